This design comes from an exercise in tuning for small area and a short achievable clock period on the open sky130 flow, not from production work.
In this exercise RTL edits were held to simulation tests only and were not proved equivalent to the original.
Order is by start time. A run may have started before the one above it ended, and the first run may already hold edits.
The series may have gaps, and a smaller design here may also do less where the tests do not look.
Power is estimated from default activity; no workload was simulated. The clock port is modelled as an ideal driver; clocking choices that lean on that would not hold on a real chip.

<file path="design/flow/config.mk">
export PLATFORM = sky130hd
export DESIGN_NAME = data_memory_ws
export DESIGN_NICKNAME = data_memory_ws
export VERILOG_FILES = /design/flow/design.v
export SDC_FILE = /design/flow/constraint.sdc
export NUM_CORES = 4
export LEC_CHECK = 0
export CAP_MARGIN = 20
export CORE_MARGIN = 2
export CORE_UTILIZATION = 40
export SLEW_MARGIN = 20
</file>
<file path="design/flow/constraint.sdc">
create_clock -name core_clock -period 10.0 [get_ports {clk}]
set_input_delay 2.0000 -clock core_clock [delete_from_list [all_inputs] [get_ports {clk}]]
set_output_delay 2.0000 -clock core_clock [all_outputs]
set_load 0.01 [all_outputs]
</file>
<file path="design/flow/design.v">
module data_memory_ws #(
    parameter int unsigned DEPTH       = 64,
    parameter int unsigned BASE_ADDR   = 1024,
    parameter int unsigned WAIT_CYCLES = 2
) (
    input  logic        clk,
    input  logic        rst,
    input  logic        MEM_R_EN,
    input  logic        MEM_W_EN,
    input  logic [1:0]  MEM_SIZE,
    input  logic [31:0] alu_res,
    input  logic [31:0] rm_val,
    output logic [31:0] data_mem,
    output logic        mem_ready,
    output logic        mem_busy,
    output logic        addr_err
);
    localparam int unsigned IdxW = (DEPTH > 1) ? $clog2(DEPTH) : 1;
    localparam logic [31:0] Base = 32'(BASE_ADDR);
    localparam logic [31:0] Top  = 32'(BASE_ADDR) + 32'(DEPTH) * 32'd4;
    logic busy_q, s1_q, s2_q;
    logic [IdxW-1:0] idx_q;
    logic [1:0]      lo_q;
    logic [1:0]      size_q;
    logic            wr_q;
    logic            err_q;
    logic [31:0]     wdata_q;
    logic [DEPTH-1:0]       valid_q;
    logic [DEPTH-1:0][31:0] mem_q;
    logic req, accept;
    logic in_range, misaligned;
    logic [31:0] off;
    assign req    = MEM_R_EN | MEM_W_EN;
    assign accept = !busy_q && req;
    assign off      = alu_res - Base;
    assign in_range = (alu_res >= Base) && (alu_res < Top);
    always_comb begin
        case (MEM_SIZE)
            2'b10:   misaligned = 1'b0;
            2'b01:   misaligned = alu_res[0];
            default: misaligned = (alu_res[1:0] != 2'b00);
        endcase
    end
    always_ff @(posedge clk) begin
        if (!busy_q) begin
            idx_q   <= off[IdxW+1:2];
            lo_q    <= alu_res[1:0];
            size_q  <= MEM_SIZE;
            wr_q    <= MEM_W_EN;
            err_q   <= !in_range || misaligned;
            wdata_q <= rm_val;
        end
    end
    always_ff @(posedge clk or posedge rst) begin
        if (rst) begin
            busy_q    <= 1'b0;
            s1_q      <= 1'b0;
            s2_q      <= 1'b0;
            mem_ready <= 1'b0;
            addr_err  <= 1'b0;
        end else begin
            busy_q    <= accept || (busy_q && !mem_ready);
            s1_q      <= accept;
            s2_q      <= s1_q;
            mem_ready <= s2_q;
            addr_err  <= s2_q && err_q;
        end
    end
    assign mem_busy = busy_q;
    logic [DEPTH-1:0] sel;
    always_comb begin
        for (int w = 0; w < int'(DEPTH); w++) begin
            sel[w] = (idx_q == IdxW'(w));
        end
    end
    logic [31:0] rd_word;
    always_comb begin
        rd_word = '0;
        for (int w = 0; w < int'(DEPTH); w++) begin
            rd_word = rd_word | (mem_q[w] & {32{sel[w] & valid_q[w]}});
        end
    end
    logic [31:0] rd_data;
    always_comb begin
        case (size_q)
            2'b10:   rd_data = {24'h0, rd_word[{lo_q, 3'b000} +: 8]};
            2'b01:   rd_data = {16'h0, rd_word[{lo_q[1], 4'b0000} +: 16]};
            default: rd_data = rd_word;
        endcase
    end
    always_ff @(posedge clk or posedge rst) begin
        if (rst) begin
            data_mem <= '0;
        end else if (s2_q && !wr_q) begin
            data_mem <= err_q ? 32'h0 : rd_data;
        end
    end
    logic [3:0]  lane;
    logic [31:0] wal;
    always_comb begin
        case (size_q)
            2'b10: begin
                lane = 4'b0001 << lo_q;
                wal  = {4{wdata_q[7:0]}};
            end
            2'b01: begin
                lane = lo_q[1] ? 4'b1100 : 4'b0011;
                wal  = {2{wdata_q[15:0]}};
            end
            default: begin
                lane = 4'b1111;
                wal  = wdata_q;
            end
        endcase
    end
    logic do_wr;
    assign do_wr = s2_q && wr_q && !err_q;
    always_ff @(posedge clk) begin
        for (int w = 0; w < int'(DEPTH); w++) begin
            for (int l = 0; l < 4; l++) begin
                if (do_wr && sel[w] && (lane[l] || !valid_q[w])) begin
                    mem_q[w][8*l +: 8] <= lane[l] ? wal[8*l +: 8] : 8'h00;
                end
            end
        end
    end
    always_ff @(posedge clk or posedge rst) begin
        if (rst) begin
            valid_q <= '0;
        end else begin
            for (int w = 0; w < int'(DEPTH); w++) begin
                if (do_wr && sel[w]) valid_q[w] <= 1'b1;
            end
        end
    end
endmodule
</file>
<file path="design/flow/run.sh">
#!/bin/bash
# synth_recipe.tcl (not shown) runs the flow's synth.tcl, then flattens the netlist and writes it again
# the make line also repeats each setting of config.mk as NAME=value (left out here)
make -C /OpenROAD-flow-scripts/flow DESIGN_CONFIG=/design/flow/config.mk WORK_HOME=/design/flow/orfs CLKGATE_MAP_FILE= SYNTH_SCRIPT=/design/flow/synth_recipe.tcl finish
</file>
==> impl_metrics.toml, run 1 <==
[pwr]
cellInternalPower_mw = 15.3
power_mw = 20.0
netSwitchingPower_mw = 4.76
share_comb_of_total_power_pct = 5.7
power.share.switching_pct = 23.8
power_per_cell_area_nw_per_um2 = 200
power.static_leakage_nw = 32.6
share_seq_of_total_power_pct = 52.2
power_frac_clock_pct = 42.1
ir_drop_mv = 0.168

[logic_synthesis]
yosys_most_used_dff = "sky130_fd_sc_hd__edfxtp_1"
ys_seq_area_share_pct = 76.2
yosysWarningCount = 1
postSynth.asyncResetShare_pct = 4.61
ys_ff_latch = 2193
synth_area_um2 = 85800
synth_area_per_cell_um2 = 14.8
synth_enable_flop_cells = 2092
syn_nets = 5866
yosys_top_cell_area_share_pct = 73.2
netlist-cell-type-count = 71
post-synth-top-area-cell = "sky130_fd_sc_hd__edfxtp_1"
syn_inst = 5793
post_synth_main_area_contributors = "sky130_fd_sc_hd__edfxtp_1 73%, sky130_fd_sc_hd__nand3_1 7.2%, sky130_fd_sc_hd__dfrtp_1 2.9%, sky130_fd_sc_hd__nand4_1 2.3%, sky130_fd_sc_hd__a22oi_1 1.8%"

[global_route]
grt_util_all_layers_pct = 42.1
number_of_antenna_violations_at_the_first_check_in_global_routing = 45
grt_max_degree = 94
grt_pass1_vias = 60735
grt_pass1_wl_um = 598000
globalRouteOverflowTotal = 0

[detailed_routing]
viasPerCell = 7.46
route.detailed.drc = 0
route.detailed.wl_per_inst_um = 51.7
initialDrtViolationCount = 15358
detailroute.via_count = 67705
detail-route-antenna-nets = 0
drtPass1Iterations = 9
postRouteWirelength_um = 469000

[hold_path]
timing.hold.worst.class = "flop to flop"
hold_path_startpoint = "s1_q"

[timing]
fin_crit_sh_pct = 57.8
worstMarginPinSlew_ns = 1.40
clock-skew-final_ns = 0.0340
final-max-slew-violation-count = 0
final_period_minus_worst_setup_slack_ns = 5.78
maxSlewHeadroom_pct = 6.43
grt_setup_unrepaired = "no"
max_freq_ghz = 0.173
timing.setup.tns_ns = 0
setup-violations-final = 0
hold_viol_final = 0
setup_ws_ns = 4.22

[cts]
cts.hold.buffers_added = 0
h-tree-depth = 4
insertion_delay_ns = 0.91
root_buffer = "sky130_fd_sc_hd__clkbuf_16"
clk_pin_slew_ns = 0.06
postCtsSetupBuffers = 0
cts_max_path_buffers = 3
cts_num_sinks = 2193
post_cts_resize_count = 0
cts_tree = "built"
cts_bufs_inserted = 222

[floorplanning]
initial_standard_cell_utilization_of_the_core_pct = 40.4
width_of_the_die_um = 467
pin_count = 105
die_area_um2 = 218000
fp.coreArea_um2 = 213000
floorplan.die.height_um = 467
std_cell_rows = 169

[setup_path]
worst-endpoint-arrival_ns = 6.57
crit_start = "idx_q[5]"
worstPathBufferInverterCount = 3
cpPeakStageDelay_ns = 0.93
critical_path_cell_list = "buf_4 -> buf_4 -> and3b_2 -> buf_4 -> and2_1 -> a222oi_1 -> nor4bb_1 -> nand4_1 -> mux2_2 -> a211o_1"
critPathMostFrequentCell = "sky130_fd_sc_hd__buf_4"
timing.critical_path.from_type = "flop"
critical_path_peak_fanout = 35
worst_path_dominant_cell_family = "simple AND/OR/NAND/NOR gates"
worstPathRequired_ns = 10.78
regToRegStartpoint = "idx_q[5]"
critPathCaptureType = "flop"
criticalPathCategory = "flop to flop"
cp_slowest_cell = "sky130_fd_sc_hd__nand4_1"

[placed_design]
hpwl_um = 297000
place.detailed.instances = 8627
place.gp.congestion = 1.14
port_buffers = 104
dpl_worst_slack_ns = 4.59

[cells_and_area]
mostFrequentLayoutCells = "2,092 x sky130_fd_sc_hd__edfxtp_1, 1,239 x sky130_fd_sc_hd__nand3_1, 367 x sky130_fd_sc_hd__buf_4, 319 x sky130_fd_sc_hd__nand4_1, 229 x sky130_fd_sc_hd__clkbuf_16"
final_layout_size_suffix_gt1_share_pct = 15.9
most_common_cell_after_layout_fill_and_taps_aside = "sky130_fd_sc_hd__edfxtp_1"
area.growth.synth_to_final_pct = 16.8
finish.net_count = 6108
layout.cells.non_filler = 9081

[status]
run_status = "complete, no violations"

[flow_run]
drv_cap = 0
power groups by stage:
stage / Clock (mW) / Combinational, mW / Sequential, mW
finish: 8.43 / 1.15 / 10.5
global route: 8.70 / 1.13 / 10.4
floorplan: 0 / 0.444 / 10.6
CTS: 8.35 / 1.07 / 10.5
global placement: 0 / 1.05 / 10.6
detailed placement: 0 / 1.07 / 10.6
Yosys cell counts, types with 10 or more instances:
library cell and count:
sky130_fd_sc_hd__nor4_1 109, sky130_fd_sc_hd__nand3_1 1239, sky130_fd_sc_hd__a32oi_1 40, sky130_fd_sc_hd__nand4b_1 26, sky130_fd_sc_hd__a2111oi_0 10, sky130_fd_sc_hd__nand4_1 319
sky130_fd_sc_hd__dfrtp_1 101, sky130_fd_sc_hd__and3b_1 32, sky130_fd_sc_hd__nor2_1 49, sky130_fd_sc_hd__clkbuf_1 323, sky130_fd_sc_hd__nor3b_1 10, sky130_fd_sc_hd__nand2b_1 66
sky130_fd_sc_hd__a221o_1 28, sky130_fd_sc_hd__and2_1 38, sky130_fd_sc_hd__a22o_1 65, sky130_fd_sc_hd__edfxtp_1 2092, sky130_fd_sc_hd__buf_2 63, sky130_fd_sc_hd__inv_1 85
sky130_fd_sc_hd__a222oi_1 14, sky130_fd_sc_hd__o22ai_1 50, sky130_fd_sc_hd__buf_1 66, sky130_fd_sc_hd__and2_0 11, sky130_fd_sc_hd__nor3_1 13, sky130_fd_sc_hd__o2111ai_1 75
sky130_fd_sc_hd__buf_6 11, sky130_fd_sc_hd__and3_1 59, sky130_fd_sc_hd__nand2_1 128, sky130_fd_sc_hd__o21ai_0 30, sky130_fd_sc_hd__a22oi_1 204, sky130_fd_sc_hd__nor2b_1 12
sky130_fd_sc_hd__a21oi_1 284, sky130_fd_sc_hd__and4_1 10
final timing paths:
check / depth (start not counted) / end / slack, ns
min: 0 / s2_q / 0.35
max: 10 / data_mem[3] / 4.22
max reg2reg: 10 / data_mem[3] / 4.22
max in group asynchronous: 3 / valid_q[49] / 6.81
min reg2reg: 0 / s2_q / 0.35
min in group asynchronous: 2 / data_mem[28] / 1.63
cell families after synthesis:
logic type / after synthesis / share of synthesized area (%)
compound gates: 855 / 7.00
simple gates: 2187 / 14.1
fa+ha+maj: 3 / 0.0438
mux: 2 / 0.0248
flops: 2193 / 76.2
buf+inv: 553 / 2.63
cell type report:
type	instances	area (um2)
Timing Repair Buffer	485	4020
Inverter	86	325
Multi-Input combinational cell	3047	19700
Antenna cell	34	85.1
Fill cell	18467	112000
Tap cell	2821	3530
Clock buffer	298	6060
Clock inverter	117	1110
Sequential cell	2193	65300
flip-flops by register name, indices dropped and copies added, names as in the netlist:
register,flops
addr_err,1
busy_q,1
data_mem,32
err_q,1
idx_q,6
lo_q,2
mem_q,2048
mem_ready,1
s1_q,1
s2_q,1
size_q,2
valid_q,64
wdata_q,32
wr_q,1
per-stage QoR:
stage | cell area [um2] | hold WS [ns] | util (%)
after CTS | 99900 | 0.353 | 47.0
after floorplan | 85800 | 0.331 | -
after detailed placement | 92700 | 0.339 | 43.6
after global placement | 92500 | 0.334 | 43.5
after global routing | 100000 | 0.361 | 47.1
final | 100000 | 0.353 | 47.1
per-layer routing:
| metal | track usage (%) | vias to the layer above | part of all wire (%) |
|---|---|---|---|
| met5 | 0.132 | - | 0.11 |
| met4 | 35.2 | 30 | 11 |
| met3 | 20.9 | 2118 | 18 |
| met2 | 55.5 | 7974 | 39 |
| met1 | 51.0 | 33773 | 32 |
| li1 | - | 23810 | - |
==> run 2, diff against run 1 <==
==> design/flow/design.v (replaced) <==
module data_memory_ws #(
    parameter int unsigned DEPTH       = 64,
    parameter int unsigned BASE_ADDR   = 1024,
    parameter int unsigned WAIT_CYCLES = 2
) (
    input  logic        clk,
    input  logic        rst,
    input  logic        MEM_R_EN,
    input  logic        MEM_W_EN,
    input  logic [1:0]  MEM_SIZE,
    input  logic [31:0] alu_res,
    input  logic [31:0] rm_val,
    output logic [31:0] data_mem,
    output logic        mem_ready,
    output logic        mem_busy,
    output logic        addr_err
);
    localparam int unsigned IdxW = (DEPTH > 1) ? $clog2(DEPTH) : 1;
    localparam logic [31:0] Base = 32'(BASE_ADDR);
    localparam logic [31:0] Top  = 32'(BASE_ADDR) + 32'(DEPTH) * 32'd4;
    logic busy_q, s1_q, s2_q;
    logic [DEPTH-1:0] sel_q;
    logic [1:0]      lo_q;
    logic [1:0]      size_q;
    logic            wr_q;
    logic            err_q;
    logic [3:0]      lane_q;
    logic [31:0]     wal_q;
    logic [1:0]  lo1_q;
    logic [1:0]  size1_q;
    logic        rd1_q;
    logic        err1_q;
    logic [31:0] rword_q;
    logic                   valid_q;
    logic [DEPTH-1:0][31:0] mem_q;
    logic req, accept;
    logic in_range, misaligned;
    logic [31:0] off;
    assign req    = MEM_R_EN | MEM_W_EN;
    assign accept = !busy_q && req;
    assign off      = alu_res - Base;
    assign in_range = (alu_res >= Base) && (alu_res < Top);
    always_comb begin
        case (MEM_SIZE)
            2'b10:   misaligned = 1'b0;
            2'b01:   misaligned = alu_res[0];
            default: misaligned = (alu_res[1:0] != 2'b00);
        endcase
    end
    logic [3:0]  lane;
    logic [31:0] wal;
    always_comb begin
        case (MEM_SIZE)
            2'b10:   lane = 4'b0001 << alu_res[1:0];
            2'b01:   lane = alu_res[1] ? 4'b1100 : 4'b0011;
            default: lane = 4'b1111;
        endcase
        case (MEM_SIZE)
            2'b10:   wal = {4{rm_val[7:0]}};
            2'b01:   wal = {2{rm_val[15:0]}};
            default: wal = rm_val;
        endcase
    end
    always_ff @(posedge clk) begin
        sel_q   <= sel_d;
        lo_q    <= alu_res[1:0];
        size_q  <= MEM_SIZE;
        wr_q    <= MEM_W_EN;
        err_q   <= !in_range || misaligned;
        lane_q  <= lane;
        wal_q   <= wal;
    end
    always_ff @(posedge clk or posedge rst) begin
        if (rst) begin
            busy_q    <= 1'b0;
            s1_q      <= 1'b0;
            s2_q      <= 1'b0;
            mem_ready <= 1'b0;
            addr_err  <= 1'b0;
        end else begin
            busy_q    <= accept || (busy_q && !mem_ready);
            s1_q      <= accept;
            s2_q      <= s1_q;
            mem_ready <= s2_q;
            addr_err  <= s2_q && err1_q;
        end
    end
    assign mem_busy = busy_q;
    logic [DEPTH-1:0] sel_d;
    always_comb begin
        for (int w = 0; w < int'(DEPTH); w++) begin
            sel_d[w] = (off[IdxW+1:2] == IdxW'(w));
        end
    end
    logic [31:0] rd_word;
    for (genvar b = 0; b < 32; b++) begin : g_rd
        logic [DEPTH-1:0] col;
        for (genvar w = 0; w < int'(DEPTH); w++) begin : g_col
            assign col[w] = mem_q[w][b];
        end
        data_memory_ws_rd64 u_rd (.sel(sel_q), .d(col), .y(rd_word[b]));
    end
    always_ff @(posedge clk) begin
        rword_q <= rd_word;
        lo1_q   <= lo_q;
        size1_q <= size_q;
        rd1_q   <= !wr_q;
        err1_q  <= err_q;
    end
    logic [31:0] rd_data;
    always_comb begin
        case (size1_q)
            2'b10:   rd_data = {24'h0, rword_q[{lo1_q, 3'b000} +: 8]};
            2'b01:   rd_data = {16'h0, rword_q[{lo1_q[1], 4'b0000} +: 16]};
            default: rd_data = rword_q;
        endcase
    end
    always_ff @(posedge clk or posedge rst) begin
        if (rst) begin
            data_mem <= '0;
        end else if (s2_q && rd1_q) begin
            data_mem <= (err1_q || !valid_q) ? 32'h0 : rd_data;
        end
    end
    logic do_wr;
    assign do_wr = s1_q && wr_q && !err_q;
    logic [DEPTH-1:0][3:0]  ld, hold;
    logic [DEPTH-1:0][31:0] mem_d;
    always_comb begin
        for (int w = 0; w < int'(DEPTH); w++) begin
            for (int l = 0; l < 4; l++) begin
                ld[w][l]   = do_wr && sel_q[w] && lane_q[l];
                hold[w][l] = !(do_wr && (sel_q[w] || !valid_q) && (lane_q[l] || !valid_q));
            end
        end
    end
    for (genvar w = 0; w < int'(DEPTH); w++) begin : g_w
        for (genvar b = 0; b < 32; b++) begin : g_b
            data_memory_ws_upd u_upd (
                .ld  (ld[w][b / 8]),
                .wd  (wal_q[b]),
                .hold(hold[w][b / 8]),
                .q   (mem_q[w][b]),
                .d   (mem_d[w][b])
            );
        end
    end
    always_ff @(posedge clk) begin
        mem_q <= mem_d;
    end
    always_ff @(posedge clk or posedge rst) begin
        if (rst) begin
            valid_q <= '0;
        end else begin
            if (do_wr) valid_q <= 1'b1;
        end
    end
endmodule
module data_memory_ws_upd (
    input  logic ld,
    input  logic wd,
    input  logic hold,
    input  logic q,
    output logic d
);
    assign d = (ld & wd) | (hold & q);
endmodule
module data_memory_ws_rd64 (
    input  logic [63:0] sel,
    input  logic [63:0] d,
    output logic        y
);
    logic [21:0] n1;
    logic [5:0]  p2;
    logic [2:0]  n3;
    for (genvar i = 0; i < 21; i++) begin : g_aoi3
        data_memory_ws_aoi222 u (
            .a1(sel[3*i]),   .a2(d[3*i]),
            .b1(sel[3*i+1]), .b2(d[3*i+1]),
            .c1(sel[3*i+2]), .c2(d[3*i+2]),
            .y(n1[i])
        );
    end
    data_memory_ws_nand2 u_last (.a(sel[63]), .b(d[63]), .y(n1[21]));
    for (genvar i = 0; i < 5; i++) begin : g_nand4
        data_memory_ws_nand4 u (.a(n1[4*i]), .b(n1[4*i+1]), .c(n1[4*i+2]), .d(n1[4*i+3]),
                                .y(p2[i]));
    end
    data_memory_ws_nand2 u_nand2 (.a(n1[20]), .b(n1[21]), .y(p2[5]));
    for (genvar i = 0; i < 3; i++) begin : g_nor2
        data_memory_ws_nor2 u (.a(p2[2*i]), .b(p2[2*i+1]), .y(n3[i]));
    end
    data_memory_ws_nand3 u_nand3 (.a(n3[0]), .b(n3[1]), .c(n3[2]), .y(y));
endmodule
module data_memory_ws_aoi222 (
    input  logic a1, a2, b1, b2, c1, c2,
    output logic y
);
    assign y = !((a1 & a2) | (b1 & b2) | (c1 & c2));
endmodule
module data_memory_ws_nand4 (
    input  logic a, b, c, d,
    output logic y
);
    assign y = !(a & b & c & d);
endmodule
module data_memory_ws_nand2 (
    input  logic a, b,
    output logic y
);
    assign y = !(a & b);
endmodule
module data_memory_ws_nor2 (
    input  logic a, b,
    output logic y
);
    assign y = !(a | b);
endmodule
module data_memory_ws_nand3 (
    input  logic a, b, c,
    output logic y
);
    assign y = !(a & b & c);
endmodule
==> design/flow/flow/run.sh (new file) <==
#!/bin/bash
# The standard layout, with timing repair aimed at a 3 ns clock instead of the design's period so
# the repair keeps improving paths that already meet it. Constraints are the design's unchanged.
set -euo pipefail
bash standard.sh SETUP_SLACK_MARGIN=7 finish > standard.log 2>&1
==> design/flow/standard.sh (new file) <==
#!/bin/bash
# synth_recipe.tcl (not shown) runs the flow's synth.tcl, then flattens the netlist and writes it again
# the make line also repeats each setting of config.mk as NAME=value (left out here)
make -C /OpenROAD-flow-scripts/flow DESIGN_CONFIG=/design/flow/config.mk WORK_HOME=/design/flow/orfs CLKGATE_MAP_FILE= SYNTH_SCRIPT=/design/flow/synth_recipe.tcl "${@:-finish}"
--- a/design/flow/config.mk
+++ b/design/flow/config.mk
@@ -9,3 +9,6 @@
 export CORE_MARGIN = 2
-export CORE_UTILIZATION = 40
+export CORE_UTILIZATION = 50
+export CTS_CLUSTER_DIAMETER = 100
+export CTS_CLUSTER_SIZE = 30
 export SLEW_MARGIN = 20
+export SYNTH_HIERARCHICAL = 1
removed: design/flow/run.sh
==> impl_metrics.toml, run 2 <==
[pwr]
ir_drop_mv = 0.128
power.static_leakage_nw = 31.3
power_per_cell_area_nw_per_um2 = 168

[placed_design]
hpwl_um = 159000
place_area_um2 = 80000
port_buffers = 104
dpl_worst_slack_ns = 6.23
place.gp.congestion = 0.878

[setup_path]
cpPeakStageDelay_ns = 0.46
criticalPathCategory = "flop to output port"
critPathCaptureType = "output port"
worstPathBufferInverterCount = 1
critical_path_cell_list = "buf_2"
timing.critical_path.from_type = "flop"
worstPathRequired_ns = 8.00
worst-endpoint-arrival_ns = 1.38
worst_path_dominant_cell_family = "flip-flops"
critical_path_peak_fanout = 2
cp_slowest_cell = "sky130_fd_sc_hd__dfrtp_1"

[logic_synthesis]
postSynth.asyncResetShare_pct = 1.70
netlist-cell-type-count = 41
yosys_most_used_dff = "sky130_fd_sc_hd__dfxtp_1"
yosysWarningCount = 7
synth_enable_flop_cells = 0
post-synth-top-area-cell = "sky130_fd_sc_hd__dfxtp_1"
syn_inst = 6203
syn_nets = 6277
synth.most_common_cell = "sky130_fd_sc_hd__dfxtp_1"
ys_seq_area_share_pct = 59.0
synth_area_per_cell_um2 = 12.3
yosys_top_cell_area_share_pct = 57.7
synth_top_cells_by_count = "2,192 x sky130_fd_sc_hd__dfxtp_1, 2,067 x sky130_fd_sc_hd__a22o_1, 672 x sky130_fd_sc_hd__a222oi_1"
synth_area_um2 = 76000
post_synth_main_area_contributors = "sky130_fd_sc_hd__dfxtp_1 58%, sky130_fd_sc_hd__a22o_1 24%, sky130_fd_sc_hd__a222oi_1 8.9%, sky130_fd_sc_hd__and3_1 2.1%, sky130_fd_sc_hd__nor2_1 2.1%"
ys_ff_latch = 2230

[detailed_routing]
route.detailed.wl_per_inst_um = 30.9
drtPass1Iterations = 9
postRouteWirelength_um = 261000
viasPerCell = 7.14
initialDrtViolationCount = 9697
route.detailed.drc = 0
detailroute.via_count = 60387
detail-route-antenna-nets = 0

[timing]
grt_setup_unrepaired = "yes"
worstMarginPinSlew_ns = 1.18
final-max-slew-violation-count = 0
clock-skew-final_ns = 0.0344
final_period_minus_worst_setup_slack_ns = 3.38
timing.setup.tns_ns = 0
maxSlewHeadroom_pct = 21.1
setup-violations-final = 0
hold_viol_final = 0
max_freq_ghz = 0.296
setup_ws_ns = 6.62
fin_worst_hold_slack_ns = 0.377
fin_crit_sh_pct = 33.8

[global_route]
grtUsageMet1_pct = 46.9
met2_usage_pct = 47.9
globalRouteOverflowTotal = 0
grt_max_degree = 151
number_of_antenna_violations_at_the_first_check_in_global_routing = 9
globalRoute.busiestLayer = "met2"
grt_pass1_vias = 56617
grt_util_all_layers_pct = 32.0
gr-usage-met3_pct = 5.46
grt_pass1_wl_um = 383000

[cells_and_area]
most_common_cell_after_layout_fill_and_taps_aside = "sky130_fd_sc_hd__dfxtp_1"
finish.net_count = 6473
fin_area_um2 = 82400
nFillCells = 13074
largest_register = "mem_q"
biggestRegsByFlops = "mem_q: 2048 flops, sel_q: 64 flops"
max_reg_flops = 2048
mostFrequentLayoutCells = "2,133 x sky130_fd_sc_hd__dfxtp_1, 2,067 x sky130_fd_sc_hd__a22o_1, 672 x sky130_fd_sc_hd__a222oi_1, 419 x sky130_fd_sc_hd__nor2_1, 255 x sky130_fd_sc_hd__and3_1"
area.growth.synth_to_final_pct = 8.38
share_of_the_core_filled_with_cells_in_the_final_layout_pct = 54.4
final_layout_size_suffix_gt1_share_pct = 5.10

[floorplanning]
floorplan.die.height_um = 394
width_of_the_die_um = 394
die_area_um2 = 155000
initial_standard_cell_utilization_of_the_core_pct = 50.2
pin_count = 105
std_cell_rows = 143
fp.coreArea_um2 = 151000

[cts]
insertion_delay_ns = 0.76
clk_pin_slew_ns = 0.11
cts_num_sinks = 2230
cts.hold.buffers_added = 0
cts_tree = "built"
h-tree-depth = 3
cts_bufs_inserted = 84
cts_max_path_buffers = 3
root_buffer = "sky130_fd_sc_hd__clkbuf_16"

[hold_path]
timing.hold.worst.class = "flop to flop"

[flow_run]
drv_cap = 0

[status]
run_status = "complete, no violations"
## run 2: cell families after synthesis
group / share of synthesized area [%]
DFF: 59.0
muxes: 0.303
AOI/OAI and AO/OA: 33.3
adders and majority gates: 0.0659
buffers and inverters: 0.711
and+or+nand+nor: 6.61
## run 2: final cells by class
type                    instances  area [um2]  area share [%]
diodes                          8        20.0          0.0243
clock buffers                  96        2190            2.66
clock inverters                 6        71.3          0.0866
inverters                       9        36.3          0.0441
multi-input cells            3857       30700            37.2
flip-flops and latches       2230       45000            54.6
well taps                    2030        2540            3.08
repair buffers                217        1870            2.27
## run 2: per-stage QoR
step / instances / total power, mW
final: 8453 / 13.8
after floorplan: 6203 / 9.36
after global placement: 8322 / 9.68
after global routing: 8445 / 14.2
after detailed placement: 8322 / 9.68
after CTS: 8439 / 13.9
## run 2: worst paths after layout
| check | slack, ns | startpoint | endpoint | depth (start not counted) |
|---|---|---|---|---|
| worst max-delay path | 6.62 | data_mem[3] | data_mem[3] | 1 |
| worst min-delay path | 0.38 | lo_q[0] | lo1_q[0] | 0 |
| worst max register to register | 6.96 | sel_q[46] | rword_q[8] | 5 |
| worst min register to register | 0.38 | lo_q[0] | lo1_q[0] | 0 |
| max in group asynchronous | 7.89 | rst | data_mem[5] | 3 |
| min in group asynchronous | 1.68 | rst | busy_q | 3 |
## run 2: worst register-to-register path, delay by kind of cell, from the launching register on
family / cells / cell delay [ns]
buf+inv: 1 / 0.37
compound gates: 1 / 0.44
simple gates: 3 / 1.38
flops: 1 / 0.61
## run 2: timing repair
action	4_1_cts	5_1_grt
cloned	2	0
resized for setup	148	10
setup endpoints to repair	629	71
hold endpoints to repair	0	0
setup buffers	13	6
## run 2: routing by layer
metal | wire (um) | share of wire (%)
met4 | 9010 | 3.4
met3 | 23900 | 9.2
met2 | 113000 | 43
met1 | 115000 | 44
met5 | 13 | 0.0050
## run 2: power breakdown
group / switching (mW) / internal [mW]
registers: 0.209 / 8.90
logic: 0.305 / 0.0781
clock network: 2.75 / 1.59
## run 2: per-module statistics from Yosys (local to each module, per instance), a selection
module	cell area (um2)	flip-flops and latches	copies in the design
data_memory_ws_upd	8.76	0	2048
data_memory_ws_nand4	6.26	0	160
data_memory_ws_nand3	5.00	0	32
data_memory_ws_nand2	3.75	0	64
data_memory_ws_nor2	3.75	0	96
data_memory_ws_aoi222	10.0	0	672
data_memory_ws	49600	2230	1
==> run 3, diff against run 2 <==
--- a/design/flow/design.v
+++ b/design/flow/design.v
@@ -21,3 +21,3 @@
     logic busy_q, s1_q, s2_q;
-    logic [DEPTH-1:0] sel_q;
+    logic [IdxW-1:0] idx_q;
     logic [1:0]      lo_q;
@@ -64,3 +64,3 @@
     always_ff @(posedge clk) begin
-        sel_q   <= sel_d;
+        idx_q   <= off[IdxW+1:2];
         lo_q    <= alu_res[1:0];
@@ -88,6 +88,6 @@
     assign mem_busy = busy_q;
-    logic [DEPTH-1:0] sel_d;
+    logic [DEPTH-1:0] sel_q;
     always_comb begin
         for (int w = 0; w < int'(DEPTH); w++) begin
-            sel_d[w] = (off[IdxW+1:2] == IdxW'(w));
+            sel_q[w] = (idx_q == IdxW'(w));
         end
==> design/flow/flow/run.sh (replaced) <==
#!/bin/bash
# The standard layout with three changes to how it is made (the constraints are the design's):
# * timing repair aims at a 3 ns clock instead of the design's period, so it keeps improving
#   paths that already meet it;
# * clock tree synthesis inserts no dummy loads;
# * ports are buffered with buf_2 instead of the default delay-buffer cell.
set -euo pipefail
bash standard.sh SETUP_SLACK_MARGIN=7 \
  "CTS_ARGS=-sink_clustering_enable -repair_clock_nets -sink_clustering_size 30 -sink_clustering_max_diameter 100 -dont_use_dummy_load" \
  "BUFFER_PORTS_ARGS=-buffer_cell sky130_fd_sc_hd__buf_2" \
  finish > standard.log 2>&1
==> impl_metrics.toml, run 3 <==
[detailed_routing]
initialDrtViolationCount = 10718
viasPerCell = 7.40
drtPass1Iterations = 10
route.detailed.wl_per_inst_um = 33.9
route.detailed.drc = 0
postRouteWirelength_um = 287000
detail-route-antenna-nets = 0
detailroute.via_count = 62570

[setup_path]
worst-endpoint-arrival_ns = 1.30
reg2reg_slack_ns = 6.87
critical_path_cell_list = "buf_2"
cpPeakStageDelay_ns = 0.43
reg2reg_depth = 8
worstPathRequired_ns = 8.00
crit_start = "data_mem[1]"
regToRegStartpoint = "idx_q[0]"
worstPathBufferInverterCount = 1
setup.worst_path.end = "data_mem[1]"
critPathCaptureType = "output port"
cp_slowest_cell = "sky130_fd_sc_hd__dfrtp_1"
critical_path_peak_fanout = 2
timing.critical_path.from_type = "flop"
worst_path_dominant_cell_family = "flip-flops"
r2r_end = "rword_q[23]"
stages_on_the_worst_setup_path = 1
criticalPathCategory = "flop to output port"

[floorplanning]
width_of_the_die_um = 391
floorplan.die.height_um = 391
pin_count = 105
initial_standard_cell_utilization_of_the_core_pct = 50.2
fp.coreArea_um2 = 149000
die_area_um2 = 153000
std_cell_rows = 142

[cts]
cts_bufs_inserted = 82
h-tree-depth = 3
cts_max_path_buffers = 3
cts.hold.buffers_added = 0
cts_num_sinks = 2172
root_buffer = "sky130_fd_sc_hd__clkbuf_16"
insertion_delay_ns = 0.75
cts_tree = "built"
clk_pin_slew_ns = 0.11

[timing]
final-max-slew-violation-count = 0
fin_crit_sh_pct = 33.0
fin_worst_hold_slack_ns = 0.340
worstMarginPinSlew_ns = 1.21
max_freq_ghz = 0.303
clock-skew-final_ns = 0.0635
timing.setup.tns_ns = 0
grt_setup_unrepaired = "yes"
hold_viol_final = 0
setup-violations-final = 0
final_period_minus_worst_setup_slack_ns = 3.30
maxSlewHeadroom_pct = 19.5

[logic_synthesis]
syn_inst = 6191
synth_enable_flop_cells = 0
synth.most_common_cell = "sky130_fd_sc_hd__dfxtp_1"
post-synth-top-area-cell = "sky130_fd_sc_hd__dfxtp_1"
yosysWarningCount = 7
synth_top_cells_by_count = "2,134 x sky130_fd_sc_hd__dfxtp_1, 2,073 x sky130_fd_sc_hd__a22o_1, 672 x sky130_fd_sc_hd__a222oi_1"
ys_seq_area_share_pct = 58.2
yosys_top_cell_area_share_pct = 57.0
synth_area_per_cell_um2 = 12.1
netlist-cell-type-count = 42
synth_area_um2 = 75000
yosys_most_used_dff = "sky130_fd_sc_hd__dfxtp_1"
syn_nets = 6265
postSynth.asyncResetShare_pct = 1.75
ys_ff_latch = 2172
post_synth_main_area_contributors = "sky130_fd_sc_hd__dfxtp_1 57%, sky130_fd_sc_hd__a22o_1 24%, sky130_fd_sc_hd__a222oi_1 9.0%, sky130_fd_sc_hd__and3_1 2.1%, sky130_fd_sc_hd__nor2_1 2.1%"

[global_route]
grt_pass1_vias = 58232
grt_max_degree = 72
number_of_antenna_violations_at_the_first_check_in_global_routing = 30
globalRouteOverflowTotal = 0
globalRoute.busiestLayer = "met2"
met2_usage_pct = 51.0
grt_util_all_layers_pct = 35.9
gr-usage-met3_pct = 9.37
grt_pass1_wl_um = 411000
grtUsageMet1_pct = 51.0

[hold_path]
timing.hold.worst.class = "flop to flop"
number_of_cells_on_the_worst_hold_path = 0

[cells_and_area]
area.growth.synth_to_final_pct = 9.28
final_layout_size_suffix_gt1_share_pct = 8.72
largest_register = "mem_q"
nFillCells = 12817
fin_area_um2 = 81900
most_common_cell_after_layout_fill_and_taps_aside = "sky130_fd_sc_hd__dfxtp_1"
mostFrequentLayoutCells = "2,093 x sky130_fd_sc_hd__dfxtp_1, 2,073 x sky130_fd_sc_hd__a22o_1, 672 x sky130_fd_sc_hd__a222oi_1, 291 x sky130_fd_sc_hd__nor2_1, 250 x sky130_fd_sc_hd__and3_1"
max_reg_flops = 2048
share_of_the_core_filled_with_cells_in_the_final_layout_pct = 54.8
finish.net_count = 6496

[pwr]
power.static_leakage_nw = 31.2
power_per_cell_area_nw_per_um2 = 165
ir_drop_mv = 0.137

[placed_design]
place_area_um2 = 78800
hpwl_um = 174000
place.gp.congestion = 0.913
port_buffers = 104

[status]
run_status = "complete, no violations"

[flow_run]
drv_cap = 0
[run 3: changes by cell type in the layout (fill, tap and decap cells not counted), sizes merged, moves of 9 or more]
cell           previous run  this run
diode                     8        20
clkdlybuf4s50            69         0
dfxtp                  2192      2134
nand2b                    4        13
clkbuf                   96        82
buf                     146       267
nand2                   114       129
[run 3: worst min path at each step]
stage | to | slack [ns] | start
floorplan | lo1_q[0] | 0.31 | lo_q[0]
global placement | size1_q[0] | 0.31 | size_q[0]
detailed placement | lo1_q[1] | 0.31 | lo_q[1]
CTS | lo1_q[1] | 0.34 | lo_q[1]
global route | size1_q[1] | 0.36 | size_q[1]
finish | size1_q[1] | 0.34 | size_q[1]
[run 3: power by group]
group	switching [mW]	internal, mW	total (mW)	leakage, nW
Combinational	0.328	0.0838	0.412	12.4
Sequential	0.259	8.67	8.93	17.7
Clock	2.65	1.49	4.14	1.01
Total	3.24	10.2	13.5	31.2
[run 3: cell families (layout without fill, tap and decap cells)]
family | count (synthesis) | in the layout | synth area share, %
AOI/OAI and AO/OA | 2815 | 2815 | 33.7
DFF | 2172 | 2172 | 58.2
and+or+nand+nor | 1047 | 1048 | 6.96
buffers and inverters | 130 | 358 | 0.681
muxes | 23 | 23 | 0.307
adders and majority gates | 4 | 4 | 0.0667
other | 0 | 20 | 0
[run 3: timing repair]
item | CTS | global route
endpoints found under the setup margin | 1886 | 338
gates resized for setup | 101 | 38
pin swaps | 24 | 31
cloned | 1 | 0
setup buffers | 9 | 45
[run 3: final cells by class]
type | count | area [um2] | area share [%]
repair buffers | 267 | 1990 | 2.43
inverters | 9 | 36.3 | 0.0443
multi-input cells | 3890 | 31500 | 38.4
well taps | 2016 | 2520 | 3.08
flip-flops and latches | 2172 | 43800 | 53.5
clock buffers | 82 | 2050 | 2.50
diodes | 20 | 50.0 | 0.0611
[run 3: modules after synthesis, one instance, submodules excluded, a selection]
module	times used	cell area, um2	flip-flops and latches	cells
data_memory_ws	1	48600	2172	3119
data_memory_ws_aoi222	672	10.0	0	1
data_memory_ws_upd	2048	8.76	0	1
data_memory_ws_nand4	160	6.26	0	1
data_memory_ws_nand3	32	5.00	0	1
data_memory_ws_nand2	64	3.75	0	1
data_memory_ws_nor2	96	3.75	0	1
[run 3: metrics by stage]
| step | std cells | total power, mW | setup slack [ns] |
|---|---|---|---|
| after floorplan | 6191 | 9.13 | 7.00 |
| after global placement | 8296 | 9.49 | 6.10 |
| after detailed placement | 8297 | 9.48 | 6.09 |
| after CTS | 8389 | 13.5 | 6.66 |
| after global routing | 8441 | 13.8 | 6.66 |
| final | 8456 | 13.5 | 6.70 |
[run 3: metal layers]
layer / part of all wire [%] / routed length [um]
met1: 42 / 119000
met2: 42 / 120000
met3: 12 / 35100
met4: 4.4 / 12500
met5: 0.024 / 68
==> run 4, diff against run 3 <==
--- a/design/flow/config.mk
+++ b/design/flow/config.mk
@@ -9,3 +9,3 @@
 export CORE_MARGIN = 2
-export CORE_UTILIZATION = 50
+export CORE_UTILIZATION = 55
 export CTS_CLUSTER_DIAMETER = 100
==> impl_metrics.toml, run 4 <==
[floorplanning]
fp.coreArea_um2 = 135000
initial_standard_cell_utilization_of_the_core_pct = 55.4
pin_count = 105
width_of_the_die_um = 373
floorplan.die.height_um = 373
die_area_um2 = 139000
std_cell_rows = 135

[logic_synthesis]
synth_area_per_cell_um2 = 12.1
synth_area_um2 = 75000
syn_inst = 6191
synth_enable_flop_cells = 0
synth.most_common_cell = "sky130_fd_sc_hd__dfxtp_1"
post_synth_main_area_contributors = "sky130_fd_sc_hd__dfxtp_1 57%, sky130_fd_sc_hd__a22o_1 24%, sky130_fd_sc_hd__a222oi_1 9.0%, sky130_fd_sc_hd__and3_1 2.1%, sky130_fd_sc_hd__nor2_1 2.1%"
post-synth-top-area-cell = "sky130_fd_sc_hd__dfxtp_1"
syn_nets = 6265
postSynth.asyncResetShare_pct = 1.75
ys_seq_area_share_pct = 58.2
yosys_top_cell_area_share_pct = 57.0
yosys_most_used_dff = "sky130_fd_sc_hd__dfxtp_1"
ys_ff_latch = 2172
synth_top_cells_by_count = "2,134 x sky130_fd_sc_hd__dfxtp_1, 2,073 x sky130_fd_sc_hd__a22o_1, 672 x sky130_fd_sc_hd__a222oi_1"
netlist-cell-type-count = 42
yosysWarningCount = 7

[placed_design]
port_buffers = 104
place.detailed.instances = 8075
place.gp.congestion = 0.942
hpwl_um = 177000

[cells_and_area]
area.growth.synth_to_final_pct = 8.69
mostFrequentLayoutCells = "2,093 x sky130_fd_sc_hd__dfxtp_1, 2,073 x sky130_fd_sc_hd__a22o_1, 672 x sky130_fd_sc_hd__a222oi_1, 296 x sky130_fd_sc_hd__nor2_1, 251 x sky130_fd_sc_hd__and3_1"
largest_register = "mem_q"
max_reg_flops = 2048
final_layout_size_suffix_gt1_share_pct = 8.55
finish.net_count = 6495
most_common_cell_after_layout_fill_and_taps_aside = "sky130_fd_sc_hd__dfxtp_1"
layout.cells.non_filler = 8210

[global_route]
grt_pass1_vias = 58502
globalRouteOverflowTotal = 0
grt_pass1_wl_um = 407000
number_of_antenna_violations_at_the_first_check_in_global_routing = 20
grt_max_degree = 145
grt_util_all_layers_pct = 38.3

[timing]
setup-violations-final = 0
fin_worst_hold_slack_ns = 0.339
final_period_minus_worst_setup_slack_ns = 3.33
fin_crit_sh_pct = 33.3
hold_viol_final = 0
grt_setup_unrepaired = "yes"
clock-skew-final_ns = 0.0720
timing.setup.tns_ns = 0
worstMarginPinSlew_ns = 1.21
final-max-slew-violation-count = 0
max_freq_ghz = 0.300
maxSlewHeadroom_pct = 19.4

[pwr]
cellInternalPower_mw = 10.2
power_per_cell_area_nw_per_um2 = 165
power_frac_clock_pct = 30.7
share_comb_of_total_power_pct = 3.7
power.static_leakage_nw = 31.2
power.share.switching_pct = 23.9
netSwitchingPower_mw = 3.22
share_seq_of_total_power_pct = 65.7
ir_drop_mv = 0.144

[setup_path]
criticalPathCategory = "flop to output port"
timing.critical_path.from_type = "flop"
cp_slowest_cell = "sky130_fd_sc_hd__dfrtp_1"
cpPeakStageDelay_ns = 0.43
critical_path_cell_list = "buf_2"
worstPathRequired_ns = 8.00
critical_path_peak_fanout = 2
worst-endpoint-arrival_ns = 1.33
worst_path_dominant_cell_family = "flip-flops"
critPathCaptureType = "output port"
worstPathBufferInverterCount = 1

[detailed_routing]
detail-route-antenna-nets = 0
route.detailed.drc = 0
drtPass1Iterations = 10
initialDrtViolationCount = 11707
viasPerCell = 7.69
detailroute.via_count = 63119
postRouteWirelength_um = 281000
route.detailed.wl_per_inst_um = 34.2

[cts]
root_buffer = "sky130_fd_sc_hd__clkbuf_16"
insertion_delay_ns = 0.77
cts_tree = "built"
cts_max_path_buffers = 3
cts_bufs_inserted = 82
clk_pin_slew_ns = 0.11
h-tree-depth = 3
cts_num_sinks = 2172

[hold_path]
timing.hold.worst.class = "flop to flop"

[flow_run]
drv_cap = 0

[status]
run_status = "complete, no violations"
-- run 4: cell counts after synthesis --
No cell type changed its count.
-- run 4: area by class of cell --
type	instances	area [um2]
diodes	10	25.0
inverters	9	36.3
clock buffers	82	2050
flip-flops and latches	2172	43800
fillers	11143	54000
repair buffers	267	1950
well taps	1781	2230
multi-input cells	3889	31400
-- run 4: worst paths after layout --
check | start | slack [ns] | cells after the start | end
setup / recovery | data_mem[5] | 6.67 | 1 | data_mem[5]
hold / removal | size_q[0] | 0.34 | 0 | size1_q[0]
setup reg to reg | idx_q[2] | 6.89 | 8 | rword_q[6]
hold reg to reg | size_q[0] | 0.34 | 0 | size1_q[0]
max in group asynchronous | rst | 8.31 | 3 | s2_q
min in group asynchronous | rst | 1.34 | 3 | busy_q
-- run 4: metrics by stage --
| stage | power [mW] | setup WS, ns | util [%] | instance area (um2) |
|---|---|---|---|---|
| after floorplan | 9.13 | 7.00 | - | 75000 |
| after global placement | 9.48 | 6.22 | 58.0 | 78600 |
| after detailed placement | 9.48 | 6.29 | 58.1 | 78700 |
| after CTS | 13.4 | 6.64 | 59.8 | 81000 |
| after global routing | 13.8 | 6.63 | 60.2 | 81500 |
| final | 13.5 | 6.67 | 60.2 | 81500 |
-- run 4: per-module statistics from Yosys, one instance, submodules excluded, excerpt --
module / copies in the design / flip-flops and latches
data_memory_ws: 1 / 2172
data_memory_ws_aoi222: 672 / 0
data_memory_ws_nand3: 32 / 0
data_memory_ws_nand4: 160 / 0
data_memory_ws_nor2: 96 / 0
data_memory_ws_upd: 2048 / 0
-- run 4: cell families (layout without fill, tap and decap cells) --
| family | after synthesis | in the layout | synth area share (%) |
|---|---|---|---|
| simple gates | 1047 | 1047 | 6.96 |
| flops | 2172 | 2172 | 58.2 |
| mux | 23 | 23 | 0.307 |
| other cells | 0 | 10 | 0 |
| fa+ha+maj | 4 | 4 | 0.0667 |
| buf+inv | 130 | 358 | 0.681 |
| compound gates | 2815 | 2815 | 33.7 |
-- run 4: power by group through the flow --
| stage | clock [mW] | sequential (mW) | combinational [mW] |
|---|---|---|---|
| 3_5_place_dp | 0 | 9.03 | 0.451 |
| 4_1_cts | 4.15 | 8.83 | 0.455 |
| 3_3_place_gp | 0 | 9.03 | 0.449 |
| 6_report | 4.13 | 8.84 | 0.491 |
| 5_1_grt | 4.43 | 8.84 | 0.489 |
| 2_1_floorplan | 0 | 9.02 | 0.111 |
-- run 4: metal layers --
metal / track usage (%) / vias to the layer above / wire (um)
li1: - / 26750 / -
met1: 55.5 / 31519 / 116000
met2: 55.0 / 4298 / 117000
met3: 8.53 / 542 / 34200
met4: 16.3 / 10 / 13400
met5: 0 / - / 57
-- run 4: repair_timing --
item / in CTS / in global routing
resized for setup: 71 / 53
hold buffers: 0 / 0
endpoints found under the setup margin: 1838 / 178
setup buffers: 7 / 36
pin swaps: 20 / 25
==> run 5, diff against run 4 <==
--- a/design/flow/design.v
+++ b/design/flow/design.v
@@ -126,10 +126,18 @@
     assign do_wr = s1_q && wr_q && !err_q;
-    logic [DEPTH-1:0][3:0]  ld, hold;
+    logic [31:0]            wdl;
+    logic [3:0]             lanec;
+    logic [DEPTH-1:0]       selc;
+    logic [DEPTH-1:0][3:0]  hold;
     logic [DEPTH-1:0][31:0] mem_d;
-    always_comb begin
+    logic                   clr;
+    assign clr = do_wr && !valid_q;
+    always_comb begin
+        for (int b = 0; b < 32; b++) begin
+            wdl[b] = do_wr && lane_q[b / 8] && wal_q[b];
+        end
+        for (int l = 0; l < 4; l++) begin
+            lanec[l] = do_wr && (lane_q[l] || !valid_q);
+        end
         for (int w = 0; w < int'(DEPTH); w++) begin
-            for (int l = 0; l < 4; l++) begin
-                ld[w][l]   = do_wr && sel_q[w] && lane_q[l];
-                hold[w][l] = !(do_wr && (sel_q[w] || !valid_q) && (lane_q[l] || !valid_q));
-            end
+            selc[w] = sel_q[w] || clr;
         end
@@ -137,6 +145,9 @@
     for (genvar w = 0; w < int'(DEPTH); w++) begin : g_w
+        for (genvar l = 0; l < 4; l++) begin : g_l
+            data_memory_ws_nand2 u_hold (.a(selc[w]), .b(lanec[l]), .y(hold[w][l]));
+        end
         for (genvar b = 0; b < 32; b++) begin : g_b
             data_memory_ws_upd u_upd (
-                .ld  (ld[w][b / 8]),
-                .wd  (wal_q[b]),
+                .ld  (sel_q[w]),
+                .wd  (wdl[b]),
                 .hold(hold[w][b / 8]),
--- a/design/flow/flow/run.sh
+++ b/design/flow/flow/run.sh
@@ -8,3 +8,3 @@
 bash standard.sh SETUP_SLACK_MARGIN=7 \
-  "CTS_ARGS=-sink_clustering_enable -repair_clock_nets -sink_clustering_size 30 -sink_clustering_max_diameter 100 -dont_use_dummy_load" \
+  "CTS_ARGS=-sink_clustering_enable -repair_clock_nets -sink_clustering_size 28 -sink_clustering_max_diameter 100 -dont_use_dummy_load" \
   "BUFFER_PORTS_ARGS=-buffer_cell sky130_fd_sc_hd__buf_2" \
--- a/design/flow/config.mk
+++ b/design/flow/config.mk
@@ -9,5 +9,5 @@
 export CORE_MARGIN = 2
-export CORE_UTILIZATION = 55
+export CORE_UTILIZATION = 50
 export CTS_CLUSTER_DIAMETER = 100
-export CTS_CLUSTER_SIZE = 30
+export CTS_CLUSTER_SIZE = 28
 export SLEW_MARGIN = 20
==> impl_metrics.toml, run 5 <==
[logic_synthesis]
yosys_most_used_dff = "sky130_fd_sc_hd__dfxtp_1"
synth.most_common_cell = "sky130_fd_sc_hd__dfxtp_1"
netlist-cell-type-count = 43
syn_nets = 5996
synth_top_cells_by_count = "2,134 x sky130_fd_sc_hd__dfxtp_1, 2,067 x sky130_fd_sc_hd__a22o_1, 672 x sky130_fd_sc_hd__a222oi_1"
yosys_top_cell_area_share_pct = 58.2
post-synth-top-area-cell = "sky130_fd_sc_hd__dfxtp_1"
synth_enable_flop_cells = 0
ys_ff_latch = 2172
post_synth_main_area_contributors = "sky130_fd_sc_hd__dfxtp_1 58%, sky130_fd_sc_hd__a22o_1 25%, sky130_fd_sc_hd__a222oi_1 9.2%, sky130_fd_sc_hd__nand2_1 1.9%, sky130_fd_sc_hd__nand4_1 1.4%"
postSynth.asyncResetShare_pct = 1.75
yosysWarningCount = 7
synth_area_um2 = 73500
syn_inst = 5922
synth_area_per_cell_um2 = 12.4
ys_seq_area_share_pct = 59.5

[hold_path]
hold_path_startpoint = "lo_q[1]"
number_of_cells_on_the_worst_hold_path = 0
worst_hold_path_ep = "lo1_q[1]"
timing.hold.worst.class = "flop to flop"

[setup_path]
reg2reg_slack_ns = 6.92
regToRegStartpoint = "s1_q"
reg2reg_depth = 5
worst_path_dominant_cell_family = "flip-flops"
cp_slowest_cell = "sky130_fd_sc_hd__dfrtp_2"
cpPeakStageDelay_ns = 0.51
crit_start = "data_mem[2]"
worst-endpoint-arrival_ns = 1.43
criticalPathCategory = "flop to output port"
timing.critical_path.from_type = "flop"
critical_path_peak_fanout = 2
critical_path_cell_list = "buf_6"
worstPathRequired_ns = 8.00
critPathCaptureType = "output port"
worstPathBufferInverterCount = 1
r2r_end = "mem_q[993]"

[cts]
cts.hold.buffers_added = 0
cts_max_path_buffers = 3
cts_num_sinks = 2172
cts_tree = "built"
root_buffer = "sky130_fd_sc_hd__clkbuf_16"
insertion_delay_ns = 0.76
clk_pin_slew_ns = 0.12
cts_bufs_inserted = 87
h-tree-depth = 3

[timing]
hold_viol_final = 0
maxSlewHeadroom_pct = 11.9
grt_setup_unrepaired = "yes"
final-max-slew-violation-count = 0
clock-skew-final_ns = 0.0495
max_freq_ghz = 0.292
fin_worst_hold_slack_ns = 0.349
fin_crit_sh_pct = 34.3
setup-violations-final = 0
worstMarginPinSlew_ns = 1.31
final_period_minus_worst_setup_slack_ns = 3.43
timing.setup.tns_ns = 0

[pwr]
share_seq_of_total_power_pct = 66.2
power_per_cell_area_nw_per_um2 = 161
ir_drop_mv = 0.125
netSwitchingPower_mw = 2.83
power.static_leakage_nw = 29.7
power_frac_clock_pct = 32.2
cellInternalPower_mw = 10.3
power.share.switching_pct = 21.6
share_comb_of_total_power_pct = 1.6

[cells_and_area]
largest_register = "mem_q"
max_reg_flops = 2048
final_layout_size_suffix_gt1_share_pct = 9.39
mostFrequentLayoutCells = "2,129 x sky130_fd_sc_hd__dfxtp_1, 2,067 x sky130_fd_sc_hd__a22o_1, 672 x sky130_fd_sc_hd__a222oi_1, 357 x sky130_fd_sc_hd__nand2_1, 162 x sky130_fd_sc_hd__nand4_1"
layout.cells.non_filler = 8170
most_common_cell_after_layout_fill_and_taps_aside = "sky130_fd_sc_hd__dfxtp_1"
finish.net_count = 6328
nFillCells = 12262
area.growth.synth_to_final_pct = 10.7

[detailed_routing]
postRouteWirelength_um = 268000
initialDrtViolationCount = 9679
detailroute.via_count = 59654
route.detailed.wl_per_inst_um = 32.9
route.detailed.drc = 0
drtPass1Iterations = 13
detail-route-antenna-nets = 0
viasPerCell = 7.30

[placed_design]
hpwl_um = 171000
place.gp.congestion = 0.920
port_buffers = 104
place.detailed.instances = 8032

[status]
run_status = "complete, no violations"

[global_route]
grt_max_degree = 69
number_of_antenna_violations_at_the_first_check_in_global_routing = 12
grt_util_all_layers_pct = 34.1
globalRouteOverflowTotal = 0
grt_pass1_wl_um = 387000
grt_pass1_vias = 54669

[floorplanning]
width_of_the_die_um = 387
std_cell_rows = 140
fp.coreArea_um2 = 146000
floorplan.die.height_um = 387
initial_standard_cell_utilization_of_the_core_pct = 50.4
pin_count = 105
die_area_um2 = 150000

[flow_run]
drv_cap = 0
==> run 5: metrics by stage <==
stage          area, um2  total power [mW]  util (%)  worst slack (ns)
2_1_floorplan      73700              8.96         -              7.02
3_3_place_gp       77800              9.05      53.4              6.25
3_5_place_dp       77800              9.05      53.4              6.21
4_1_cts            81000              13.2      55.6              6.56
5_1_grt            81300              13.5      55.8              6.53
6_report           81300              13.1      55.8              6.57
==> run 5: cell families (layout without fill, tap and decap cells) <==
group                    Yosys count  in the layout  synth area share (%)
AO/OA/AOI/OAI                   2875           2875                  34.9
adder cells (fa/ha/maj)            4              4                0.0681
buffers and inverters             48            374                 0.298
flip-flops                      2172           2172                  59.5
multiplexers                      23             23                 0.313
other                              0              1                     0
AND/OR/NAND/NOR                  800            804                  4.97
==> run 5: how the worst max path moves through the flow <==
| stage | to | depth (start not counted) | slack [ns] |
|---|---|---|---|
| 2_1_floorplan | wal_q[10] | 5 | 7.02 |
| 3_3_place_gp | rword_q[2] | 8 | 6.25 |
| 3_5_place_dp | rword_q[2] | 8 | 6.21 |
| 4_1_cts | data_mem[13] | 1 | 6.56 |
| 5_1_grt | data_mem[4] | 1 | 6.53 |
| 6_report | data_mem[2] | 1 | 6.57 |
==> run 5: what timing repair did <==
action,CTS,global route
setup buffers,29,14
pin swaps,63,24
gates cloned,4,2
gates resized for setup,204,44
setup endpoints to repair,1313,372
==> run 5: metal layers <==
metal  global-route usage (%)  up-vias  part of all wire [%]
li1                         -    26000                     -
met1                     49.1    29975                    43
met2                     51.0     3192                    43
met3                     5.47      479                   9.0
met4                     13.5        8                   4.6
met5                        0        -                 0.021
==> run 5: layout make-up <==
cell class	count	area [um2]	area share [%]
diodes	1	2.50	0.00308
flip-flops and latches	2172	43700	53.7
clock buffers	87	2180	2.68
inverters	9	37.5	0.0462
multi-input cells	3706	30700	37.7
well taps	1917	2400	2.95
repair buffers	278	2350	2.89
==> run 5: modules after synthesis, one instance, submodules excluded, excerpt <==
module	cells	area (um2)	flops+latches	times used
data_memory_ws	2594	46100	2172	1
data_memory_ws_aoi222	1	10.0	0	672
data_memory_ws_nand2	1	3.75	0	320
data_memory_ws_nand3	1	5.00	0	32
data_memory_ws_nand4	1	6.26	0	160
data_memory_ws_nor2	1	3.75	0	96
data_memory_ws_upd	1	8.76	0	2048
==> run 5: power groups by stage <==
stage,clock network (mW),registers [mW],logic [mW]
finish,4.23,8.69,0.207
global route,4.57,8.69,0.214
CTS,4.29,8.68,0.188
detailed placement,0,8.88,0.170
global placement,0,8.88,0.169
floorplan,0,8.87,0.0844
==> run 6, diff against run 5 <==
--- a/design/flow/config.mk
+++ b/design/flow/config.mk
@@ -9,3 +9,3 @@
 export CORE_MARGIN = 2
-export CORE_UTILIZATION = 50
+export CORE_UTILIZATION = 55
 export CTS_CLUSTER_DIAMETER = 100
==> impl_metrics.toml, run 6 <==
[timing]
hold_viol_final = 0
worstMarginPinSlew_ns = 1.20
final_period_minus_worst_setup_slack_ns = 3.45
fin_crit_sh_pct = 34.5
max_freq_ghz = 0.290
grt_setup_unrepaired = "yes"
fin_worst_hold_slack_ns = 0.342
clock-skew-final_ns = 0.0416
setup-violations-final = 0
final-max-slew-violation-count = 0
maxSlewHeadroom_pct = 19.3
timing.setup.tns_ns = 0
setup_ws_ns = 6.55

[detailed_routing]
route.detailed.drc = 0
detail-route-antenna-nets = 0
drtPass1Iterations = 10
detailroute.via_count = 60196
route.detailed.wl_per_inst_um = 33.0
viasPerCell = 7.47
initialDrtViolationCount = 10301
postRouteWirelength_um = 266000

[logic_synthesis]
synth.most_common_cell = "sky130_fd_sc_hd__dfxtp_1"
netlist-cell-type-count = 43
postSynth.asyncResetShare_pct = 1.75
yosysWarningCount = 7
ys_seq_area_share_pct = 59.5
syn_inst = 5922
yosys_most_used_dff = "sky130_fd_sc_hd__dfxtp_1"
synth_area_per_cell_um2 = 12.4
yosys_top_cell_area_share_pct = 58.2
synth_area_um2 = 73500
post-synth-top-area-cell = "sky130_fd_sc_hd__dfxtp_1"
syn_nets = 5996
synth_enable_flop_cells = 0
ys_ff_latch = 2172
synth_top_cells_by_count = "2,134 x sky130_fd_sc_hd__dfxtp_1, 2,067 x sky130_fd_sc_hd__a22o_1, 672 x sky130_fd_sc_hd__a222oi_1"
post_synth_main_area_contributors = "sky130_fd_sc_hd__dfxtp_1 58%, sky130_fd_sc_hd__a22o_1 25%, sky130_fd_sc_hd__a222oi_1 9.2%, sky130_fd_sc_hd__nand2_1 1.9%, sky130_fd_sc_hd__nand4_1 1.4%"

[cells_and_area]
final_layout_size_suffix_gt1_share_pct = 9.32
nFillCells = 10562
mostFrequentLayoutCells = "2,128 x sky130_fd_sc_hd__dfxtp_1, 2,067 x sky130_fd_sc_hd__a22o_1, 672 x sky130_fd_sc_hd__a222oi_1, 356 x sky130_fd_sc_hd__nand2_1, 162 x sky130_fd_sc_hd__nand4_1"
fin_area_um2 = 81500
most_common_cell_after_layout_fill_and_taps_aside = "sky130_fd_sc_hd__dfxtp_1"
share_of_the_core_filled_with_cells_in_the_final_layout_pct = 61.3
finish.net_count = 6361
largest_register = "mem_q"
layout.cells.non_filler = 8054
area.growth.synth_to_final_pct = 10.9
max_reg_flops = 2048

[global_route]
grt_util_all_layers_pct = 37.0
globalRouteOverflowTotal = 0
grt_max_degree = 69
number_of_antenna_violations_at_the_first_check_in_global_routing = 11
grt_pass1_vias = 54495
grt_pass1_wl_um = 382000

[pwr]
netSwitchingPower_mw = 2.80
share_seq_of_total_power_pct = 66.3
power_frac_clock_pct = 32.1
power.static_leakage_nw = 30.0
power_mw = 13.1
cellInternalPower_mw = 10.3
ir_drop_mv = 0.130
share_comb_of_total_power_pct = 1.6
power_per_cell_area_nw_per_um2 = 161
power.share.switching_pct = 21.4

[placed_design]
place_area_um2 = 77600
dpl_worst_slack_ns = 5.99
hpwl_um = 161000
place.gp.congestion = 0.900
place.detailed.instances = 7885
port_buffers = 104

[setup_path]
worst-endpoint-arrival_ns = 1.45
worstPathRequired_ns = 8.00
reg2reg_depth = 10
regToRegStartpoint = "idx_q[1]"
critical_path_cell_list = "buf_6"
worst_path_dominant_cell_family = "flip-flops"
critical_path_peak_fanout = 2
criticalPathCategory = "flop to output port"
critPathCaptureType = "output port"
cpPeakStageDelay_ns = 0.57
reg2reg_slack_ns = 6.91
worstPathBufferInverterCount = 1
cp_slowest_cell = "sky130_fd_sc_hd__dfrtp_2"
timing.critical_path.from_type = "flop"
r2r_end = "rword_q[6]"

[floorplanning]
initial_standard_cell_utilization_of_the_core_pct = 55.2
pin_count = 105
die_area_um2 = 136000
std_cell_rows = 134
width_of_the_die_um = 369
fp.coreArea_um2 = 133000
floorplan.die.height_um = 369

[flow_run]
drv_cap = 0

[status]
run_status = "complete, no violations"

[cts]
cts_max_path_buffers = 3
cts_tree = "built"
h-tree-depth = 3
root_buffer = "sky130_fd_sc_hd__clkbuf_16"
cts.hold.buffers_added = 0
clk_pin_slew_ns = 0.11
cts_bufs_inserted = 87
insertion_delay_ns = 0.74
cts_num_sinks = 2172

[hold_path]
worst_hold_path_ep = "lo1_q[1]"
hold_path_startpoint = "lo_q[1]"
timing.hold.worst.class = "flop to flop"
number_of_cells_on_the_worst_hold_path = 0
==> run 6: routing by layer <==
layer  track usage (%)  routed length, um
met5                 0                 69
met4              16.1              13100
met3              10.1              32200
met2              51.6             109000
met1              53.2             111000
==> run 6: cells by family after synthesis <==
kind of cell               share of synthesized area, %
AOI/OAI and AO/OA                                  34.9
and+or+nand+nor                                    4.97
adders and majority gates                        0.0681
buffers and inverters                             0.298
muxes                                             0.313
DFF                                                59.5
==> run 6: final cells by class <==
type | instances | area (um2) | share of cell area [%]
Timing Repair Buffer | 310 | 2830 | 3.47
Multi-Input combinational cell | 3707 | 30500 | 37.5
Sequential cell | 2172 | 43700 | 53.6
Antenna cell | 1 | 2.50 | 0.00307
Tap cell | 1768 | 2210 | 2.71
Inverter | 9 | 36.3 | 0.0445
Clock buffer | 87 | 2180 | 2.67
==> run 6: per-module statistics from Yosys (local to each module, per instance), a selection <==
| module | area, um2 | cells inside | copies in the design |
|---|---|---|---|
| data_memory_ws | 46100 | 2594 | 1 |
| data_memory_ws_nand3 | 5.00 | 1 | 32 |
| data_memory_ws_upd | 8.76 | 1 | 2048 |
| data_memory_ws_nand4 | 6.26 | 1 | 160 |
| data_memory_ws_aoi222 | 10.0 | 1 | 672 |
| data_memory_ws_nor2 | 3.75 | 1 | 96 |
| data_memory_ws_nand2 | 3.75 | 1 | 320 |
==> run 6: worst max path at each step <==
stage / from / end / slack [ns] / cells after the start
6_report: data_mem[11] / data_mem[11] / 6.55 / 1
5_1_grt: data_mem[11] / data_mem[11] / 6.47 / 1
4_1_cts: data_mem[11] / data_mem[11] / 6.52 / 1
3_5_place_dp: idx_q[4] / rword_q[21] / 5.99 / 7
3_3_place_gp: idx_q[4] / rword_q[5] / 5.84 / 7
2_1_floorplan: MEM_SIZE[1] / wal_q[10] / 7.02 / 5
==> run 6: power by group through the flow <==
stage,Clock [mW],Combinational (mW),Sequential [mW]
after CTS,4.26,0.190,8.68
after floorplan,0,0.0844,8.87
after detailed placement,0,0.163,8.88
after global routing,4.56,0.219,8.69
final,4.21,0.210,8.68
after global placement,0,0.162,8.88
==> run 6: timing repair <==
item	4_1_cts	5_1_grt
gates cloned	9	7
pin swaps	63	41
setup buffers	31	34
gates resized for setup	142	72
endpoints found under the setup margin	915	114
hold endpoints to repair	0	0
==> run 7, diff against run 6 <==
--- a/design/flow/design.v
+++ b/design/flow/design.v
@@ -126,18 +126,10 @@
     assign do_wr = s1_q && wr_q && !err_q;
-    logic [31:0]            wdl;
-    logic [3:0]             lanec;
-    logic [DEPTH-1:0]       selc;
-    logic [DEPTH-1:0][3:0]  hold;
+    logic [DEPTH-1:0][3:0]  ld, hold;
     logic [DEPTH-1:0][31:0] mem_d;
-    logic                   clr;
-    assign clr = do_wr && !valid_q;
-    always_comb begin
-        for (int b = 0; b < 32; b++) begin
-            wdl[b] = do_wr && lane_q[b / 8] && wal_q[b];
-        end
-        for (int l = 0; l < 4; l++) begin
-            lanec[l] = do_wr && (lane_q[l] || !valid_q);
-        end
+    always_comb begin
         for (int w = 0; w < int'(DEPTH); w++) begin
-            selc[w] = sel_q[w] || clr;
+            for (int l = 0; l < 4; l++) begin
+                ld[w][l]   = do_wr && sel_q[w] && lane_q[l];
+                hold[w][l] = !(do_wr && (sel_q[w] || !valid_q) && (lane_q[l] || !valid_q));
+            end
         end
@@ -145,9 +137,6 @@
     for (genvar w = 0; w < int'(DEPTH); w++) begin : g_w
-        for (genvar l = 0; l < 4; l++) begin : g_l
-            data_memory_ws_nand2 u_hold (.a(selc[w]), .b(lanec[l]), .y(hold[w][l]));
-        end
         for (genvar b = 0; b < 32; b++) begin : g_b
             data_memory_ws_upd u_upd (
-                .ld  (sel_q[w]),
-                .wd  (wdl[b]),
+                .ld  (ld[w][b / 8]),
+                .wd  (wal_q[b]),
                 .hold(hold[w][b / 8]),
==> design/flow/flow/run.sh (replaced) <==
#!/bin/bash
# The standard layout with these changes to how it is made (the constraints are the design's):
# * timing repair aims at a 3 ns clock instead of the design's period, so it keeps improving
#   paths that already meet it;
# * clock tree synthesis inserts no dummy loads;
# * ports are buffered with buf_2 instead of the default delay-buffer cell;
# * after placement, each output's flip-flop is moved next to the output's buffer
#   (flow/move_out.tcl), so the flip-flop does not drive a long wire to the port.
set -euo pipefail
ARGS=(SETUP_SLACK_MARGIN=7
  "CTS_ARGS=-sink_clustering_enable -repair_clock_nets -sink_clustering_size 28 -sink_clustering_max_diameter 100 -dont_use_dummy_load"
  "BUFFER_PORTS_ARGS=-buffer_cell sky130_fd_sc_hd__buf_2")
bash standard.sh "${ARGS[@]}" place > standard_place.log 2>&1
PLACE_ODB=orfs/results/sky130hd/data_memory_ws/base/3_place.odb openroad -no_init -exit flow/move_out.tcl > move_out.log 2>&1
bash standard.sh "${ARGS[@]}" finish > standard_finish.log 2>&1
==> design/flow/flow/move_out.tcl (new file) <==
# Place each output port's flip-flop, and the cells that read that flip-flop, at the port's
# buffer, then legalize. The flip-flop then drives a short net to the buffer, and the long net, if
# any, is on its input side.
read_db $::env(PLACE_ODB)
set block [ord::get_db_block]
set moved 0
foreach bt [$block getBTerms] {
  if {[$bt getIoType] ne "OUTPUT"} { continue }
  set net [$bt getNet]
  set buf ""
  foreach it [$net getITerms] { if {[$it isOutputSignal]} { set buf [$it getInst] } }
  if {$buf eq ""} { continue }
  set bnet ""
  foreach it [$buf getITerms] { if {[$it isInputSignal]} { set bnet [$it getNet] } }
  if {$bnet eq ""} { continue }
  set ff ""
  foreach it [$bnet getITerms] { if {[$it isOutputSignal]} { set ff [$it getInst] } }
  if {$ff eq "" || ![[$ff getMaster] isSequential]} { continue }
  set loc [$buf getLocation]
  set group [list $ff]
  foreach it [$bnet getITerms] {
    set i [$it getInst]
    if {$i ne $buf && $i ne $ff && [$it isInputSignal]} { lappend group $i }
  }
  foreach i $group {
    $i setLocation [lindex $loc 0] [lindex $loc 1]
    $i setPlacementStatus PLACED
    incr moved
  }
}
puts "moved $moved cells"
detailed_placement
check_placement -verbose
write_db $::env(PLACE_ODB)
--- a/design/flow/config.mk
+++ b/design/flow/config.mk
@@ -9,3 +9,3 @@
 export CORE_MARGIN = 2
-export CORE_UTILIZATION = 55
+export CORE_UTILIZATION = 50
 export CTS_CLUSTER_DIAMETER = 100
==> impl_metrics.toml, run 7 <==
[status]
run_status = "complete, no violations"

[detailed_routing]
initialDrtViolationCount = 10985
route.detailed.drc = 0
route.detailed.wl_per_inst_um = 34.0
detail-route-antenna-nets = 0
drtPass1Iterations = 10
postRouteWirelength_um = 288000
viasPerCell = 7.40
detailroute.via_count = 62751

[floorplanning]
die_area_um2 = 153000
std_cell_rows = 142
pin_count = 105
width_of_the_die_um = 391
initial_standard_cell_utilization_of_the_core_pct = 50.2
fp.coreArea_um2 = 149000
floorplan.die.height_um = 391

[cts]
cts_max_path_buffers = 3
cts_num_sinks = 2172
clk_pin_slew_ns = 0.11
insertion_delay_ns = 0.76
root_buffer = "sky130_fd_sc_hd__clkbuf_16"
cts_bufs_inserted = 87
h-tree-depth = 3
cts.hold.buffers_added = 0
cts_tree = "built"

[placed_design]
dpl_worst_slack_ns = 6.09
place.gp.congestion = 0.913
place.detailed.instances = 8297
place_area_um2 = 78800
port_buffers = 104
hpwl_um = 174000

[cells_and_area]
largest_register = "mem_q"
layout.cells.non_filler = 8483
final_layout_size_suffix_gt1_share_pct = 8.94
share_of_the_core_filled_with_cells_in_the_final_layout_pct = 55.0
multi_input_area_um2 = 31500
max_reg_flops = 2048
most_common_cell_after_layout_fill_and_taps_aside = "sky130_fd_sc_hd__dfxtp_1"
fin_area_um2 = 82200
mostFrequentLayoutCells = "2,093 x sky130_fd_sc_hd__dfxtp_1, 2,073 x sky130_fd_sc_hd__a22o_1, 672 x sky130_fd_sc_hd__a222oi_1, 298 x sky130_fd_sc_hd__nor2_1, 251 x sky130_fd_sc_hd__and3_1"
area.growth.synth_to_final_pct = 9.67
layout.area.seq_um2 = 43800
nFillCells = 12735
finish.net_count = 6522

[timing]
fin_crit_sh_pct = 33.1
clock-skew-final_ns = 0.0438
fin_worst_hold_slack_ns = 0.339
final-max-slew-violation-count = 0
worstMarginPinSlew_ns = 1.20
setup_ws_ns = 6.69
max_freq_ghz = 0.302
maxSlewHeadroom_pct = 19.7
grt_setup_unrepaired = "yes"
final_period_minus_worst_setup_slack_ns = 3.31
setup-violations-final = 0
hold_viol_final = 0
timing.setup.tns_ns = 0

[logic_synthesis]
post_synth_main_area_contributors = "sky130_fd_sc_hd__dfxtp_1 57%, sky130_fd_sc_hd__a22o_1 24%, sky130_fd_sc_hd__a222oi_1 9.0%, sky130_fd_sc_hd__and3_1 2.1%, sky130_fd_sc_hd__nor2_1 2.1%"
postSynth.asyncResetShare_pct = 1.75
ys_seq_area_share_pct = 58.2
yosys_most_used_dff = "sky130_fd_sc_hd__dfxtp_1"
netlist-cell-type-count = 42
synth_area_um2 = 75000
yosysWarningCount = 7
synth_area_per_cell_um2 = 12.1
synth_top_cells_by_count = "2,134 x sky130_fd_sc_hd__dfxtp_1, 2,073 x sky130_fd_sc_hd__a22o_1, 672 x sky130_fd_sc_hd__a222oi_1"
synth_enable_flop_cells = 0
yosys_top_cell_area_share_pct = 57.0
synth.most_common_cell = "sky130_fd_sc_hd__dfxtp_1"
syn_inst = 6191
post-synth-top-area-cell = "sky130_fd_sc_hd__dfxtp_1"
ys_ff_latch = 2172
syn_nets = 6265

[setup_path]
worstPathBufferInverterCount = 1
criticalPathCategory = "flop to output port"
worst_path_dominant_cell_family = "flip-flops"
cp_slowest_cell = "sky130_fd_sc_hd__dfrtp_1"
worstPathRequired_ns = 8.00
timing.critical_path.from_type = "flop"
critPathCaptureType = "output port"
worst-endpoint-arrival_ns = 1.31
critical_path_peak_fanout = 2
cpPeakStageDelay_ns = 0.43
critical_path_cell_list = "buf_2"

[pwr]
power_per_cell_area_nw_per_um2 = 165
power_mw = 13.6
power.static_leakage_nw = 31.4
ir_drop_mv = 0.121

[flow_run]
drv_cap = 0

[global_route]
grt_pass1_vias = 58433
number_of_antenna_violations_at_the_first_check_in_global_routing = 33
globalRouteOverflowTotal = 0
grt_pass1_wl_um = 413000
grt_util_all_layers_pct = 36.1
grt_max_degree = 72

[hold_path]
timing.hold.worst.class = "flop to flop"
-- run 7: changes by cell type in the layout (fill, tap and decap cells not counted), sizes merged, moves of 8 or more --
cell | previous run | this run
and3 | 32 | 256
buf | 298 | 287
clkbuf | 95 | 87
diode | 1 | 21
nand2 | 376 | 129
nand2b | 5 | 13
nor2 | 169 | 420
o21ai | 100 | 40
-- run 7: path summary, 6_finish.rpt --
check / startpoint / endpoint / slack [ns] / cells after the start
worst max-delay path: data_mem[16] / data_mem[16] / 6.69 / 1
worst min-delay path: size_q[1] / size1_q[1] / 0.34 / 0
worst max register to register: idx_q[2] / rword_q[22] / 6.75 / 8
worst min register to register: size_q[1] / size1_q[1] / 0.34 / 0
max in group asynchronous: rst / data_mem[12] / 8.30 / 3
min in group asynchronous: rst / data_mem[15] / 1.35 / 3
-- run 7: area by class of cell --
type / instances / area share, %
antenna: 21 / 0.0639
clock buffer: 87 / 2.65
inverter: 9 / 0.0441
multi-input combinational: 3891 / 38.3
sequential: 2172 / 53.3
tap: 2016 / 3.07
timing repair buffer: 287 / 2.65
-- run 7: kinds of logic after synthesis --
group / after synthesis / synth area share, %
multiplexers: 23 / 0.307
flip-flops: 2172 / 58.2
adder cells (fa/ha/maj): 4 / 0.0667
buffers and inverters: 130 / 0.681
AO/OA/AOI/OAI: 2815 / 33.7
AND/OR/NAND/NOR: 1047 / 6.96
-- run 7: report_power, final --
group / leakage (nW) / switching [mW] / internal [mW]
logic: 12.5 / 0.330 / 0.0870
clock network: 1.07 / 2.66 / 1.57
registers: 17.7 / 0.258 / 8.67
total: 31.4 / 3.25 / 10.3
-- run 7: timing repair --
action,CTS,global route
resized for setup,98,39
pin swaps,23,32
setup endpoints to repair,1826,483
setup buffers,17,58
cloned,2,0
-- run 7: routing by layer --
layer  global-route usage [%]  vias up  share of wire, %
li1                         -    26856                 -
met1                     51.2    31304                41
met2                     51.1     4014                42
met3                     9.59      559                12
met4                     16.1       18               4.6
met5                        0        -             0.040
-- run 7: worst register-to-register path, cell delays in order (launching register included) --
cell,delay [ns]
sky130_fd_sc_hd__dfxtp_4,0.40
sky130_fd_sc_hd__nor2b_1,0.24
sky130_fd_sc_hd__nand2_1,0.32
sky130_fd_sc_hd__nor2_2,0.07
sky130_fd_sc_hd__buf_4,0.28
sky130_fd_sc_hd__a222oi_1,0.51
sky130_fd_sc_hd__nand4_1,0.55
sky130_fd_sc_hd__nor2_4,0.48
sky130_fd_sc_hd__nand3_1,0.24
-- run 7: Yosys stat by module, one instance, submodules excluded, a selection --
module                 flops+latches  cells inside  area, um2
data_memory_ws_nand4               0             1       6.26
data_memory_ws_upd                 0             1       8.76
data_memory_ws_aoi222              0             1       10.0
data_memory_ws_nand3               0             1       5.00
data_memory_ws_nand2               0             1       3.75
data_memory_ws                  2172          3119      48600
==> run 8, diff against run 7 <==
--- a/design/flow/design.v
+++ b/design/flow/design.v
@@ -126,10 +126,18 @@
     assign do_wr = s1_q && wr_q && !err_q;
-    logic [DEPTH-1:0][3:0]  ld, hold;
+    logic [31:0]            wdl;
+    logic [3:0]             lanec;
+    logic [DEPTH-1:0]       selc;
+    logic [DEPTH-1:0][3:0]  hold;
     logic [DEPTH-1:0][31:0] mem_d;
-    always_comb begin
+    logic                   clr;
+    assign clr = do_wr && !valid_q;
+    always_comb begin
+        for (int b = 0; b < 32; b++) begin
+            wdl[b] = do_wr && lane_q[b / 8] && wal_q[b];
+        end
+        for (int l = 0; l < 4; l++) begin
+            lanec[l] = do_wr && (lane_q[l] || !valid_q);
+        end
         for (int w = 0; w < int'(DEPTH); w++) begin
-            for (int l = 0; l < 4; l++) begin
-                ld[w][l]   = do_wr && sel_q[w] && lane_q[l];
-                hold[w][l] = !(do_wr && (sel_q[w] || !valid_q) && (lane_q[l] || !valid_q));
-            end
+            selc[w] = sel_q[w] || clr;
         end
@@ -137,6 +145,9 @@
     for (genvar w = 0; w < int'(DEPTH); w++) begin : g_w
+        for (genvar l = 0; l < 4; l++) begin : g_l
+            data_memory_ws_nand2 u_hold (.a(selc[w]), .b(lanec[l]), .y(hold[w][l]));
+        end
         for (genvar b = 0; b < 32; b++) begin : g_b
             data_memory_ws_upd u_upd (
-                .ld  (ld[w][b / 8]),
-                .wd  (wal_q[b]),
+                .ld  (sel_q[w]),
+                .wd  (wdl[b]),
                 .hold(hold[w][b / 8]),
==> impl_metrics.toml, run 8 <==
[timing]
final-max-slew-violation-count = 0
clock-skew-final_ns = 0.0450
fin_crit_sh_pct = 33.3
final_period_minus_worst_setup_slack_ns = 3.33
max_freq_ghz = 0.301
timing.setup.tns_ns = 0
worstMarginPinSlew_ns = 1.32
hold_viol_final = 0
setup-violations-final = 0
maxSlewHeadroom_pct = 11.5
grt_setup_unrepaired = "yes"

[placed_design]
hpwl_um = 171000
place_area_um2 = 77800
port_buffers = 104
place.gp.congestion = 0.920

[setup_path]
reg2reg_slack_ns = 6.90
worstPathRequired_ns = 8.00
criticalPathCategory = "flop to output port"
cp_slowest_cell = "sky130_fd_sc_hd__dfrtp_1"
cpPeakStageDelay_ns = 0.42
worstPathBufferInverterCount = 1
worst-endpoint-arrival_ns = 1.33
critPathCaptureType = "output port"
worst_path_dominant_cell_family = "flip-flops"
critical_path_peak_fanout = 2
critical_path_cell_list = "buf_6"
timing.critical_path.from_type = "flop"

[cells_and_area]
finish.net_count = 6352
final_layout_size_suffix_gt1_share_pct = 9.45
most_common_cell_after_layout_fill_and_taps_aside = "sky130_fd_sc_hd__dfxtp_1"
fin_area_um2 = 81400
largest_register = "mem_q"
max_reg_flops = 2048
mostFrequentLayoutCells = "2,130 x sky130_fd_sc_hd__dfxtp_1, 2,067 x sky130_fd_sc_hd__a22o_1, 672 x sky130_fd_sc_hd__a222oi_1, 357 x sky130_fd_sc_hd__nand2_1, 162 x sky130_fd_sc_hd__nand4_1"
area.growth.synth_to_final_pct = 10.8

[logic_synthesis]
yosysWarningCount = 7
ys_seq_area_share_pct = 59.5
synth_area_um2 = 73500
syn_nets = 5996
post_synth_main_area_contributors = "sky130_fd_sc_hd__dfxtp_1 58%, sky130_fd_sc_hd__a22o_1 25%, sky130_fd_sc_hd__a222oi_1 9.2%, sky130_fd_sc_hd__nand2_1 1.9%, sky130_fd_sc_hd__nand4_1 1.4%"
synth_top_cells_by_count = "2,134 x sky130_fd_sc_hd__dfxtp_1, 2,067 x sky130_fd_sc_hd__a22o_1, 672 x sky130_fd_sc_hd__a222oi_1"
synth_enable_flop_cells = 0
post-synth-top-area-cell = "sky130_fd_sc_hd__dfxtp_1"
syn_inst = 5922
yosys_most_used_dff = "sky130_fd_sc_hd__dfxtp_1"
synth.most_common_cell = "sky130_fd_sc_hd__dfxtp_1"
yosys_top_cell_area_share_pct = 58.2
synth_area_per_cell_um2 = 12.4
ys_ff_latch = 2172
netlist-cell-type-count = 43
postSynth.asyncResetShare_pct = 1.75

[floorplanning]
die_area_um2 = 150000
width_of_the_die_um = 387
fp.coreArea_um2 = 146000
initial_standard_cell_utilization_of_the_core_pct = 50.4
std_cell_rows = 140
floorplan.die.height_um = 387
pin_count = 105

[detailed_routing]
detail-route-antenna-nets = 0
postRouteWirelength_um = 273000
drtPass1Iterations = 9
route.detailed.drc = 0
route.detailed.wl_per_inst_um = 33.2
viasPerCell = 7.30
detailroute.via_count = 59877
initialDrtViolationCount = 9884

[pwr]
power.static_leakage_nw = 29.8
ir_drop_mv = 0.118
power_per_cell_area_nw_per_um2 = 161

[cts]
cts_tree = "built"
insertion_delay_ns = 0.76
cts_num_sinks = 2172
clk_pin_slew_ns = 0.12
cts_bufs_inserted = 87
root_buffer = "sky130_fd_sc_hd__clkbuf_16"
cts.hold.buffers_added = 0
h-tree-depth = 3
cts_max_path_buffers = 3

[global_route]
grt_util_all_layers_pct = 34.5
grt_max_degree = 69
number_of_antenna_violations_at_the_first_check_in_global_routing = 23
globalRouteOverflowTotal = 0
grt_pass1_wl_um = 391000
grt_pass1_vias = 54901

[status]
run_status = "complete, no violations"

[hold_path]
timing.hold.worst.class = "flop to flop"

[flow_run]
drv_cap = 0
-- run 8: changes by cell type in the layout (fill, tap and decap cells not counted), sizes merged, moves of 11 or more --
cell | previous run | this run
and3 | 256 | 32
nor2 | 420 | 170
o21ai | 40 | 100
diode | 21 | 10
nand2 | 129 | 376
buf | 287 | 299
-- run 8: power breakdown --
group / internal (mW) / total, mW / leakage [nW] / switching, mW
sequential: 8.67 / 8.69 / 17.7 / 0.0186
combinational: 0.0539 / 0.207 / 11.1 / 0.153
clock: 1.57 / 4.22 / 1.07 / 2.65
-- run 8: area by class of cell --
| type | instances | area [um2] |
|---|---|---|
| fill | 12182 | 64300 |
| inverter | 9 | 37.5 |
| sequential | 2172 | 43700 |
| clock buffer | 87 | 2180 |
| timing repair buffer | 301 | 2450 |
| antenna | 10 | 25.0 |
| tap | 1917 | 2400 |
| multi-input combinational | 3707 | 30600 |
-- run 8: final timing paths --
| path | startpoint | end | cells after the start |
|---|---|---|---|
| worst min-delay path | lo_q[1] | lo1_q[1] | 0 |
| worst max-delay path | data_mem[19] | data_mem[19] | 1 |
| worst min register to register | lo_q[1] | lo1_q[1] | 0 |
| min in group asynchronous | rst | data_mem[6] | 2 |
| worst max register to register | s1_q | mem_q[993] | 5 |
| max in group asynchronous | rst | data_mem[28] | 2 |
-- run 8: logic make-up after synthesis --
group,share of synthesized area [%]
compound gates,34.9
flops,59.5
simple gates,4.97
buf+inv,0.298
mux,0.313
fa+ha+maj,0.0681
-- run 8: through the flow --
step	cells	hold WS (ns)	total power, mW	setup WS (ns)	util, %
floorplan	5922	0.310	8.96	7.02	-
global placement	8032	0.312	9.05	6.25	53.4
detailed placement	8032	0.319	9.05	6.21	53.4
CTS	8156	0.331	13.1	6.66	55.4
global route	8197	0.336	13.4	6.64	55.9
finish	8203	0.326	13.1	6.67	55.9
-- run 8: worst register-to-register path: cells and delay by family, from the launching register on --
| family | cells | cell delay (ns) |
|---|---|---|
| DFF | 1 | 0.35 |
| AOI/OAI and AO/OA | 2 | 1.24 |
| and+or+nand+nor | 3 | 1.39 |
-- run 8: timing repair --
item	CTS	global route
gates cloned	4	2
pin swaps	50	43
endpoints found under the setup margin	1337	464
setup buffers	33	34
gates resized for setup	151	71
-- run 8: per-module statistics from Yosys, one instance, submodules excluded, excerpt --
module / flip-flops and latches / area, um2
data_memory_ws: 2172 / 46100
data_memory_ws_aoi222: 0 / 10.0
data_memory_ws_nand3: 0 / 5.00
data_memory_ws_nand4: 0 / 6.26
data_memory_ws_nor2: 0 / 3.75
data_memory_ws_upd: 0 / 8.76
-- run 8: routing by layer --
metal	vias to the layer above	global-route usage (%)	routed length, um
met3	474	6.59	26300
met4	14	14.2	13100
met1	30105	49.4	116000
met2	3209	51.0	117000
li1	26075	-	-
met5	-	0.797	110
==> run 9, diff against run 8 <==
--- a/design/flow/config.mk
+++ b/design/flow/config.mk
@@ -12,2 +12,3 @@
 export CTS_CLUSTER_SIZE = 28
+export PLACE_DENSITY = 0.75
 export SLEW_MARGIN = 20
==> impl_metrics.toml, run 9 <==
[timing]
maxSlewHeadroom_pct = 14.7
timing.setup.tns_ns = 0
setup-violations-final = 0
fin_worst_hold_slack_ns = 0.338
final-max-slew-violation-count = 0
hold_viol_final = 0
grt_setup_unrepaired = "yes"
clock-skew-final_ns = 0.0579
worstMarginPinSlew_ns = 1.27
fin_crit_sh_pct = 33.1
max_freq_ghz = 0.302
final_period_minus_worst_setup_slack_ns = 3.31

[setup_path]
criticalPathCategory = "flop to output port"
reg2reg_depth = 8
worst_path_dominant_cell_family = "flip-flops"
timing.critical_path.from_type = "flop"
r2r_end = "rword_q[14]"
reg2reg_slack_ns = 6.89
critical_path_cell_list = "buf_2"
critical_path_peak_fanout = 2
cp_slowest_cell = "sky130_fd_sc_hd__dfrtp_1"
stages_on_the_worst_setup_path = 1
critPathCaptureType = "output port"
cpPeakStageDelay_ns = 0.41
regToRegStartpoint = "idx_q[0]"
crit_start = "data_mem[7]"
worstPathRequired_ns = 8.00
setup.worst_path.end = "data_mem[7]"
worst-endpoint-arrival_ns = 1.31
worstPathBufferInverterCount = 1

[detailed_routing]
route.detailed.wl_per_inst_um = 31.5
postRouteWirelength_um = 258000
drtPass1Iterations = 10
viasPerCell = 7.50
detailroute.via_count = 61266
detail-route-antenna-nets = 0
initialDrtViolationCount = 11543
route.detailed.drc = 0

[global_route]
globalRouteOverflowTotal = 0
grt_max_degree = 69
grt_util_all_layers_pct = 32.4
number_of_antenna_violations_at_the_first_check_in_global_routing = 23
grt_pass1_wl_um = 374000
grt_pass1_vias = 56344

[placed_design]
place.gp.congestion = 0.919
place_area_um2 = 77700
port_buffers = 104
hpwl_um = 154000

[logic_synthesis]
post-synth-top-area-cell = "sky130_fd_sc_hd__dfxtp_1"
yosysWarningCount = 7
ys_ff_latch = 2172
synth_top_cells_by_count = "2,134 x sky130_fd_sc_hd__dfxtp_1, 2,067 x sky130_fd_sc_hd__a22o_1, 672 x sky130_fd_sc_hd__a222oi_1"
syn_inst = 5922
synth_area_um2 = 73500
postSynth.asyncResetShare_pct = 1.75
ys_seq_area_share_pct = 59.5
synth.most_common_cell = "sky130_fd_sc_hd__dfxtp_1"
post_synth_main_area_contributors = "sky130_fd_sc_hd__dfxtp_1 58%, sky130_fd_sc_hd__a22o_1 25%, sky130_fd_sc_hd__a222oi_1 9.2%, sky130_fd_sc_hd__nand2_1 1.9%, sky130_fd_sc_hd__nand4_1 1.4%"
yosys_most_used_dff = "sky130_fd_sc_hd__dfxtp_1"
yosys_top_cell_area_share_pct = 58.2
syn_nets = 5996
netlist-cell-type-count = 43
synth_area_per_cell_um2 = 12.4
synth_enable_flop_cells = 0

[cells_and_area]
nFillCells = 12153
largest_register = "mem_q"
fin_area_um2 = 80900
final_layout_size_suffix_gt1_share_pct = 9.00
layout.area.seq_um2 = 43700
multi_input_area_um2 = 30500
area.growth.synth_to_final_pct = 10.1
mostFrequentLayoutCells = "2,130 x sky130_fd_sc_hd__dfxtp_1, 2,067 x sky130_fd_sc_hd__a22o_1, 672 x sky130_fd_sc_hd__a222oi_1, 360 x sky130_fd_sc_hd__nand2_1, 162 x sky130_fd_sc_hd__nand4_1"
max_reg_flops = 2048
most_common_cell_after_layout_fill_and_taps_aside = "sky130_fd_sc_hd__dfxtp_1"
finish.net_count = 6320

[cts]
cts_max_path_buffers = 3
cts_tree = "built"
clk_pin_slew_ns = 0.10
insertion_delay_ns = 0.75
h-tree-depth = 3
cts_num_sinks = 2172
cts_bufs_inserted = 87
root_buffer = "sky130_fd_sc_hd__clkbuf_16"

[pwr]
ir_drop_mv = 0.147
power_per_cell_area_nw_per_um2 = 161
netSwitchingPower_mw = 2.78
cellInternalPower_mw = 10.3
share_seq_of_total_power_pct = 66.5
power_frac_clock_pct = 32.0
power.share.switching_pct = 21.3
share_comb_of_total_power_pct = 1.5
power.static_leakage_nw = 29.7

[status]
run_status = "complete, no violations"

[floorplanning]
width_of_the_die_um = 387
fp.coreArea_um2 = 146000
std_cell_rows = 140
floorplan.die.height_um = 387
pin_count = 105
die_area_um2 = 150000
initial_standard_cell_utilization_of_the_core_pct = 50.4

[hold_path]
timing.hold.worst.class = "flop to flop"

[flow_run]
drv_cap = 0
-- run 9: cell counts after synthesis --
No cell type changed its count.
-- run 9: stage by stage --
stage / utilization (%) / std cells / worst slack, ns / power [mW]
final: 55.5 / 8173 / 6.69 / 13.1
after floorplan: - / 5922 / 7.02 / 8.96
after detailed placement: 53.3 / 8034 / 6.34 / 9.05
after CTS: 55.2 / 8141 / 6.67 / 13.1
after global placement: 53.3 / 8032 / 6.38 / 9.04
after global routing: 55.5 / 8163 / 6.65 / 13.4
-- run 9: cell families after synthesis --
kind of cell,after synthesis,share of synthesized area (%)
adder cells (fa/ha/maj),4,0.0681
flip-flops,2172,59.5
AO/OA/AOI/OAI,2875,34.9
multiplexers,23,0.313
buffers and inverters,48,0.298
AND/OR/NAND/NOR,800,4.97
-- run 9: worst min path at each step --
stage | startpoint | endpoint | slack (ns) | depth (start not counted)
final | size_q[0] | size1_q[0] | 0.34 | 0
after global routing | size_q[0] | size1_q[0] | 0.35 | 0
after CTS | size_q[0] | size1_q[0] | 0.34 | 0
after detailed placement | size_q[0] | size1_q[0] | 0.32 | 0
after global placement | size_q[0] | size1_q[0] | 0.32 | 0
after floorplan | lo_q[0] | lo1_q[0] | 0.31 | 0
-- run 9: repair_timing --
item / in CTS / in global routing
gates resized for setup: 95 / 82
hold buffers: 0 / 0
cloned: 2 / 3
pin swaps: 25 / 46
endpoints found under the setup margin: 1082 / 868
setup buffers: 18 / 17
-- run 9: power groups by stage --
stage | sequential, mW | clock, mW | combinational (mW)
floorplan | 8.87 | 0 | 0.0844
global placement | 8.88 | 0 | 0.163
detailed placement | 8.88 | 0 | 0.166
CTS | 8.68 | 4.20 | 0.176
global route | 8.69 | 4.48 | 0.197
finish | 8.69 | 4.18 | 0.191
-- run 9: routing by layer --
layer | vias up | wire length, um | track usage, %
met5 | - | 113 | 0
met4 | 18 | 15300 | 18.0
met3 | 674 | 32200 | 8.78
met2 | 4107 | 109000 | 46.8
met1 | 30450 | 101000 | 43.9
li1 | 26017 | - | -
-- run 9: final cells by class --
type	instances	share of cell area (%)
Tap cell	1917	2.97
Multi-Input combinational cell	3706	37.8
Timing Repair Buffer	270	2.48
Inverter	9	0.0480
Sequential cell	2172	54.0
Antenna cell	12	0.0371
Clock buffer	87	2.69
-- run 9: per-module statistics from Yosys (local to each module, per instance), a selection --
module | cell area [um2] | cells | flip-flops and latches | times used
data_memory_ws_upd | 8.76 | 1 | 0 | 2048
data_memory_ws | 46100 | 2594 | 2172 | 1
data_memory_ws_nand2 | 3.75 | 1 | 0 | 320
data_memory_ws_nand3 | 5.00 | 1 | 0 | 32
data_memory_ws_nand4 | 6.26 | 1 | 0 | 160
data_memory_ws_nor2 | 3.75 | 1 | 0 | 96
data_memory_ws_aoi222 | 10.0 | 1 | 0 | 672
==> run 10, diff against run 9 <==
--- a/design/flow/config.mk
+++ b/design/flow/config.mk
@@ -9,3 +9,3 @@
 export CORE_MARGIN = 2
-export CORE_UTILIZATION = 50
+export CORE_UTILIZATION = 55
 export CTS_CLUSTER_DIAMETER = 100
==> impl_metrics.toml, run 10 <==
[setup_path]
worstPathRequired_ns = 8.00
cpPeakStageDelay_ns = 0.43
critPathCaptureType = "output port"
criticalPathCategory = "flop to output port"
stages_on_the_worst_setup_path = 1
worst_path_dominant_cell_family = "flip-flops"
crit_start = "data_mem[15]"
r2r_end = "rword_q[9]"
reg2reg_slack_ns = 6.94
timing.critical_path.from_type = "flop"
critical_path_cell_list = "buf_2"
worstPathBufferInverterCount = 1
regToRegStartpoint = "idx_q[0]"
setup.worst_path.end = "data_mem[15]"
critical_path_peak_fanout = 2
reg2reg_depth = 9
cp_slowest_cell = "sky130_fd_sc_hd__dfrtp_1"
worst-endpoint-arrival_ns = 1.35

[timing]
fin_crit_sh_pct = 33.5
maxSlewHeadroom_pct = 13.0
final_period_minus_worst_setup_slack_ns = 3.35
worstMarginPinSlew_ns = 1.29
final-max-slew-violation-count = 0
clock-skew-final_ns = 0.0641
max_freq_ghz = 0.298
grt_setup_unrepaired = "yes"
timing.setup.tns_ns = 0
setup_ws_ns = 6.65
hold_viol_final = 0
fin_worst_hold_slack_ns = 0.336
setup-violations-final = 0

[floorplanning]
initial_standard_cell_utilization_of_the_core_pct = 55.2
pin_count = 105
fp.coreArea_um2 = 133000
floorplan.die.height_um = 369
std_cell_rows = 134
width_of_the_die_um = 369
die_area_um2 = 136000

[logic_synthesis]
synth_area_per_cell_um2 = 12.4
synth.most_common_cell = "sky130_fd_sc_hd__dfxtp_1"
synth_top_cells_by_count = "2,134 x sky130_fd_sc_hd__dfxtp_1, 2,067 x sky130_fd_sc_hd__a22o_1, 672 x sky130_fd_sc_hd__a222oi_1"
syn_nets = 5996
ys_seq_area_share_pct = 59.5
synth_area_um2 = 73500
yosysWarningCount = 7
post_synth_main_area_contributors = "sky130_fd_sc_hd__dfxtp_1 58%, sky130_fd_sc_hd__a22o_1 25%, sky130_fd_sc_hd__a222oi_1 9.2%, sky130_fd_sc_hd__nand2_1 1.9%, sky130_fd_sc_hd__nand4_1 1.4%"
postSynth.asyncResetShare_pct = 1.75
yosys_top_cell_area_share_pct = 58.2
syn_inst = 5922
yosys_most_used_dff = "sky130_fd_sc_hd__dfxtp_1"
netlist-cell-type-count = 43
synth_enable_flop_cells = 0
post-synth-top-area-cell = "sky130_fd_sc_hd__dfxtp_1"
ys_ff_latch = 2172

[cells_and_area]
finish.net_count = 6371
share_of_the_core_filled_with_cells_in_the_final_layout_pct = 61.1
largest_register = "mem_q"
fin_area_um2 = 81200
most_common_cell_after_layout_fill_and_taps_aside = "sky130_fd_sc_hd__dfxtp_1"
final_layout_size_suffix_gt1_share_pct = 9.42
area.growth.synth_to_final_pct = 10.5
mostFrequentLayoutCells = "2,128 x sky130_fd_sc_hd__dfxtp_1, 2,067 x sky130_fd_sc_hd__a22o_1, 672 x sky130_fd_sc_hd__a222oi_1, 358 x sky130_fd_sc_hd__nand2_1, 167 x sky130_fd_sc_hd__buf_4"
layout.cells.non_filler = 8069
max_reg_flops = 2048
nFillCells = 10440

[hold_path]
number_of_cells_on_the_worst_hold_path = 0
hold_path_startpoint = "lo_q[0]"
timing.hold.worst.class = "flop to flop"

[placed_design]
place.detailed.instances = 7897
place.gp.congestion = 0.967
place_area_um2 = 77600
hpwl_um = 154000
port_buffers = 104
dpl_worst_slack_ns = 6.28

[global_route]
grt_max_degree = 69
grt_pass1_wl_um = 371000
number_of_antenna_violations_at_the_first_check_in_global_routing = 23
grt_util_all_layers_pct = 35.6
grt_pass1_vias = 55873
globalRouteOverflowTotal = 0

[status]
run_status = "complete, no violations"

[detailed_routing]
postRouteWirelength_um = 258000
highest-signal-layer = "met5"
viasPerCell = 7.60
drtPass1Iterations = 10
route.detailed.wl_per_inst_um = 31.9
route.detailed.drc = 0
met2WireLength_um = 109000
wirelength_met1_um = 100000
met3_length_um = 32800
detailroute.via_count = 61340
detail-route-antenna-nets = 0
initialDrtViolationCount = 11584

[pwr]
power_per_cell_area_nw_per_um2 = 161
power.static_leakage_nw = 30.0
power_mw = 13.1
ir_drop_mv = 0.144

[flow_run]
drv_cap = 0

[cts]
root_buffer = "sky130_fd_sc_hd__clkbuf_16"
insertion_delay_ns = 0.77
cts_max_path_buffers = 3
cts_num_sinks = 2172
h-tree-depth = 3
cts_tree = "built"
cts_bufs_inserted = 88
clk_pin_slew_ns = 0.11
-- run 10: cell count changes in the layout (fill, tap and decap cells not counted), moves of 9 or more --
cell | previous run | this run
sky130_fd_sc_hd__buf_6 | 42 | 33
sky130_fd_sc_hd__nor2_1 | 54 | 76
sky130_fd_sc_hd__buf_4 | 126 | 167
sky130_fd_sc_hd__o21ai_0 | 60 | 76
sky130_fd_sc_hd__o21ai_1 | 36 | 23
sky130_fd_sc_hd__nor2_2 | 33 | 13
-- run 10: modules after synthesis, one instance, submodules excluded, a selection --
module / flops+latches / cells inside / area, um2 / times used
data_memory_ws_upd: 0 / 1 / 8.76 / 2048
data_memory_ws_nor2: 0 / 1 / 3.75 / 96
data_memory_ws_aoi222: 0 / 1 / 10.0 / 672
data_memory_ws_nand3: 0 / 1 / 5.00 / 32
data_memory_ws_nand4: 0 / 1 / 6.26 / 160
data_memory_ws: 2172 / 2594 / 46100 / 1
data_memory_ws_nand2: 0 / 1 / 3.75 / 320
-- run 10: layer usage --
metal  GRT usage (%)  vias up
li1                -    26079
met1            48.2    30324
met2            51.5     4158
met3            9.63      741
met4            19.8       38
met5               0        -
-- run 10: timing repair --
| item | 4_1_cts | 5_1_grt |
|---|---|---|
| setup buffers | 15 | 56 |
| setup endpoints to repair | 690 | 251 |
| gates cloned | 2 | 5 |
| gates resized for setup | 107 | 68 |
| hold buffers | 0 | 0 |
| pin swaps | 43 | 37 |
-- run 10: final cells by class --
class	instances	area [um2]	share of cell area (%)
clock buffers	88	2200	2.71
well taps	1768	2210	2.73
flip-flops and latches	2172	43700	53.8
inverters	9	36.3	0.0447
diodes	6	15.0	0.0185
repair buffers	320	2520	3.10
multi-input cells	3706	30500	37.6
-- run 10: logic make-up after synthesis --
kind of cell | share of synthesized area (%)
AO/OA/AOI/OAI | 34.9
flip-flops | 59.5
AND/OR/NAND/NOR | 4.97
buffers and inverters | 0.298
multiplexers | 0.313
adder cells (fa/ha/maj) | 0.0681
-- run 10: worst min path at each step --
stage,to,slack (ns)
detailed placement,size1_q[0],0.31
floorplan,lo1_q[0],0.31
global placement,lo1_q[0],0.31
finish,lo1_q[0],0.34
CTS,size1_q[0],0.34
global route,size1_q[0],0.34
-- run 10: power breakdown --
group	switching (mW)	internal (mW)
Combinational	0.148	0.0550
Sequential	0.0183	8.67
Clock	2.61	1.59
Total	2.78	10.3
==> run 11, diff against run 10 <==
--- a/design/flow/flow/run.sh
+++ b/design/flow/flow/run.sh
@@ -7,3 +7,3 @@
 # * after placement, each output's flip-flop is moved next to the output's buffer
-#   (flow/move_out.tcl), so the flip-flop does not drive a long wire to the port.
+#   (flow/move_out.tcl), and the buffer to its port, so the flip-flop does not drive a long wire.
 set -euo pipefail
--- a/design/flow/flow/move_out.tcl
+++ b/design/flow/flow/move_out.tcl
@@ -1,6 +1,9 @@
-# Place each output port's flip-flop, and the cells that read that flip-flop, at the port's
-# buffer, then legalize. The flip-flop then drives a short net to the buffer, and the long net, if
-# any, is on its input side.
+# Place each output port's buffer at the port, and the port's flip-flop, with the cells that read
+# that flip-flop, next to the buffer; then legalize. The flip-flop then drives a short net to the
+# buffer, the buffer a short net to the port, and the long net, if any, is on the flip-flop's
+# input side.
 read_db $::env(PLACE_ODB)
 set block [ord::get_db_block]
+set core [$block getCoreArea]
+set cx0 [$core xMin]; set cy0 [$core yMin]; set cx1 [$core xMax]; set cy1 [$core yMax]
 set moved 0
@@ -18,4 +21,6 @@
   if {$ff eq "" || ![[$ff getMaster] isSequential]} { continue }
-  set loc [$buf getLocation]
-  set group [list $ff]
+  set bb [$bt getBBox]
+  set px [expr {([$bb xMin] + [$bb xMax]) / 2}]
+  set py [expr {([$bb yMin] + [$bb yMax]) / 2}]
+  set group [list $buf $ff]
   foreach it [$bnet getITerms] {
@@ -25,3 +30,6 @@
   foreach i $group {
-    $i setLocation [lindex $loc 0] [lindex $loc 1]
+    set m [$i getMaster]
+    set x [expr {min(max($px, $cx0), $cx1 - [$m getWidth])}]
+    set y [expr {min(max($py, $cy0), $cy1 - [$m getHeight])}]
+    $i setLocation $x $y
     $i setPlacementStatus PLACED
--- a/design/flow/config.mk
+++ b/design/flow/config.mk
@@ -9,3 +9,3 @@
 export CORE_MARGIN = 2
-export CORE_UTILIZATION = 55
+export CORE_UTILIZATION = 50
 export CTS_CLUSTER_DIAMETER = 100
==> impl_metrics.toml, run 11 <==
[cells_and_area]
area.growth.synth_to_final_pct = 10.1
share_of_the_core_filled_with_cells_in_the_final_layout_pct = 55.5
final_layout_size_suffix_gt1_share_pct = 9.05
finish.net_count = 6331
most_common_cell_after_layout_fill_and_taps_aside = "sky130_fd_sc_hd__dfxtp_1"
mostFrequentLayoutCells = "2,130 x sky130_fd_sc_hd__dfxtp_1, 2,067 x sky130_fd_sc_hd__a22o_1, 672 x sky130_fd_sc_hd__a222oi_1, 360 x sky130_fd_sc_hd__nand2_1, 162 x sky130_fd_sc_hd__nand4_1"
max_reg_flops = 2048
largest_register = "mem_q"

[global_route]
globalRouteOverflowTotal = 0
grt_pass1_vias = 56324
grt_util_all_layers_pct = 32.4
grt_max_degree = 69
grt_pass1_wl_um = 374000
number_of_antenna_violations_at_the_first_check_in_global_routing = 17

[flow_run]
drv_cap = 0

[setup_path]
critical_path_cell_list = "buf_2"
cpPeakStageDelay_ns = 0.42
critical_path_peak_fanout = 2
criticalPathCategory = "flop to output port"
cp_slowest_cell = "sky130_fd_sc_hd__dfrtp_1"
worst-endpoint-arrival_ns = 1.31
reg2reg_slack_ns = 6.85
critPathCaptureType = "output port"
worstPathRequired_ns = 8.00
timing.critical_path.from_type = "flop"
worstPathBufferInverterCount = 1
worst_path_dominant_cell_family = "flip-flops"

[cts]
insertion_delay_ns = 0.77
clk_pin_slew_ns = 0.10
cts_num_sinks = 2172
cts.hold.buffers_added = 0
root_buffer = "sky130_fd_sc_hd__clkbuf_16"
cts_tree = "built"
h-tree-depth = 3
cts_max_path_buffers = 3
cts_bufs_inserted = 87

[status]
run_status = "complete, no violations"

[timing]
grt_setup_unrepaired = "yes"
max_freq_ghz = 0.302
fin_crit_sh_pct = 33.1
setup-violations-final = 0
final-max-slew-violation-count = 0
clock-skew-final_ns = 0.0851
final_period_minus_worst_setup_slack_ns = 3.31
maxSlewHeadroom_pct = 7.06
worstMarginPinSlew_ns = 1.38
timing.setup.tns_ns = 0
hold_viol_final = 0

[floorplanning]
pin_count = 105
width_of_the_die_um = 387
initial_standard_cell_utilization_of_the_core_pct = 50.4
floorplan.die.height_um = 387
die_area_um2 = 150000
fp.coreArea_um2 = 146000
std_cell_rows = 140

[placed_design]
port_buffers = 104
hpwl_um = 154000
place.gp.congestion = 0.919

[logic_synthesis]
postSynth.asyncResetShare_pct = 1.75
syn_nets = 5996
ys_seq_area_share_pct = 59.5
syn_inst = 5922
synth_top_cells_by_count = "2,134 x sky130_fd_sc_hd__dfxtp_1, 2,067 x sky130_fd_sc_hd__a22o_1, 672 x sky130_fd_sc_hd__a222oi_1"
yosysWarningCount = 7
netlist-cell-type-count = 43
synth_area_per_cell_um2 = 12.4
yosys_top_cell_area_share_pct = 58.2
yosys_most_used_dff = "sky130_fd_sc_hd__dfxtp_1"
post-synth-top-area-cell = "sky130_fd_sc_hd__dfxtp_1"
synth.most_common_cell = "sky130_fd_sc_hd__dfxtp_1"
post_synth_main_area_contributors = "sky130_fd_sc_hd__dfxtp_1 58%, sky130_fd_sc_hd__a22o_1 25%, sky130_fd_sc_hd__a222oi_1 9.2%, sky130_fd_sc_hd__nand2_1 1.9%, sky130_fd_sc_hd__nand4_1 1.4%"
synth_enable_flop_cells = 0
synth_area_um2 = 73500
ys_ff_latch = 2172

[pwr]
power.static_leakage_nw = 29.7
ir_drop_mv = 0.121
power_per_cell_area_nw_per_um2 = 161
power_mw = 13.0

[detailed_routing]
initialDrtViolationCount = 10943
postRouteWirelength_um = 257000
route.detailed.drc = 0
detail-route-antenna-nets = 0
route.detailed.wl_per_inst_um = 31.4
drtPass1Iterations = 8
detailroute.via_count = 60941
viasPerCell = 7.45

[hold_path]
timing.hold.worst.class = "flop to flop"
[run 11: cell counts after synthesis]
Identical to the previous run, type by type.
[run 11: path summary, 6_finish.rpt]
kind / start / end / cells after the start
max: data_mem[17] / data_mem[17] / 1
min: size_q[0] / size1_q[0] / 0
max reg2reg: idx_q[3] / mem_q[876] / 5
min reg2reg: size_q[0] / size1_q[0] / 0
max in group asynchronous: rst / data_mem[20] / 3
min in group asynchronous: rst / mem_ready / 2
[run 11: power by group]
| part | leakage (nW) | internal [mW] | switching (mW) |
|---|---|---|---|
| Clock | 1.07 | 1.57 | 2.60 |
| Sequential | 17.7 | 8.67 | 0.0184 |
| Combinational | 10.9 | 0.0440 | 0.148 |
[run 11: cell families after synthesis]
| logic type | synth area share, % |
|---|---|
| AO/OA/AOI/OAI | 34.9 |
| adder cells (fa/ha/maj) | 0.0681 |
| buffers and inverters | 0.298 |
| flip-flops | 59.5 |
| multiplexers | 0.313 |
| AND/OR/NAND/NOR | 4.97 |
[run 11: metrics by stage]
| step | hold slack [ns] | instance area (um2) | setup slack (ns) | cells |
|---|---|---|---|---|
| final | 0.344 | 80900 | 6.69 | 8182 |
| after global routing | 0.349 | 80900 | 6.66 | 8175 |
| after CTS | 0.344 | 80400 | 6.69 | 8141 |
| after detailed placement | 0.320 | 77700 | 6.34 | 8034 |
| after global placement | 0.321 | 77700 | 6.38 | 8032 |
| after floorplan | 0.310 | 73700 | 7.02 | 5922 |
[run 11: worst register-to-register path, stage by stage, from the launching register on]
cell and delay [ns]:
sky130_fd_sc_hd__dfxtp_2 0.47, sky130_fd_sc_hd__and2b_2 0.32, sky130_fd_sc_hd__nand3_4 0.26, sky130_fd_sc_hd__o21ai_0 1.03, sky130_fd_sc_hd__nand2_1 0.57, sky130_fd_sc_hd__a22o_1 0.36
[run 11: metal layers]
metal | share of wire (%) | GRT usage (%) | vias to the layer above
met4 | 5.9 | 18.2 | 14
met2 | 42 | 46.6 | 3973
li1 | - | - | 26024
met5 | 0.037 | 0 | -
met3 | 13 | 9.43 | 658
met1 | 39 | 43.4 | 30272
[run 11: timing repair]
item,in CTS,in global routing
gates resized for setup,96,60
pin swaps,25,37
endpoints found under the setup margin,1063,1163
gates cloned,2,1
setup buffers,18,28
[run 11: per-module statistics from Yosys, one instance, submodules excluded, excerpt]
module                 cell area [um2]  times used
data_memory_ws_upd                8.76        2048
data_memory_ws_nand3              5.00          32
data_memory_ws_nand2              3.75         320
data_memory_ws_nand4              6.26         160
data_memory_ws_nor2               3.75          96
data_memory_ws                   46100           1
data_memory_ws_aoi222             10.0         672
[run 11: area by class of cell]
class                      count  area [um2]
fill                       12126       64900
inverter                       9        38.8
tap                         1917        2400
multi-input combinational   3705       30500
sequential                  2172       43700
clock buffer                  87        2180
antenna                       10        25.0
timing repair buffer         282        2040
==> run 12, diff against run 11 <==
--- a/design/flow/flow/run.sh
+++ b/design/flow/flow/run.sh
@@ -2,3 +2,3 @@
 # The standard layout with these changes to how it is made (the constraints are the design's):
-# * timing repair aims at a 3 ns clock instead of the design's period, so it keeps improving
+# * timing repair aims at a 3.15 ns clock instead of the design's period, so it keeps improving
 #   paths that already meet it;
@@ -7,5 +7,5 @@
 # * after placement, each output's flip-flop is moved next to the output's buffer
-#   (flow/move_out.tcl), and the buffer to its port, so the flip-flop does not drive a long wire.
+#   (flow/move_out.tcl), so the flip-flop does not drive a long wire to the port.
 set -euo pipefail
-ARGS=(SETUP_SLACK_MARGIN=7
+ARGS=(SETUP_SLACK_MARGIN=6.85
   "CTS_ARGS=-sink_clustering_enable -repair_clock_nets -sink_clustering_size 28 -sink_clustering_max_diameter 100 -dont_use_dummy_load"
==> design/flow/flow/move_out.tcl (replaced) <==
# Place each output port's flip-flop, and the cells that read that flip-flop, at the port's
# buffer, then legalize. The flip-flop then drives a short net to the buffer, and the long net, if
# any, is on its input side.
read_db $::env(PLACE_ODB)
set block [ord::get_db_block]
set moved 0
foreach bt [$block getBTerms] {
  if {[$bt getIoType] ne "OUTPUT"} { continue }
  set net [$bt getNet]
  set buf ""
  foreach it [$net getITerms] { if {[$it isOutputSignal]} { set buf [$it getInst] } }
  if {$buf eq ""} { continue }
  set bnet ""
  foreach it [$buf getITerms] { if {[$it isInputSignal]} { set bnet [$it getNet] } }
  if {$bnet eq ""} { continue }
  set ff ""
  foreach it [$bnet getITerms] { if {[$it isOutputSignal]} { set ff [$it getInst] } }
  if {$ff eq "" || ![[$ff getMaster] isSequential]} { continue }
  set loc [$buf getLocation]
  set group [list $ff]
  foreach it [$bnet getITerms] {
    set i [$it getInst]
    if {$i ne $buf && $i ne $ff && [$it isInputSignal]} { lappend group $i }
  }
  foreach i $group {
    $i setLocation [lindex $loc 0] [lindex $loc 1]
    $i setPlacementStatus PLACED
    incr moved
  }
}
puts "moved $moved cells"
detailed_placement
check_placement -verbose
write_db $::env(PLACE_ODB)
==> impl_metrics.toml, run 12 <==
[setup_path]
worst_path_dominant_cell_family = "flip-flops"
criticalPathCategory = "flop to output port"
r2r_end = "rword_q[7]"
worstPathBufferInverterCount = 1
reg2reg_slack_ns = 6.76
worst-endpoint-arrival_ns = 1.34
reg2reg_depth = 8
critical_path_cell_list = "buf_6"
critPathCaptureType = "output port"
stages_on_the_worst_setup_path = 1
critical_path_peak_fanout = 2
worstPathRequired_ns = 8.00
timing.critical_path.from_type = "flop"
cpPeakStageDelay_ns = 0.41
cp_slowest_cell = "sky130_fd_sc_hd__dfrtp_1"
regToRegStartpoint = "idx_q[0]"

[cells_and_area]
max_reg_flops = 2048
layout.cells.non_filler = 8183
largest_register = "mem_q"
finish.net_count = 6325
nFillCells = 12105
most_common_cell_after_layout_fill_and_taps_aside = "sky130_fd_sc_hd__dfxtp_1"
final_layout_size_suffix_gt1_share_pct = 8.80
mostFrequentLayoutCells = "2,130 x sky130_fd_sc_hd__dfxtp_1, 2,067 x sky130_fd_sc_hd__a22o_1, 672 x sky130_fd_sc_hd__a222oi_1, 362 x sky130_fd_sc_hd__nand2_1, 162 x sky130_fd_sc_hd__nand4_1"
area.growth.synth_to_final_pct = 10.0

[logic_synthesis]
synth_enable_flop_cells = 0
ys_ff_latch = 2172
synth_area_per_cell_um2 = 12.4
synth_area_um2 = 73500
syn_inst = 5922
ys_seq_area_share_pct = 59.5
yosys_top_cell_area_share_pct = 58.2
netlist-cell-type-count = 43
synthXorXnorAreaFrac_pct = 0
postSynth.asyncResetShare_pct = 1.75
post-synth-top-area-cell = "sky130_fd_sc_hd__dfxtp_1"
syn_nets = 5996
yosys.area_share.simple_pct = 4.97
post_synth_main_area_contributors = "sky130_fd_sc_hd__dfxtp_1 58%, sky130_fd_sc_hd__a22o_1 25%, sky130_fd_sc_hd__a222oi_1 9.2%, sky130_fd_sc_hd__nand2_1 1.9%, sky130_fd_sc_hd__nand4_1 1.4%"
yosys_most_used_dff = "sky130_fd_sc_hd__dfxtp_1"
synth_compound_area_share_pct = 34.9
yosysWarningCount = 7
synth_comb_area_leader = "compound AO/OA/AOI/OAI gates"
synth_top_cells_by_count = "2,134 x sky130_fd_sc_hd__dfxtp_1, 2,067 x sky130_fd_sc_hd__a22o_1, 672 x sky130_fd_sc_hd__a222oi_1"
synth.mux.area_fraction_pct = 0.313
synth.most_common_cell = "sky130_fd_sc_hd__dfxtp_1"
synth-adder-area-share_pct = 0.0681

[hold_path]
timing.hold.worst.class = "flop to flop"
number_of_cells_on_the_worst_hold_path = 0
worst_hold_path_ep = "lo1_q[1]"
hold_path_startpoint = "lo_q[1]"

[timing]
grt_setup_unrepaired = "yes"
final_period_minus_worst_setup_slack_ns = 3.34
fin_crit_sh_pct = 33.4
hold_viol_final = 0
timing.setup.tns_ns = 0
setup-violations-final = 0
clock-skew-final_ns = 0.0933
final-max-slew-violation-count = 0
worstMarginPinSlew_ns = 1.27
maxSlewHeadroom_pct = 14.8
max_freq_ghz = 0.299

[detailed_routing]
route.detailed.wl_per_inst_um = 31.4
drtPass1Iterations = 11
detail-route-antenna-nets = 0
initialDrtViolationCount = 11347
detailroute.via_count = 61089
postRouteWirelength_um = 257000
viasPerCell = 7.47
route.detailed.drc = 0

[floorplanning]
std_cell_rows = 140
floorplan.die.height_um = 387
width_of_the_die_um = 387
fp.coreArea_um2 = 146000
pin_count = 105
die_area_um2 = 150000
initial_standard_cell_utilization_of_the_core_pct = 50.4

[cts]
root_buffer = "sky130_fd_sc_hd__clkbuf_16"
clk_pin_slew_ns = 0.11
insertion_delay_ns = 0.77
cts_tree = "built"
cts_max_path_buffers = 3
cts_num_sinks = 2172
cts_bufs_inserted = 88
h-tree-depth = 3

[global_route]
grt_max_degree = 68
globalRouteOverflowTotal = 0
met2_usage_pct = 45.7
grtUsageMet1_pct = 44.3
grt_pass1_wl_um = 374000
number_of_antenna_violations_at_the_first_check_in_global_routing = 19
grt_pass1_vias = 56458
grt_util_all_layers_pct = 32.3
gr-usage-met3_pct = 8.68
globalRoute.busiestLayer = "met2"

[placed_design]
place.detailed.instances = 8031
port_buffers = 104
place.gp.congestion = 0.942
hpwl_um = 158000

[pwr]
power_mw = 13.1
ir_drop_mv = 0.132
power.static_leakage_nw = 29.7
power_per_cell_area_nw_per_um2 = 162

[flow_run]
drv_cap = 0

[status]
run_status = "complete, no violations"
-- run 12: cells by family (layout without fill, tap and decap cells) --
group           Yosys count  in the layout
simple gates            800            804
flops                  2172           2172
mux                      23             23
other cells               0             17
buf+inv                  48            371
fa+ha+maj                 4              4
compound gates         2875           2875
-- run 12: how the worst max path moves through the flow --
stage | from | end
6_report | data_mem[0] | data_mem[0]
5_1_grt | data_mem[0] | data_mem[0]
3_3_place_gp | idx_q[0] | rword_q[6]
3_5_place_dp | idx_q[1] | rword_q[21]
4_1_cts | data_mem[0] | data_mem[0]
2_1_floorplan | idx_q[3] | mem_q[2016]
-- run 12: final cells by class --
cell class                      instances  area, um2  area share [%]
Timing Repair Buffer                  274       1960            2.42
Multi-Input combinational cell       3706      30500            37.7
Sequential cell                      2172      43700            54.0
Antenna cell                           17       42.5          0.0526
Clock buffer                           88       2200            2.72
Tap cell                             1917       2400            2.97
Inverter                                9       35.0          0.0434
-- run 12: power by group --
part	switching (mW)	internal, mW	leakage (nW)	total, mW
registers	0.0184	8.67	17.7	8.69
clock network	2.60	1.59	1.08	4.18
logic	0.144	0.0446	10.9	0.189
total	2.76	10.3	29.7	13.1
-- run 12: metrics by stage --
step,hold WS [ns],setup WS (ns),util [%],area (um2)
after floorplan,0.310,6.87,-,73600
after global placement,0.315,6.40,53.3,77700
after detailed placement,0.313,6.37,53.3,77700
after CTS,0.330,6.63,55.1,80300
after global routing,0.337,6.63,55.4,80800
final,0.332,6.66,55.4,80800
-- run 12: metal layers --
layer | vias to the layer above | part of all wire [%]
li1 | 26017 | -
met5 | - | 0.11
met3 | 669 | 13
met2 | 4222 | 41
met1 | 30161 | 39
met4 | 20 | 6.4
-- run 12: timing repair --
item	4_1_cts	5_1_grt
pin swaps	7	31
gates resized for setup	68	61
endpoints found under the setup margin	170	556
cloned	0	5
hold buffers	0	0
setup buffers	13	29
-- run 12: Yosys stat by module, one instance, submodules excluded, excerpt --
module,flops+latches,area [um2],times used
data_memory_ws_upd,0,8.76,2048
data_memory_ws_nand4,0,6.26,160
data_memory_ws_nand2,0,3.75,320
data_memory_ws_nand3,0,5.00,32
data_memory_ws_nor2,0,3.75,96
data_memory_ws,2172,46100,1
data_memory_ws_aoi222,0,10.0,672
==> run 13, diff against run 12 <==
--- a/design/flow/flow/run.sh
+++ b/design/flow/flow/run.sh
@@ -2,3 +2,3 @@
 # The standard layout with these changes to how it is made (the constraints are the design's):
-# * timing repair aims at a 3.15 ns clock instead of the design's period, so it keeps improving
+# * timing repair aims at a 3 ns clock instead of the design's period, so it keeps improving
 #   paths that already meet it;
@@ -9,3 +9,3 @@
 set -euo pipefail
-ARGS=(SETUP_SLACK_MARGIN=6.85
+ARGS=(SETUP_SLACK_MARGIN=7
   "CTS_ARGS=-sink_clustering_enable -repair_clock_nets -sink_clustering_size 28 -sink_clustering_max_diameter 100 -dont_use_dummy_load"
--- a/design/flow/config.mk
+++ b/design/flow/config.mk
@@ -12,3 +12,3 @@
 export CTS_CLUSTER_SIZE = 28
-export PLACE_DENSITY = 0.75
+export PLACE_DENSITY = 0.8
 export SLEW_MARGIN = 20
==> impl_metrics.toml, run 13 <==
[logic_synthesis]
post_synth_main_area_contributors = "sky130_fd_sc_hd__dfxtp_1 58%, sky130_fd_sc_hd__a22o_1 25%, sky130_fd_sc_hd__a222oi_1 9.2%, sky130_fd_sc_hd__nand2_1 1.9%, sky130_fd_sc_hd__nand4_1 1.4%"
yosysWarningCount = 7
syn_inst = 5922
ys_ff_latch = 2172
synth_area_um2 = 73500
synth_enable_flop_cells = 0
yosys_most_used_dff = "sky130_fd_sc_hd__dfxtp_1"
netlist-cell-type-count = 43
postSynth.asyncResetShare_pct = 1.75
ys_seq_area_share_pct = 59.5
post-synth-top-area-cell = "sky130_fd_sc_hd__dfxtp_1"
synth.most_common_cell = "sky130_fd_sc_hd__dfxtp_1"
synth_top_cells_by_count = "2,134 x sky130_fd_sc_hd__dfxtp_1, 2,067 x sky130_fd_sc_hd__a22o_1, 672 x sky130_fd_sc_hd__a222oi_1"
syn_nets = 5996
synth_area_per_cell_um2 = 12.4
yosys_top_cell_area_share_pct = 58.2

[floorplanning]
initial_standard_cell_utilization_of_the_core_pct = 50.4
floorplan.die.height_um = 387
std_cell_rows = 140
pin_count = 105
width_of_the_die_um = 387
die_area_um2 = 150000
fp.coreArea_um2 = 146000

[setup_path]
critical_path_peak_fanout = 2
cpPeakStageDelay_ns = 0.42
criticalPathCategory = "flop to output port"
critical_path_cell_list = "buf_2"
worst-endpoint-arrival_ns = 1.34
worstPathRequired_ns = 8.00
worstPathBufferInverterCount = 1
cp_slowest_cell = "sky130_fd_sc_hd__dfrtp_1"
timing.critical_path.from_type = "flop"
critPathCaptureType = "output port"
worst_path_dominant_cell_family = "flip-flops"

[cells_and_area]
final_layout_size_suffix_gt1_share_pct = 9.25
largest_register = "mem_q"
area.growth.synth_to_final_pct = 10.5
mostFrequentLayoutCells = "2,128 x sky130_fd_sc_hd__dfxtp_1, 2,067 x sky130_fd_sc_hd__a22o_1, 672 x sky130_fd_sc_hd__a222oi_1, 358 x sky130_fd_sc_hd__nand2_1, 162 x sky130_fd_sc_hd__nand4_1"
most_common_cell_after_layout_fill_and_taps_aside = "sky130_fd_sc_hd__dfxtp_1"
max_reg_flops = 2048
finish.net_count = 6348
nFillCells = 11940

[global_route]
grt_util_all_layers_pct = 31.4
grt_pass1_wl_um = 365000
number_of_antenna_violations_at_the_first_check_in_global_routing = 17
globalRouteOverflowTotal = 0
grt_max_degree = 69
grt_pass1_vias = 56683

[detailed_routing]
postRouteWirelength_um = 251000
route.detailed.wl_per_inst_um = 30.6
initialDrtViolationCount = 11703
route.detailed.drc = 0
detail-route-antenna-nets = 0
drtPass1Iterations = 12
viasPerCell = 7.47
detailroute.via_count = 61200

[placed_design]
hpwl_um = 150000
place.gp.congestion = 0.970
port_buffers = 104

[cts]
h-tree-depth = 3
cts_tree = "built"
insertion_delay_ns = 0.79
clk_pin_slew_ns = 0.11
cts_bufs_inserted = 87
cts_num_sinks = 2172
cts_max_path_buffers = 3
root_buffer = "sky130_fd_sc_hd__clkbuf_16"

[timing]
setup-violations-final = 0
maxSlewHeadroom_pct = 11.3
final_period_minus_worst_setup_slack_ns = 3.34
grt_setup_unrepaired = "yes"
max_freq_ghz = 0.300
fin_crit_sh_pct = 33.4
clock-skew-final_ns = 0.0987
final-max-slew-violation-count = 0
timing.setup.tns_ns = 0
hold_viol_final = 0
worstMarginPinSlew_ns = 1.32

[pwr]
power_per_cell_area_nw_per_um2 = 160
power.static_leakage_nw = 29.9
ir_drop_mv = 0.165
power_mw = 13.0

[flow_run]
drv_cap = 0

[hold_path]
timing.hold.worst.class = "flop to flop"

[status]
run_status = "complete, no violations"
-- run 13: cell types whose count changed in the layout (fill, tap and decap cells not counted), moves of 5 or more --
cell,change
sky130_fd_sc_hd__and3_2,+6
sky130_fd_sc_hd__and3_4,-6
sky130_fd_sc_hd__buf_12,+6
sky130_fd_sc_hd__buf_6,+16
sky130_fd_sc_hd__dfxtp_4,+6
sky130_fd_sc_hd__diode_2,-8
sky130_fd_sc_hd__nand2_2,+5
sky130_fd_sc_hd__nor2_2,-10
-- run 13: what timing repair did --
| item | CTS | global route |
|---|---|---|
| cloned | 1 | 2 |
| setup buffers | 43 | 31 |
| gates resized for setup | 122 | 69 |
| endpoints found under the setup margin | 879 | 355 |
| pin swaps | 35 | 37 |
| hold buffers | 0 | 0 |
-- run 13: kinds of logic (layout without fill, tap and decap cells) --
group,Yosys count,in the layout,synth area share [%]
fa+ha+maj,4,4,0.0681
flops,2172,2172,59.5
buf+inv,48,397,0.298
simple gates,800,801,4.97
compound gates,2875,2875,34.9
mux,23,23,0.313
other cells,0,9,0
-- run 13: final timing paths --
| kind | end | slack, ns | start | cells past startpoint |
|---|---|---|---|---|
| max | data_mem[1] | 6.66 | data_mem[1] | 1 |
| min | lo1_q[1] | 0.35 | lo_q[1] | 0 |
| max reg2reg | rword_q[21] | 6.82 | idx_q[3] | 8 |
| min reg2reg | lo1_q[1] | 0.35 | lo_q[1] | 0 |
| max in group asynchronous | data_mem[27] | 7.87 | rst | 2 |
| min in group asynchronous | valid_q | 1.44 | rst | 2 |
-- run 13: cell type report --
class                   count  area [um2]  area share [%]
flip-flops and latches   2172       43700            53.8
clock buffers              87        2180            2.68
inverters                   9        37.5          0.0462
multi-input cells        3703       30500            37.6
diodes                      9        22.5          0.0277
well taps                1917        2400            2.95
repair buffers            301        2330            2.87
-- run 13: per-module statistics from Yosys (local to each module, per instance), a selection --
module	cell area, um2	times used	cells inside
data_memory_ws	46100	1	2594
data_memory_ws_upd	8.76	2048	1
data_memory_ws_aoi222	10.0	672	1
data_memory_ws_nand4	6.26	160	1
data_memory_ws_nand3	5.00	32	1
data_memory_ws_nor2	3.75	96	1
data_memory_ws_nand2	3.75	320	1
-- run 13: where the power goes --
| part | total (mW) | switching, mW | internal, mW |
|---|---|---|---|
| Combinational | 0.195 | 0.143 | 0.0517 |
| Sequential | 8.68 | 0.0173 | 8.67 |
| Clock | 4.14 | 2.57 | 1.57 |
| Total | 13.0 | 2.73 | 10.3 |
-- run 13: per-layer routing --
layer  up-vias  routed length, um  global-route usage (%)
li1      26054                  -                       -
met3       681              33300                    9.23
met2      4231             105000                    45.3
met4        16              14400                    15.9
met5         -                 96                       0
met1     30218              97600                    42.7
-- run 13: stage by stage --
step	util [%]	hold slack [ns]	cell area, um2	worst slack (ns)	instances
global placement	53.3	0.313	77700	6.30	8025
finish	55.7	0.355	81200	6.66	8198
CTS	55.3	0.343	80600	6.66	8156
floorplan	-	0.310	73700	7.02	5922
global route	55.7	0.354	81200	6.64	8192
detailed placement	53.3	0.316	77700	6.20	8025
==> run 14, diff against run 13 <==
--- a/design/flow/config.mk
+++ b/design/flow/config.mk
@@ -12,3 +12,3 @@
 export CTS_CLUSTER_SIZE = 28
-export PLACE_DENSITY = 0.8
+export PLACE_DENSITY = 0.7
 export SLEW_MARGIN = 20
==> impl_metrics.toml, run 14 <==
[cells_and_area]
nFillCells = 12151
area.growth.synth_to_final_pct = 11.1
multi_input_area_um2 = 30600
final_layout_size_suffix_gt1_share_pct = 9.63
most_common_cell_after_layout_fill_and_taps_aside = "sky130_fd_sc_hd__dfxtp_1"
largest_register = "mem_q"
share_of_the_core_filled_with_cells_in_the_final_layout_pct = 56.0
mostFrequentLayoutCells = "2,129 x sky130_fd_sc_hd__dfxtp_1, 2,067 x sky130_fd_sc_hd__a22o_1, 672 x sky130_fd_sc_hd__a222oi_1, 359 x sky130_fd_sc_hd__nand2_1"
layout.area.seq_um2 = 43700
finish.net_count = 6372
max_reg_flops = 2048
fin_area_um2 = 81600
layout.cells.non_filler = 8219

[logic_synthesis]
syn_inst = 5922
synth_area_per_cell_um2 = 12.4
synth_top_cells_by_count = "2,134 x sky130_fd_sc_hd__dfxtp_1, 2,067 x sky130_fd_sc_hd__a22o_1, 672 x sky130_fd_sc_hd__a222oi_1"
post-synth-top-area-cell = "sky130_fd_sc_hd__dfxtp_1"
post_synth_main_area_contributors = "sky130_fd_sc_hd__dfxtp_1 58%, sky130_fd_sc_hd__a22o_1 25%, sky130_fd_sc_hd__a222oi_1 9.2%, sky130_fd_sc_hd__nand2_1 1.9%, sky130_fd_sc_hd__nand4_1 1.4%"
syn_nets = 5996
ys_ff_latch = 2172
synth_area_um2 = 73500
netlist-cell-type-count = 43
ys_seq_area_share_pct = 59.5
yosys_most_used_dff = "sky130_fd_sc_hd__dfxtp_1"
postSynth.asyncResetShare_pct = 1.75
yosysWarningCount = 7
yosys_top_cell_area_share_pct = 58.2
synth.most_common_cell = "sky130_fd_sc_hd__dfxtp_1"
synth_enable_flop_cells = 0

[setup_path]
r2r_end = "rword_q[12]"
reg2reg_slack_ns = 6.92
regToRegStartpoint = "idx_q[0]"
cp_slowest_cell = "sky130_fd_sc_hd__dfrtp_1"
worst_path_dominant_cell_family = "flip-flops"
worstPathRequired_ns = 8.00
critical_path_peak_fanout = 2
critPathCaptureType = "output port"
reg2reg_depth = 10
worst-endpoint-arrival_ns = 1.35
criticalPathCategory = "flop to output port"
critical_path_cell_list = "buf_6"
worstPathBufferInverterCount = 1
timing.critical_path.from_type = "flop"
crit_start = "data_mem[0]"
cpPeakStageDelay_ns = 0.42

[floorplanning]
fp.coreArea_um2 = 146000
std_cell_rows = 140
initial_standard_cell_utilization_of_the_core_pct = 50.4
width_of_the_die_um = 387
die_area_um2 = 150000
floorplan.die.height_um = 387
pin_count = 105

[timing]
grt_setup_unrepaired = "yes"
clock-skew-final_ns = 0.0890
setup_ws_ns = 6.65
hold_viol_final = 0
worstMarginPinSlew_ns = 1.11
fin_crit_sh_pct = 33.5
maxSlewHeadroom_pct = 25.8
timing.setup.tns_ns = 0
final-max-slew-violation-count = 0
max_freq_ghz = 0.298
fin_worst_hold_slack_ns = 0.343
final_period_minus_worst_setup_slack_ns = 3.35
setup-violations-final = 0

[detailed_routing]
route.detailed.wl_per_inst_um = 31.8
route.detailed.drc = 0
drtPass1Iterations = 8
viasPerCell = 7.43
detailroute.via_count = 61037
initialDrtViolationCount = 10802
detail-route-antenna-nets = 0
postRouteWirelength_um = 262000

[pwr]
power_mw = 13.1
power.static_leakage_nw = 30.0
power_frac_clock_pct = 32.1
ir_drop_mv = 0.148
share_comb_of_total_power_pct = 1.6
power_per_cell_area_nw_per_um2 = 160
power.share.switching_pct = 21.2
share_seq_of_total_power_pct = 66.3
netSwitchingPower_mw = 2.78
cellInternalPower_mw = 10.3

[cts]
insertion_delay_ns = 0.76
h-tree-depth = 3
cts_tree = "built"
cts_num_sinks = 2172
cts_max_path_buffers = 3
clk_pin_slew_ns = 0.12
cts_bufs_inserted = 88
root_buffer = "sky130_fd_sc_hd__clkbuf_16"

[global_route]
globalRoute.busiestLayer = "met2"
grt_util_all_layers_pct = 33.1
met2_usage_pct = 48.2
gr-usage-met3_pct = 8.48
globalRouteOverflowTotal = 0
grt_pass1_vias = 56191
grtUsageMet1_pct = 45.1
number_of_antenna_violations_at_the_first_check_in_global_routing = 15
grt_pass1_wl_um = 380000
grt_max_degree = 69

[placed_design]
place.gp.congestion = 0.935
port_buffers = 104
place.detailed.instances = 8043
place_area_um2 = 77800
hpwl_um = 159000
dpl_worst_slack_ns = 6.09

[flow_run]
drv_cap = 0

[hold_path]
number_of_cells_on_the_worst_hold_path = 0
hold_path_startpoint = "size_q[0]"
timing.hold.worst.class = "flop to flop"
worst_hold_path_ep = "size1_q[0]"

[status]
run_status = "complete, no violations"
[run 14: cell counts after synthesis]
Identical to the previous run, type by type.
[run 14: how the worst max path moves through the flow]
stage                         to  slack (ns)  depth (start not counted)
floorplan              wal_q[10]        7.02                          5
global placement      rword_q[5]        6.13                          8
detailed placement    rword_q[5]        6.09                          8
CTS                 data_mem[11]        6.62                          1
global route        data_mem[11]        6.63                          1
finish               data_mem[0]        6.65                          1
[run 14: worst register-to-register path, stage by stage (launching register included)]
cell                       delay [ns]
sky130_fd_sc_hd__dfxtp_4         0.36
sky130_fd_sc_hd__buf_4           0.14
sky130_fd_sc_hd__and2b_2         0.29
sky130_fd_sc_hd__nand2_4         0.16
sky130_fd_sc_hd__buf_4           0.19
sky130_fd_sc_hd__nor2_4          0.05
sky130_fd_sc_hd__buf_6           0.23
sky130_fd_sc_hd__a222oi_1        0.68
sky130_fd_sc_hd__nand4_1         0.40
sky130_fd_sc_hd__nor2_1          0.36
sky130_fd_sc_hd__nand3_1         0.12
[run 14: area by class of cell]
cell class | instances | share of cell area [%]
repair buffers | 318 | 3.24
well taps | 1917 | 2.94
diodes | 6 | 0.0184
inverters | 9 | 0.0460
multi-input cells | 3709 | 37.5
clock buffers | 88 | 2.70
flip-flops and latches | 2172 | 53.6
[run 14: routing by layer]
metal	routed length (um)	share of wire, %
met1	104000	40
met2	112000	43
met3	31100	12
met4	15000	5.7
met5	258	0.099
[run 14: power groups by stage]
stage	clock, mW	sequential [mW]	combinational, mW
floorplan	0	8.87	0.0844
global placement	0	8.88	0.163
detailed placement	0	8.88	0.166
CTS	4.23	8.68	0.191
global route	4.52	8.69	0.216
finish	4.20	8.68	0.209
[run 14: kinds of logic (layout without fill, tap and decap cells)]
group / after synthesis / in the layout / share of synthesized area [%]
flip-flops: 2172 / 2172 / 59.5
AND/OR/NAND/NOR: 800 / 807 / 4.97
other: 0 / 6 / 0
multiplexers: 23 / 23 / 0.313
AO/OA/AOI/OAI: 2875 / 2875 / 34.9
buffers and inverters: 48 / 415 / 0.298
adder cells (fa/ha/maj): 4 / 4 / 0.0681
[run 14: what timing repair did]
action / CTS / global route
hold endpoints to repair: 0 / 0
gates cloned: 9 / 2
gates resized for setup: 131 / 78
hold buffers: 0 / 0
pin swaps: 38 / 41
setup buffers: 42 / 29
setup endpoints to repair: 1046 / 912
[run 14: per-module statistics from Yosys (local to each module, per instance), excerpt]
module                 times used  cell area, um2  flops+latches
data_memory_ws_nor2            96            3.75              0
data_memory_ws_nand4          160            6.26              0
data_memory_ws                  1           46100           2172
data_memory_ws_aoi222         672            10.0              0
data_memory_ws_upd           2048            8.76              0
data_memory_ws_nand3           32            5.00              0
data_memory_ws_nand2          320            3.75              0

==> afterwards: timing with drivers on the ports <==
No port has a modelled driver above. Below, the same layouts with a new extraction and two added sets of constraints.
Step 1, drivers: a clkbuf_16 drives clk and a buf_2 each remaining input, both assumed.
Step 2 moves the port delays by t, midway between the first and last clock arrival at a register: inputs arrive t later, outputs are due t later. That takes back most of the time a late clock gives input paths.
a / b / c = ideal / step 1 / step 2; a / b = the first two.
| run | t, ns | setup slack, ns | worst register clock-pin slew, ns |
|---|---|---|---|
| run 1 | 0.977 | 4.216 / 4.216 / 4.216 | 0.07 / 0.07 |
| run 2 | 0.839 | 6.619 / 6.528 / 6.303 | 0.12 / 0.12 |
| run 3 | 0.809 | 6.700 / 6.611 / 6.462 | 0.12 / 0.12 |
| run 4 | 0.814 | 6.667 / 6.584 / 6.464 | 0.12 / 0.12 |
| run 5 | 0.813 | 6.573 / 6.494 / 6.414 | 0.12 / 0.12 |
| run 6 | 0.809 | 6.554 / 6.471 / 6.590 | 0.12 / 0.12 |
| run 7 | 0.820 | 6.686 / 6.600 / 6.428 | 0.12 / 0.12 |
| run 8 | 0.815 | 6.675 / 6.595 / 6.380 | 0.12 / 0.12 |
| run 9 | 0.804 | 6.693 / 6.617 / 6.475 | 0.11 / 0.11 |
| run 10 | 0.831 | 6.649 / 6.564 / 6.590 | 0.11 / 0.11 |
| run 11 | 0.806 | 6.691 / 6.614 / 6.468 | 0.11 / 0.11 |
| run 12 | 0.803 | 6.656 / 6.576 / 6.482 | 0.11 / 0.11 |
| run 13 | 0.820 | 6.663 / 6.579 / 6.485 | 0.11 / 0.11 |
| run 14 | 0.794 | 6.648 / 6.572 / 6.671 | 0.12 / 0.12 |
After both steps every run listed still meets setup and hold. For run 2, which loses most, drivers alone change the setup slack by -0.091 ns; drivers and shift together by -0.316 ns.
